From an optimization exercise on the open Yosys and OpenROAD flow, aimed at small area; shortcuts taken in it are not production practice. Only simulation tests tie the RTL to the original design; equivalence was not proved. Runs are listed by start time; runs that overlapped did not see each other's results, and the first one shown may already differ from the original design. Not every run is shown, and edits may drop behaviour that the tests do not exercise.

### design/flow/design.v
package auc_pkg;
  localparam int AUC_WIDTH = 256;
  localparam int AUC_BUS   = 32;
  localparam int AUC_DEPTH = 4;
  localparam int AUC_BEATS = AUC_WIDTH / AUC_BUS;
  localparam logic [2:0] MODE_RAND = 3'b000;
  localparam logic [2:0] MODE_INVS = 3'b001;
  localparam logic [2:0] MODE_R    = 3'b010;
  localparam logic [2:0] MODE_S    = 3'b011;
  localparam logic [2:0] MODE_MMUL = 3'b101;
  typedef struct packed {
    logic       legal;
    logic [2:0] n;
  } opcnt_t;
  typedef enum logic [1:0] {
    ST_LOAD = 2'd0,
    ST_SEND = 2'd1,
    ST_HOLD = 2'd2
  } ldr_state_t;
  function automatic opcnt_t auc_opcnt(input logic [2:0] mode);
    opcnt_t r;
    r.legal = 1'b1;
    r.n     = 3'd0;
    case (mode)
      MODE_RAND: r.n = 3'd0;
      MODE_INVS: r.n = 3'd0;
      MODE_R:    r.n = 3'd0;
      MODE_S:    r.n = 3'd2;
      MODE_MMUL: r.n = 3'd4;
      default:   r.legal = 1'b0;
    endcase
    auc_opcnt = r;
  endfunction
endpackage
module auc_wbuf
#(
  parameter int WIDTH = auc_pkg::AUC_WIDTH,
  parameter int BUS   = auc_pkg::AUC_BUS,
  parameter int DEPTH = auc_pkg::AUC_DEPTH
) (
  input  logic                          clk,
  input  logic                          rst,
  input  logic                          beat_en,
  input  logic [BUS-1:0]                beat_dat,
  input  logic                          clr,
  input  logic [$clog2(DEPTH)-1:0]      rd_idx,
  output logic [WIDTH-1:0]              rd_dat,
  output logic [$clog2(WIDTH/BUS)-1:0]  bcnt,
  output logic [$clog2(DEPTH+1)-1:0]    wcnt
);
  localparam int BW = $clog2(WIDTH / BUS);
  localparam int WW = $clog2(DEPTH + 1);
  localparam int IW = $clog2(DEPTH);
  localparam logic [BW-1:0] BLAST = BW'(WIDTH / BUS - 1);
  logic [WIDTH-1:0] asm_q, asm_d;
  logic [BW-1:0]    bcnt_q, bcnt_d;
  logic [WW-1:0]    wcnt_q, wcnt_d;
  logic [WIDTH-1:0] buf_q [DEPTH];
  logic [WIDTH-1:0] word;
  logic             wr_en;
  always_comb begin
    asm_d  = asm_q;
    bcnt_d = bcnt_q;
    wcnt_d = wcnt_q;
    word   = {beat_dat, asm_q[WIDTH-1:BUS]};
    wr_en  = beat_en && !clr && (bcnt_q == BLAST);
    if (clr) begin
      bcnt_d = '0;
      wcnt_d = '0;
    end else if (beat_en) begin
      asm_d  = word;
      bcnt_d = bcnt_q + BW'(1);
      if (wr_en) wcnt_d = wcnt_q + WW'(1);
    end
  end
  always_ff @(posedge clk or negedge rst) begin
    if (!rst) begin
      asm_q  <= '0;
      bcnt_q <= '0;
      wcnt_q <= '0;
    end else begin
      asm_q  <= asm_d;
      bcnt_q <= bcnt_d;
      wcnt_q <= wcnt_d;
    end
  end
  always_ff @(posedge clk or negedge rst) begin
    if (!rst) begin
      for (int i = 0; i < DEPTH; i++) buf_q[i] <= '0;
    end else if (wr_en) begin
      buf_q[wcnt_q[IW-1:0]] <= word;
    end
  end
  assign rd_dat = buf_q[rd_idx];
  assign bcnt   = bcnt_q;
  assign wcnt   = wcnt_q;
endmodule
module auc_loader
#(
  parameter int WIDTH = auc_pkg::AUC_WIDTH,
  parameter int BUS   = auc_pkg::AUC_BUS,
  parameter int DEPTH = auc_pkg::AUC_DEPTH
) (
  input  logic             clk,
  input  logic             rst,
  input  logic             host_wr,
  input  logic [BUS-1:0]   host_wdat,
  output logic             host_rdy,
  input  logic             host_cmd_vld,
  input  logic [2:0]       host_cmd_mode,
  output logic             host_cmd_rdy,
  input  logic             core_busy,
  output logic [WIDTH-1:0] auc_dat,
  output logic             auc_start,
  output logic [2:0]       auc_mode,
  output logic             ldr_busy,
  output logic             ldr_err
);
  localparam int BW = $clog2(WIDTH / BUS);
  localparam int WW = $clog2(DEPTH + 1);
  localparam int IW = $clog2(DEPTH);
  auc_pkg::ldr_state_t       state_q, state_d;
  logic [IW-1:0]    kcnt_q, kcnt_d;
  logic             hold_q, hold_d;
  logic [2:0]       mode_q, mode_d;
  logic             err_q, err_d;
  logic [WIDTH-1:0] dat_q, dat_d;
  logic [BW-1:0]    bcnt;
  logic [WW-1:0]    wcnt;
  logic [IW-1:0]    rd_idx;
  logic [WIDTH-1:0] rd_dat;
  logic             beat_en;
  logic             clr;
  logic             cmd_fire;
  logic             cmd_ok;
  auc_pkg::opcnt_t           op_cmd;
  auc_pkg::opcnt_t           op_cur;
  logic [2:0]       last3;
  logic [IW-1:0]    klast;
  assign host_rdy     = (state_q == auc_pkg::ST_LOAD) &&
                        (wcnt < WW'(DEPTH)) && !host_cmd_vld;
  assign host_cmd_rdy = (state_q == auc_pkg::ST_LOAD) &&
                        (bcnt == '0) && !core_busy;
  assign beat_en  = host_wr && host_rdy;
  assign cmd_fire = host_cmd_vld && host_cmd_rdy;
  assign op_cmd = auc_pkg::auc_opcnt(host_cmd_mode);
  assign cmd_ok = op_cmd.legal && (wcnt == WW'(op_cmd.n));
  assign op_cur = auc_pkg::auc_opcnt(mode_q);
  assign last3  = (op_cur.legal && op_cur.n != 3'd0) ?
                  op_cur.n - 3'd1 : 3'd0;
  assign klast  = IW'(last3);
  auc_wbuf #(
    .WIDTH (WIDTH),
    .BUS   (BUS),
    .DEPTH (DEPTH)
  ) u_wbuf (
    .clk      (clk),
    .rst      (rst),
    .beat_en  (beat_en),
    .beat_dat (host_wdat),
    .clr      (clr),
    .rd_idx   (rd_idx),
    .rd_dat   (rd_dat),
    .bcnt     (bcnt),
    .wcnt     (wcnt)
  );
  always_comb begin
    state_d = state_q;
    kcnt_d  = kcnt_q;
    hold_d  = hold_q;
    mode_d  = mode_q;
    err_d   = err_q;
    dat_d   = dat_q;
    clr     = 1'b0;
    rd_idx  = kcnt_q + IW'(1);
    unique case (state_q)
      auc_pkg::ST_LOAD: begin
        rd_idx = '0;
        if (cmd_fire) begin
          if (cmd_ok) begin
            state_d = auc_pkg::ST_SEND;
            mode_d  = host_cmd_mode;
            err_d   = 1'b0;
            kcnt_d  = '0;
            dat_d   = (op_cmd.n == 3'd0) ? '0 : rd_dat;
          end else begin
            err_d = 1'b1;
            clr   = 1'b1;
          end
        end
      end
      auc_pkg::ST_SEND: begin
        if (kcnt_q == klast) begin
          state_d = auc_pkg::ST_HOLD;
          hold_d  = 1'b0;
        end else begin
          kcnt_d = kcnt_q + IW'(1);
          dat_d  = rd_dat;
        end
      end
      auc_pkg::ST_HOLD: begin
        if (hold_q) begin
          state_d = auc_pkg::ST_LOAD;
          clr     = 1'b1;
        end else begin
          hold_d = 1'b1;
        end
      end
      default: state_d = auc_pkg::ST_LOAD;
    endcase
  end
  always_ff @(posedge clk or negedge rst) begin
    if (!rst) begin
      state_q <= auc_pkg::ST_LOAD;
      kcnt_q  <= '0;
      hold_q  <= 1'b0;
      mode_q  <= 3'b000;
      err_q   <= 1'b0;
      dat_q   <= '0;
    end else begin
      state_q <= state_d;
      kcnt_q  <= kcnt_d;
      hold_q  <= hold_d;
      mode_q  <= mode_d;
      err_q   <= err_d;
      dat_q   <= dat_d;
    end
  end
  assign auc_start = (state_q == auc_pkg::ST_SEND);
  assign ldr_busy  = (state_q != auc_pkg::ST_LOAD);
  assign auc_dat   = dat_q;
  assign auc_mode  = mode_q;
  assign ldr_err   = err_q;
endmodule
### design/flow/run.sh
#!/bin/bash
# synth_recipe.tcl (not shown) runs the flow's synth.tcl, then flattens the netlist and writes it again
# the make line also repeats each setting of config.mk as NAME=value (left out here)
make -C /OpenROAD-flow-scripts/flow DESIGN_CONFIG=/design/flow/config.mk WORK_HOME=/design/flow/orfs CLKGATE_MAP_FILE= SYNTH_SCRIPT=/design/flow/synth_recipe.tcl finish
### design/flow/config.mk
export PLATFORM = sky130hd
export DESIGN_NAME = auc_loader
export DESIGN_NICKNAME = auc_loader
export VERILOG_FILES = /design/flow/design.v
export SDC_FILE = /design/flow/constraint.sdc
export NUM_CORES = 4
export LEC_CHECK = 0
export CAP_MARGIN = 20
export CORE_MARGIN = 2
export CORE_UTILIZATION = 40
export SLEW_MARGIN = 20
### design/flow/constraint.sdc
create_clock -name core_clock -period 4.0 [get_ports {clk}]
set_input_delay 0.8000 -clock core_clock [delete_from_list [all_inputs] [get_ports {clk}]]
set_output_delay 0.8000 -clock core_clock [all_outputs]
set_load 0.01 [all_outputs]
==> qor.csv, run 1 <==
stage;metric;value;unit
run_status;status;complete, no violations;
route;drtAntennaViolNets;0;
min_path;hp-class;reg -> reg;
route;dr.pass1.iters;5;
place;dp_hpwl;106500;um
route;vias_per_cell;5.438;
global_routing;grt_busiest_layer;met2;
global_routing;grt_first_pass_wirelength;272100;um
sta;relSlewSlack;30.54;%
die;io_pins;304;
global_routing;grt_use_met2;34.22;%
yosys;yosysWarnings;3;
place;port_buffers;303;
worst_setup_path;end_kind;output pin;
yosys;synthCells;4938;
global_routing;grtUsageMet1;30.47;%
route;first_iter_violations;2435;
die;start_util;40.38;%
global_routing;grt_overflow;0;
cts;cts.path.max_buffers;3;
worst_setup_path;arrival;2.93;ns
worst_setup_path;critPathKind;reg -> out;
cts;cts_tree;built;
layout;final_common_cell;dfrtp_1;
sta;rsz0062_at_grt;no;
run;drv_cap;0;
global_routing;track_usage;21.47;%
place;gp_congestion;0.7715;
cts;cts_setup_buffers;0;
route;num_vias;40600;
die;die_height;407.1;um
die;fp.dieW;407.1;um
sta;fin_tns_setup;0;ns
cts;htree_levels;4;
cts;cts_resized;0;
yosys;ys_ff_latch;1519;
global_routing;antenna_found_initial;3;
die;core_region_area;160900;sq um
layout;drive_gt1_share;18.28;%
sta;setup_viol;0;
layout;final_cell_mix;1517 x dfrtp_1, 967 x mux2_1, 685 x nand2_1;
sta;finalCritPeriodShare;93.36;%
yosys;ys_types;36;
cts;clockRootBuffer;clkbuf_16;
layout;num-nets-final;5213;
sta;drv_slew;0;
sta;tightest_slew;1.042;ns
cts;clk_pin_slew_worst_paths;0.06;ns
worst_setup_path;start_kind;register;
sta;hold_violations;0;
cts;cts.sinks;1519;
yosys;netlist_area;64980;sq um
cts;cts_made_buffers;163;
cts;clock_latency;0.81;ns
global_routing;use_met3;3.207;%
route;drc;0;
route;wl_per_cell;23.65;um
yosys;syn_avg_cell_area;13.16;sq um
route;finalWirelength;176600;um
yosys;ys_seq_area_share;58.49;%
sta;period_needed;3.734;ns
global_routing;grt_max_degree;129;
worst_setup_path;cp_max_fo;40;
cts;cts_hold_buf;1;
sta;max_freq;0.2678;GHz
worst_setup_path;critPathRequiredTime;3.20;ns
layout;area_delta_synth_final;16.60;%
global_routing;first_global_vias;42380;
die;die_area;165700;sq um
yosys;syn-num-nets;4985;
sta;finClkSkew;0.04023;ns
die;fp-row-count;147;
-- worst paths after layout --
kind                                 startpoint                   end  slack [ns]  cells past startpoint
max reg2reg                          state_q[1]   u_wbuf.buf_q[1][67]        0.68                      8
min                        u_wbuf.buf_q[3][166]  u_wbuf.buf_q[3][166]        0.48                      1
min in group asynchronous                   rst             dat_q[34]        0.67                      2
max in group asynchronous                   rst     u_wbuf.asm_q[226]        2.16                      3
max                                  state_q[1]              host_rdy        0.27                      4
min reg2reg                u_wbuf.buf_q[3][166]  u_wbuf.buf_q[3][166]        0.48                      1
-- cell usage after synthesis --
cell	count	share of area [%]
ha_1	7	0.13
dfrtp_1	1519	58
nor3_1	2	0.015
nor4bb_1	1	0.015
clkbuf_1	203	1.2
a211oi_1	257	3.0
mux2_1	967	17
inv_1	10	0.058
o211ai_1	1	0.012
and2_1	1	0.0096
buf_4	20	0.23
nor2_2	2	0.019
o22ai_1	257	2.5
or3b_1	1	0.013
buf_1	22	0.13
nor2_1	258	1.5
inv_2	1	0.0058
and3_1	1	0.0096
nor4_1	1	0.0096
nand3b_1	1	0.012
nand2b_1	3	0.029
a21o_1	1	0.012
nand2_4	4	0.069
xor2_1	2	0.027
nand2_1	686	4.0
a311oi_1	1	0.013
a21oi_1	8	0.062
mux2_2	572	9.9
nor4b_2	1	0.023
nand4_1	2	0.019
buf_2	28	0.22
and4bb_2	1	0.019
o21ai_0	6	0.046
o31ai_1	2	0.023
buf_6	88	1.5
a21oi_2	1	0.013
-- layout make-up --
class,count,area [sq um]
antenna,4,10.01
clock buffer,251,4913
clock inverter,50,621.8
fill,14220,85170
inverter,11,48.80
multi-input combinational,3047,24890
sequential,1519,38020
tap,2160,2703
timing repair buffer,424,4562
-- cells by family (layout without fill, tap and decap cells) --
family	after synthesis	after routing	synth area share (%)
other	0	4	0
muxes	1539	1539	26.67
adders and majority gates	7	7	0.1348
xor gates and xnor gates	2	2	0.02696
DFF	1519	1519	58.49
buffers and inverters	372	736	3.335
and+or+nand+nor	965	965	5.717
AOI/OAI and AO/OA	534	534	5.624
-- flip-flops by register name, indices dropped and copies added (netlist names) --
name / cells
u_wbuf.asm_q: 224
err_q: 1
kcnt_q: 2
mode_q: 3
state_q: 2
u_wbuf.wcnt_q: 3
u_wbuf.buf_q: 1024
hold_q: 1
u_wbuf.bcnt_q: 3
dat_q: 256
-- per-layer routing --
metal  vias up  wire length, um
met5         -               30
met4         4             3999
met3       242             7443
met2       854            83110
met1     21550            81990
li1      17960                -
-- critical path, cell delays in order (launching register included) --
cell,delay [ns]
dfrtp_1,0.44
nor2_2,0.41
inv_8,0.24
nor3_1,0.41
clkdlybuf4s50_1,0.62
-- through the flow --
step	hold slack, ns	instance area, sq um	utilization [%]	worst slack [ns]	cells
after floorplan	0.4585	64980	-	1.535	4938
after global placement	0.4673	70210	43.63	0.4901	7160
after detailed placement	0.4752	70210	43.63	0.4658	7160
after CTS	0.4891	75760	47.07	0.1982	7462
after global routing	0.4957	75760	47.07	0.07376	7462
final	0.4837	75770	47.08	0.2656	7466
Power of run 1 is not shown: the default activity estimate is doubtful for this run.
==> run 2, diff against run 1 <==
==> design/flow/design.v (replaced) <==
package auc_pkg;
  localparam int AUC_WIDTH = 256;
  localparam int AUC_BUS   = 32;
  localparam int AUC_DEPTH = 4;
  localparam int AUC_BEATS = AUC_WIDTH / AUC_BUS;
  localparam logic [2:0] MODE_RAND = 3'b000;
  localparam logic [2:0] MODE_INVS = 3'b001;
  localparam logic [2:0] MODE_R    = 3'b010;
  localparam logic [2:0] MODE_S    = 3'b011;
  localparam logic [2:0] MODE_MMUL = 3'b101;
endpackage
module auc_wbuf
#(
  parameter int WIDTH = auc_pkg::AUC_WIDTH,
  parameter int BUS   = auc_pkg::AUC_BUS,
  parameter int DEPTH = auc_pkg::AUC_DEPTH
) (
  input  logic                  clk,
  input  logic [WIDTH/BUS-1:0]  col_en,
  input  logic [BUS-1:0]        beat_dat,
  output logic [WIDTH-1:0]      row0_n,
  output logic [WIDTH-1:0]      row2_n
);
  localparam int NB = WIDTH / BUS;
  logic [WIDTH-1:0] row0_q, row1_q, row2_q, row3_q;
  always_ff @(posedge clk) begin
    for (int j = 0; j < NB; j++) begin
      if (col_en[j]) begin
        row0_q[j*BUS +: BUS] <= row1_q[j*BUS +: BUS];
        row1_q[j*BUS +: BUS] <= row2_q[j*BUS +: BUS];
        row2_q[j*BUS +: BUS] <= row3_q[j*BUS +: BUS];
        row3_q[j*BUS +: BUS] <= ~beat_dat;
      end
    end
  end
  assign row0_n = row0_q;
  assign row2_n = row2_q;
endmodule
module auc_loader
#(
  parameter int WIDTH = auc_pkg::AUC_WIDTH,
  parameter int BUS   = auc_pkg::AUC_BUS,
  parameter int DEPTH = auc_pkg::AUC_DEPTH
) (
  input  logic             clk,
  input  logic             rst,
  input  logic             host_wr,
  input  logic [BUS-1:0]   host_wdat,
  output logic             host_rdy,
  input  logic             host_cmd_vld,
  input  logic [2:0]       host_cmd_mode,
  output logic             host_cmd_rdy,
  input  logic             core_busy,
  output logic [WIDTH-1:0] auc_dat,
  output logic             auc_start,
  output logic [2:0]       auc_mode,
  output logic             ldr_busy,
  output logic             ldr_err
);
  localparam int NB = WIDTH / BUS;
  logic       busy_q;
  logic [2:0] bcnt_q;
  logic [2:0] wcnt_q;
  logic [2:0] mode_q;
  logic       err_q;
  logic       beat_en, cmd_fire, cmd_ok, legal;
  logic [2:0] nwords;
  logic [2:0] blen;
  logic [NB-1:0]    col_en;
  logic [WIDTH-1:0] row0_n, row2_n;
  logic       sel4_n, sel2_n;
  assign host_rdy     = !busy_q && !wcnt_q[2] && !host_cmd_vld;
  assign host_cmd_rdy = !busy_q && (bcnt_q == 3'd0) && !core_busy;
  assign beat_en  = host_wr && host_rdy;
  assign cmd_fire = host_cmd_vld && host_cmd_rdy;
  always_comb begin
    legal  = 1'b1;
    nwords = 3'd0;
    blen   = 3'd2;
    case (host_cmd_mode)
      auc_pkg::MODE_RAND,
      auc_pkg::MODE_INVS,
      auc_pkg::MODE_R:    begin nwords = 3'd0; blen = 3'd2; end
      auc_pkg::MODE_S:    begin nwords = 3'd2; blen = 3'd3; end
      auc_pkg::MODE_MMUL: begin nwords = 3'd4; blen = 3'd5; end
      default:            legal = 1'b0;
    endcase
  end
  assign cmd_ok = legal && (wcnt_q == nwords);
  always_ff @(posedge clk or negedge rst) begin
    if (!rst) begin
      busy_q <= 1'b0;
      bcnt_q <= 3'd0;
      wcnt_q <= 3'd0;
      mode_q <= 3'b000;
      err_q  <= 1'b0;
    end else if (busy_q) begin
      if (bcnt_q == 3'd0) busy_q <= 1'b0;
      else                bcnt_q <= bcnt_q - 3'd1;
    end else if (cmd_fire) begin
      err_q  <= !cmd_ok;
      wcnt_q <= 3'd0;
      if (cmd_ok) begin
        busy_q <= 1'b1;
        bcnt_q <= blen;
        mode_q <= host_cmd_mode;
      end
    end else if (beat_en) begin
      bcnt_q <= bcnt_q + 3'd1;
      if (bcnt_q == 3'd7) wcnt_q <= wcnt_q + 3'd1;
    end
  end
  for (genvar j = 0; j < NB; j++) begin : g_en
    assign col_en[j] = busy_q || (beat_en && bcnt_q == 3'(j));
  end
  auc_wbuf #(
    .WIDTH (WIDTH),
    .BUS   (BUS),
    .DEPTH (DEPTH)
  ) u_wbuf (
    .clk      (clk),
    .col_en   (col_en),
    .beat_dat (host_wdat),
    .row0_n   (row0_n),
    .row2_n   (row2_n)
  );
  assign sel4_n = !mode_q[2];
  assign sel2_n = !(mode_q[1] && mode_q[0]);
  assign auc_dat = ~((WIDTH'({WIDTH{sel4_n}}) | row0_n) &
                     (WIDTH'({WIDTH{sel2_n}}) | row2_n));
  assign auc_start = busy_q && (bcnt_q >= 3'd2);
  assign ldr_busy  = busy_q;
  assign auc_mode  = mode_q;
  assign ldr_err   = err_q;
endmodule
==> qor.csv, run 2 <==
stage;metric;value;unit;change
place;gp_congestion;0.7777;;+0.80%
worst_setup_path;r2r-end;u_wbuf.row3_q[253];;
place;port_buffers;303;;unchanged
min_path;min_to;u_wbuf.row2_q[26];;
min_path;hp-start;u_wbuf.row3_q[26];;
place;placedCellCount;2814;;-61%
yosys;ys_top_cells_by_count;1024 x edfxtp_1, 257 x o22ai_1, 54 x clkbuf_1;;
layout;final_common_cell;edfxtp_1;;
sta;relSlewSlack;44.50;%;+14 points
route;first_iter_violations;1383;;-43%
yosys;postSynth.topFlopCell;edfxtp_1;;
yosys;synth_edf_count;1024;;+1024
worst_setup_path;rrSetupSlack;1.13;ns;+0.45 ns
cts;cts_resized;0;;unchanged
worst_setup_path;end_kind;output pin;;
yosys;syn_avg_cell_area;23.09;sq um;+75%
layout;final_cell_mix;1024 x edfxtp_1, 303 x clkdlybuf4s50_1, 257 x o22ai_1;;
yosys;yosysTopAreaCellShare;91.70;%;+33 points
route;vias_per_cell;5.078;;-6.6%
route;wl_per_cell;22.78;um;-3.7%
cts;clockRootBuffer;clkbuf_16;;
cts;clk_pin_slew_worst_paths;0.06;ns;about the same
global_routing;grt_first_pass_wirelength;99640;um;-63%
sta;hold_violations;0;;unchanged
die;io_pins;304;;unchanged
sta;drv_slew;0;;unchanged
yosys;synthArstFlopShare;1.063;%;-99 points
route;drtAntennaViolNets;0;;unchanged
global_routing;first_global_vias;15230;;-64%
cts;cts_tree;built;;
layout;area_delta_synth_final;23.86;%;
layout;num-nets-final;1885;;-64%
die;die_area;86170;sq um;-48%
sta;finClkSkew;0.04436;ns;+0.004136 ns
min_path;holdPathStages;0;;-1
route;dr.pass1.iters;4;;-1
sta;period_needed;3.587;ns;-0.1469 ns
layout;n_fill_cell;6634;;-53%
yosys;syn-num-nets;1500;;-70%
yosys;netlist_area;33530;sq um;-48%
route;finalWirelength;68310;um;-61%
global_routing;antenna_found_initial;0;;-3
yosys;synthCells;1452;;-71%
yosys;yosysWarnings;2;;-1
yosys;ys_ff_latch;1035;;-32%
die;fp-row-count;106;;-28%
die;core_region_area;83290;sq um;-48%
global_routing;grt_max_degree;77;;-40%
worst_setup_path;arrival;2.79;ns;-0.14 ns
die;die_height;293.5;um;-28%
yosys;synth_top_area_cell;edfxtp_1;;
worst_setup_path;ff2ff_path_depth;5;;-3
layout;multi_input_area;2200;sq um;-91%
yosys;ys_seq_area_share;92.52;%;+34 points
run;drv_cap;0;;unchanged
cts;clock_latency;0.67;ns;-0.14 ns
layout;drive_gt1_share;10.22;%;-8.1 points
cts;cts_setup_buffers;0;;unchanged
worst_setup_path;critPathKind;reg -> out;;
place;dp_hpwl;40960;um;-62%
sta;max_freq;0.2788;GHz;+4.1%
global_routing;track_usage;15.56;%;-5.9 points
min_path;hp-class;reg -> reg;;
worst_setup_path;critPathRequiredTime;3.20;ns;about the same
die;fp.dieW;293.5;um;-28%
worst_setup_path;start_kind;register;;
route;drc;0;;unchanged
sta;fin_tns_setup;0;ns;unchanged
yosys;ys_types;38;;+5.6%
die;start_util;40.26;%;-0.12 points
layout;utilization;49.87;%;+2.8 points
cts;htree_levels;3;;-1
run_status;status;complete, no violations;;
route;num_vias;15230;;-62%
worst_setup_path;cp_max_fo;68;;+70%
sta;tightest_slew;0.8324;ns;-0.2095 ns
yosys;synthTopCellsByArea;edfxtp_1 92%, o22ai_1 4.8%, dfrtp_1 0.82%;;
sta;setup_viol;0;;unchanged
global_routing;grt_overflow;0;;unchanged
layout;fin_cells;2999;;-60%
cts;cts.sinks;1035;;-32%
sta;finalCritPeriodShare;89.69;%;-3.7 points
yosys;yosysMostFrequentCell;edfxtp_1;;
cts;cts_made_buffers;101;;-38%
worst_setup_path;r2r_start;busy_q;;
cts;cts.path.max_buffers;3;;unchanged
cts;cts_hold_buf;0;;-1
layout;seqCellArea;31020;sq um;-18%
sta;rsz0062_at_grt;no;;
run 2: cell type report:
| class | instances | share of cell area (%) |
|---|---|---|
| Multi-Input combinational cell | 320 | 5.296 |
| Timing Repair Buffer | 343 | 8.688 |
| Clock buffer | 121 | 6.266 |
| Antenna cell | 1 | 0.006025 |
| Tap cell | 1080 | 3.253 |
| Clock inverter | 63 | 1.455 |
| Inverter | 36 | 0.3434 |
| Sequential cell | 1035 | 74.69 |
run 2: per-layer routing:
layer	track usage (%)	wire length (um)	up-vias
met3	2.859	3405	99
li1	-	-	6770
met4	4.866	1298	0
met1	21.72	30370	7921
met2	25.00	33230	440
met5	0	0	-
run 2: worst max-delay path, cell delays in order (launching register included):
cell and delay (ns):
dfrtp_1 0.41, nand2_4 0.32, buf_12 0.32, o22ai_1 0.35, clkdlybuf4s50_1 0.61
run 2: metrics by stage:
stage,hold slack (ns),worst slack (ns),area [sq um]
detailed placement,0.4045,0.6246,38330
CTS,0.3948,0.3388,41530
global placement,0.4006,0.6062,38330
floorplan,0.4003,0.2786,33540
global route,0.4016,0.2792,41530
finish,0.3881,0.4126,41540
run 2: how the worst max path moves through the flow:
stage | from | cells past startpoint | end | slack (ns)
2_1_floorplan | host_cmd_vld | 4 | u_wbuf.row0_q[128] | 0.28
3_3_place_gp | host_cmd_vld | 6 | u_wbuf.row3_q[227] | 0.61
3_5_place_dp | host_cmd_vld | 6 | u_wbuf.row3_q[254] | 0.62
4_1_cts | mode_q[2] | 5 | auc_dat[224] | 0.34
5_1_grt | mode_q[2] | 5 | auc_dat[224] | 0.28
6_report | mode_q[0] | 4 | auc_dat[156] | 0.41
run 2: kinds of logic (layout without fill, tap and decap cells):
family,count (synthesis),count (layout),synth area share [%]
adder cells (fa/ha/maj),8,8,0.2985
flip-flops,1035,1035,92.52
XOR/XNOR,2,2,0.05225
buffers and inverters,97,563,1.134
other,0,1,0
multiplexers,4,4,0.1418
AO/OA/AOI/OAI,278,278,5.339
AND/OR/NAND/NOR,28,28,0.5149
Power of run 2 is not shown: the default activity estimate is doubtful for this run.
==> run 3, diff against run 2 <==
--- a/design/flow/config.mk
+++ b/design/flow/config.mk
@@ -7,5 +7,5 @@
 export LEC_CHECK = 0
 export CAP_MARGIN = 20
 export CORE_MARGIN = 2
-export CORE_UTILIZATION = 40
+export CORE_UTILIZATION = 60
 export SLEW_MARGIN = 20
==> qor.csv, run 3 <==
stage;metric;value;unit;change
run_status;status;complete, no violations;;
die;start_util;60.75;%;+20 points
sta;max_freq;0.2818;GHz;+1.1%
worst_setup_path;cpPeakStageDelay;0.62;ns;about the same
worst_setup_path;r2r-end;u_wbuf.row2_q[224];;
global_routing;grt_max_degree;128;;+66%
sta;hold_violations;0;;unchanged
min_path;hp-class;reg -> reg;;
global_routing;first_global_vias;14680;;-3.6%
route;dr.pass1.iters;7;;+3
yosys;synthArstFlopShare;1.063;%;unchanged
sta;tightest_slew;0.8365;ns;+0.004029 ns
route;drc;0;;unchanged
place;gp_congestion;0.7703;;-0.95%
route;finalWirelength;64790;um;-5.1%
cts;cts.path.max_buffers;3;;unchanged
worst_setup_path;arrival;2.75;ns;-0.04 ns
yosys;postSynth.topFlopCell;edfxtp_1;;
layout;insertedDiodeCount;0;;-1
yosys;synth_edf_count;1024;;unchanged
layout;final_common_cell;edfxtp_1;;
cts;htree_levels;3;;unchanged
sta;relSlewSlack;44.24;%;-0.27 points
route;num_vias;15110;;-0.79%
layout;num-nets-final;1869;;-0.85%
run;drv_cap;0;;unchanged
worst_setup_path;critPathRequiredTime;3.20;ns;about the same
route;drtAntennaViolNets;0;;unchanged
cts;cts_hold_buf;0;;unchanged
cts;cts_setup_buffers;0;;unchanged
die;fp-row-count;86;;-19%
worst_setup_path;slowest_stage;clkdlybuf4s50_1;;
die;io_pins;304;;unchanged
yosys;ys_top_cells_by_count;1024 x edfxtp_1, 257 x o22ai_1, 54 x clkbuf_1;;
layout;drive_gt1_share;9.700;%;-0.52 points
yosys;ys_seq_area_share;92.52;%;unchanged
cts;cts_tree;built;;
yosys;netlist_area;33530;sq um;unchanged
sta;finalCritPeriodShare;88.73;%;-0.96 points
worst_setup_path;crit_chain;nand2_4, buf_12, o22ai_1, clkdlybuf4s50_1;;
die;die_height;240.4;um;-18%
yosys;ys_ff_latch;1035;;unchanged
sta;rsz0062_at_grt;no;;
cts;clockRootBuffer;clkbuf_16;;
worst_setup_path;ff2ff_path_depth;5;;unchanged
yosys;ys_types;38;;unchanged
yosys;synth_top_area_cell;edfxtp_1;;
cts;cts_resized;0;;unchanged
yosys;synthTopCellsByArea;edfxtp_1 92%, o22ai_1 4.8%, dfrtp_1 0.82%;;
global_routing;grt_overflow;0;;unchanged
worst_setup_path;start_kind;register;;
yosys;synthCells;1452;;unchanged
place;dp_hpwl;38140;um;-6.9%
yosys;yosysMostFrequentCell;edfxtp_1;;
sta;finClkSkew;0.01588;ns;-0.02848 ns
cts;cts.sinks;1035;;unchanged
min_path;holdPathStages;0;;unchanged
worst_setup_path;rrSetupSlack;1.08;ns;-0.05 ns
route;wl_per_cell;24.49;um;+7.5%
global_routing;grt_first_pass_wirelength;92900;um;-6.8%
worst_setup_path;cp_max_fo;64;;-5.9%
global_routing;track_usage;22.29;%;+6.7 points
sta;fin_tns_setup;0;ns;unchanged
die;core_region_area;55200;sq um;-34%
sta;setup_viol;0;;unchanged
min_path;hp-start;u_wbuf.row3_q[225];;
yosys;yosysWarnings;2;;unchanged
worst_setup_path;end_kind;output pin;;
min_path;min_to;u_wbuf.row2_q[225];;
die;fp.dieW;240.4;um;-18%
die;die_area;57800;sq um;-33%
cts;clk_pin_slew_worst_paths;0.06;ns;about the same
yosys;syn-num-nets;1500;;unchanged
layout;final_cell_mix;1024 x edfxtp_1, 303 x clkdlybuf4s50_1, 257 x o22ai_1;;
cts;clock_latency;0.62;ns;-0.05 ns
cts;cts_made_buffers;97;;-4.0%
place;port_buffers;303;;unchanged
route;vias_per_cell;5.712;;+12%
worst_setup_path;r2r_start;busy_q;;
global_routing;antenna_found_initial;2;;+2
yosys;yosysTopAreaCellShare;91.70;%;unchanged
worst_setup_path;critPathKind;reg -> out;;
yosys;syn_avg_cell_area;23.09;sq um;unchanged
route;first_iter_violations;1546;;+12%
sta;drv_slew;0;;unchanged
sta;period_needed;3.549;ns;-0.03827 ns
layout;area_delta_synth_final;22.32;%;
## run 3: cell types whose count changed in the layout (fill, tap and decap cells not counted), sizes merged
cell / change
clkinv: -10
diode: -1
buf: -12
inv: +1
clkbuf: -5
bufinv: +5
## run 3: metrics by stage
stage / utilization [%] / hold WS [ns] / instance area, sq um / cells / setup WS [ns]
global placement: 68.52 / 0.4003 / 37820 / 2470 / 0.6512
floorplan: - / 0.4003 / 33540 / 1452 / 0.2786
CTS: 74.31 / 0.4107 / 41020 / 2645 / 0.4100
detailed placement: 68.52 / 0.4045 / 37820 / 2470 / 0.5750
global route: 74.31 / 0.4168 / 41020 / 2645 / 0.3152
finish: 74.31 / 0.4100 / 41020 / 2645 / 0.4508
## run 3: worst max-delay path by stage
stage | startpoint | endpoint | slack (ns) | depth (start not counted)
4_1_cts | mode_q[1] | auc_dat[112] | 0.41 | 4
6_report | mode_q[1] | auc_dat[112] | 0.45 | 4
5_1_grt | mode_q[1] | auc_dat[136] | 0.32 | 4
3_3_place_gp | host_cmd_vld | u_wbuf.row0_q[230] | 0.65 | 6
2_1_floorplan | host_cmd_vld | u_wbuf.row0_q[128] | 0.28 | 4
3_5_place_dp | host_cmd_vld | u_wbuf.row2_q[228] | 0.58 | 6
## run 3: metal layers
metal / vias up / global-route usage [%] / part of all wire [%]
li1: 6727 / - / -
met1: 7831 / 32.85 / 44
met2: 475 / 33.94 / 48
met3: 76 / 5.465 / 6.5
met4: 0 / 6.343 / 1.8
met5: - / 0 / 0
## run 3: final cells by class
type	instances	area, sq um
Multi-Input combinational cell	320	2200
Clock buffer	116	2584
Tap cell	748	935.9
Timing Repair Buffer	331	3518
Inverter	36	142.6
Sequential cell	1035	31020
Fill cell	3166	14180
Clock inverter	59	611.8
## run 3: cells by family after synthesis
group,share of synthesized area (%)
xor+xnor,0.05225
mux,0.1418
flops,92.52
compound gates,5.339
simple gates,0.5149
buf+inv,1.134
fa+ha+maj,0.2985
## run 3: worst max-delay path, delay by kind of cell, from the launching register on
kind	cells	cell delay, ns
buf+inv	2	0.97
flops	1	0.40
compound gates	1	0.36
simple gates	1	0.33
Power of run 3 is not shown: the default activity estimate is doubtful for this run.
==> run 4, diff against run 3 <==
--- a/design/flow/config.mk
+++ b/design/flow/config.mk
@@ -8,4 +8,7 @@
 export CAP_MARGIN = 20
 export CORE_MARGIN = 2
 export CORE_UTILIZATION = 60
+export CTS_BUF_LIST = sky130_fd_sc_hd__clkbuf_8 sky130_fd_sc_hd__clkbuf_16
+export CTS_CLUSTER_DIAMETER = 80
+export CTS_CLUSTER_SIZE = 24
 export SLEW_MARGIN = 20
==> qor.csv, run 4 <==
stage;metric;value;unit;change
yosys;ys_ff_latch;1035;;unchanged
global_routing;first_global_vias;14060;;-4.3%
sta;period_needed;3.551;ns;+0.001771 ns
place;port_buffers;303;;unchanged
sta;finClkSkew;0.02920;ns;+0.01331 ns
sta;relSlewSlack;43.65;%;-0.59 points
layout;num-nets-final;1821;;-2.6%
die;core_region_area;55200;sq um;unchanged
die;start_util;60.75;%;unchanged
min_path;min_to;u_wbuf.row2_q[97];;
worst_setup_path;end_kind;output pin;;
sta;tightest_slew;0.8453;ns;+0.008845 ns
sta;rsz0062_at_grt;no;;
place;dp_slack;0.5750;ns;unchanged
sta;hold_violations;0;;unchanged
sta;max_freq;0.2816;GHz;about the same
min_path;holdPathStages;0;;unchanged
worst_setup_path;ff2ff_path_depth;4;;-1
worst_setup_path;critPathKind;reg -> out;;
yosys;netlist_area;33530;sq um;unchanged
cts;cts_made_buffers;49;;-49%
route;wl_per_cell;25.06;um;+2.3%
yosys;yosysTopAreaCellShare;91.70;%;unchanged
sta;finalCritPeriodShare;88.77;%;about the same
route;vias_per_cell;5.824;;+2.0%
worst_setup_path;r2r-end;u_wbuf.row0_q[177];;
cts;cts_tree;built;;
route;drc;0;;unchanged
layout;insertedDiodeCount;0;;unchanged
die;io_pins;304;;unchanged
layout;final_cell_mix;1024 x edfxtp_1, 303 x clkdlybuf4s50_1, 257 x o22ai_1;;
layout;fin_cells;2532;;-4.3%
global_routing;grt_max_degree;128;;unchanged
global_routing;grt_first_pass_wirelength;91250;um;-1.8%
yosys;ys_types;38;;unchanged
worst_setup_path;rrSetupSlack;1.10;ns;+0.02 ns
sta;fin_tns_setup;0;ns;unchanged
place;placedCellCount;2470;;unchanged
cts;cts_resized;0;;unchanged
worst_setup_path;start_kind;register;;
yosys;yosysMostFrequentCell;edfxtp_1;;
min_path;hp-start;u_wbuf.row3_q[97];;
cts;cts.sinks;1035;;unchanged
route;first_iter_violations;1451;;-6.1%
yosys;synthCells;1452;;unchanged
sta;drv_slew;0;;unchanged
run;drv_cap;0;;unchanged
cts;cts_setup_buffers;0;;unchanged
yosys;ys_top_cells_by_count;1024 x edfxtp_1, 257 x o22ai_1, 54 x clkbuf_1;;
yosys;synth_top_area_cell;edfxtp_1;;
worst_setup_path;arrival;2.75;ns;about the same
yosys;ys_seq_area_share;92.52;%;unchanged
route;drtAntennaViolNets;0;;unchanged
die;die_height;240.4;um;unchanged
place;gp_congestion;0.7703;;unchanged
route;finalWirelength;63450;um;-2.1%
worst_setup_path;critPathRequiredTime;3.20;ns;about the same
yosys;synthTopCellsByArea;edfxtp_1 92%, o22ai_1 4.8%, dfrtp_1 0.82%;;
layout;area_delta_synth_final;16.79;%;
global_routing;track_usage;21.81;%;-0.48 points
cts;cts.path.max_buffers;3;;unchanged
route;dr.pass1.iters;5;;-2
cts;clockRootBuffer;clkbuf_16;;
min_path;hp-class;reg -> reg;;
yosys;syn-num-nets;1500;;unchanged
cts;clock_latency;0.62;ns;about the same
sta;setup_viol;0;;unchanged
die;fp-row-count;86;;unchanged
global_routing;antenna_found_initial;4;;+2
layout;utilization;70.95;%;-3.4 points
worst_setup_path;cp_max_fo;64;;unchanged
cts;htree_levels;2;;-1
yosys;synthArstFlopShare;1.063;%;unchanged
run_status;status;complete, no violations;;
yosys;yosysWarnings;2;;unchanged
global_routing;grt_overflow;0;;unchanged
cts;cts_hold_buf;0;;unchanged
die;fp.dieW;240.4;um;unchanged
yosys;syn_avg_cell_area;23.09;sq um;unchanged
yosys;postSynth.topFlopCell;edfxtp_1;;
layout;final_common_cell;edfxtp_1;;
layout;drive_gt1_share;5.774;%;-3.9 points
cts;clk_pin_slew_worst_paths;0.09;ns;+0.03 ns
sta;fin_ws;0.4491;ns;-0.001771 ns
worst_setup_path;r2r_start;busy_q;;
place;dp_hpwl;38140;um;unchanged
route;num_vias;14750;;-2.4%
yosys;synth_edf_count;1024;;unchanged
die;die_area;57800;sq um;unchanged
run 4: cell counts after synthesis:
No cell type changed its count.
run 4: routing by layer:
metal	GRT usage, %	routed length (um)	vias up
met1	32.60	27590	7678
li1	-	-	6554
met2	33.76	30590	445
met5	0	0	-
met4	5.157	1122	0
met3	4.627	4145	70
run 4: area by class of cell:
cell class | count | area (sq um)
inverter | 36 | 142.6
multi-input combinational | 320 | 2200
clock buffer | 51 | 1276
clock inverter | 11 | 66.31
sequential | 1035 | 31020
timing repair buffer | 331 | 3518
tap | 748 | 935.9
fill | 3346 | 16040
run 4: worst max-delay path, cell delays in order (launching register included):
cell	delay [ns]
dfrtp_1	0.41
nand2_4	0.33
buf_12	0.35
o22ai_1	0.38
clkdlybuf4s50_1	0.62
run 4: per-stage QoR:
stage               instance area [sq um]  hold WS, ns
floorplan                           33540       0.4003
global placement                    37820       0.4003
detailed placement                  37820       0.4045
CTS                                 39160       0.4158
global route                        39160       0.4220
finish                              39160       0.4129
run 4: cell families (layout without fill, tap and decap cells):
logic type	count (synthesis)	in the layout	share of synthesized area [%]
AND/OR/NAND/NOR	28	28	0.5149
buffers and inverters	97	429	1.134
multiplexers	4	4	0.1418
adder cells (fa/ha/maj)	8	8	0.2985
XOR/XNOR	2	2	0.05225
flip-flops	1035	1035	92.52
AO/OA/AOI/OAI	278	278	5.339
run 4: how the worst max path moves through the flow:
stage,from,endpoint,slack (ns)
final,mode_q[1],auc_dat[112],0.45
after global routing,mode_q[1],auc_dat[136],0.32
after global placement,host_cmd_vld,u_wbuf.row0_q[230],0.65
after detailed placement,host_cmd_vld,u_wbuf.row2_q[228],0.58
after CTS,mode_q[1],auc_dat[112],0.42
after floorplan,host_cmd_vld,u_wbuf.row0_q[128],0.28
Power of run 4 is not shown: the default activity estimate is doubtful for this run.
==> run 5, diff against run 4 <==
--- a/design/flow/config.mk
+++ b/design/flow/config.mk
@@ -8,7 +8,7 @@
 export CAP_MARGIN = 20
 export CORE_MARGIN = 2
 export CORE_UTILIZATION = 60
-export CTS_BUF_LIST = sky130_fd_sc_hd__clkbuf_8 sky130_fd_sc_hd__clkbuf_16
-export CTS_CLUSTER_DIAMETER = 80
-export CTS_CLUSTER_SIZE = 24
+export CTS_BUF_LIST = sky130_fd_sc_hd__clkbuf_8
+export CTS_CLUSTER_DIAMETER = 60
+export CTS_CLUSTER_SIZE = 20
 export SLEW_MARGIN = 20
==> qor.csv, run 5 <==
stage;metric;value;unit;change
cts;cts_hold_buf;0;;unchanged
yosys;ys_seq_area_share;92.52;%;unchanged
sta;rsz0062_at_grt;no;;
yosys;synth_top_area_cell;edfxtp_1;;
layout;final_cell_mix;1024 x edfxtp_1, 303 x clkdlybuf4s50_1, 257 x o22ai_1;;
place;dp_hpwl;38140;um;unchanged
yosys;syn_avg_cell_area;23.09;sq um;unchanged
layout;n_fill_cell;3401;;+1.6%
global_routing;grt_overflow;0;;unchanged
yosys;synth_mux_area_share;0.1418;%;unchanged
cts;clock_latency;0.71;ns;+0.09 ns
yosys;synthCells;1452;;unchanged
cts;clockRootBuffer;clkbuf_8;;
layout;multi_input_area;2200;sq um;unchanged
yosys;syn-num-nets;1500;;unchanged
layout;num-nets-final;1831;;+0.55%
global_routing;grt_max_degree;128;;unchanged
yosys;ys_ff_latch;1035;;unchanged
yosys;synth-simple-area-share;0.5149;%;unchanged
yosys;synthTopCellsByArea;edfxtp_1 92%, o22ai_1 4.8%, dfrtp_1 0.82%;;
run_status;status;complete, no violations;;
cts;cts_tree;built;;
cts;clk_pin_slew_worst_paths;0.12;ns;+0.03 ns
die;core_region_area;55200;sq um;unchanged
die;fp.dieW;240.4;um;unchanged
worst_setup_path;start_kind;register;;
sta;tightest_slew;0.8589;ns;+0.01360 ns
die;die_height;240.4;um;unchanged
worst_setup_path;critPathRequiredTime;3.20;ns;about the same
sta;max_freq;0.2736;GHz;-2.8%
cts;htree_levels;2;;unchanged
route;vias_per_cell;5.827;;about the same
yosys;ys_top_cells_by_count;1024 x edfxtp_1, 257 x o22ai_1, 54 x clkbuf_1;;
layout;final_common_cell;edfxtp_1;;
global_routing;grt_first_pass_wirelength;91530;um;+0.31%
cts;cts.sinks;1035;;unchanged
place;gp_congestion;0.7703;;unchanged
sta;fin_tns_setup;0;ns;unchanged
die;io_pins;304;;unchanged
sta;period_needed;3.655;ns;+0.1042 ns
place;placed_area;37820;sq um;unchanged
yosys;yosysWarnings;2;;unchanged
route;drtAntennaViolNets;0;;unchanged
layout;seqCellArea;31020;sq um;unchanged
yosys;synthXorXnorAreaFrac;0.05224;%;unchanged
route;num_vias;14860;;+0.75%
yosys;yosysTopAreaCellShare;91.70;%;unchanged
run;drv_cap;0;;unchanged
worst_setup_path;cp_max_fo;64;;unchanged
yosys;postSynth.topFlopCell;edfxtp_1;;
yosys;synth_comb_area_leader;compound AO/OA/AOI/OAI gates;;
sta;finalCritPeriodShare;91.38;%;+2.6 points
global_routing;track_usage;21.89;%;+0.078 points
die;start_util;60.75;%;unchanged
global_routing;first_global_vias;14140;;+0.56%
layout;drive_gt1_share;6.441;%;+0.67 points
sta;drv_slew;0;;unchanged
worst_setup_path;arrival;2.86;ns;+0.11 ns
die;die_area;57800;sq um;unchanged
die;fp-row-count;86;;unchanged
cts;cts_setup_buffers;0;;unchanged
cts;cts_made_buffers;59;;+20%
route;dr.pass1.iters;5;;unchanged
yosys;synthAdderAreaFrac;0.2985;%;unchanged
yosys;synth-compound-area-share;5.339;%;unchanged
yosys;synth_edf_count;1024;;unchanged
sta;hold_violations;0;;unchanged
global_routing;antenna_found_initial;5;;+1
route;wl_per_cell;25.09;um;+0.13%
route;first_iter_violations;1530;;+5.4%
place;port_buffers;303;;unchanged
yosys;netlist_area;33530;sq um;unchanged
worst_setup_path;end_kind;output pin;;
cts;cts.path.max_buffers;3;;unchanged
layout;area_delta_synth_final;15.73;%;
sta;finClkSkew;0.03257;ns;+0.003374 ns
route;drc;0;;unchanged
sta;setup_viol;0;;unchanged
yosys;yosysMostFrequentCell;edfxtp_1;;
layout;fin_area;38810;sq um;-0.91%
min_path;hp-class;reg -> reg;;
cts;cts_resized;0;;unchanged
sta;timing.hold.ws;0.4214;ns;+0.008498 ns
route;finalWirelength;63980;um;+0.84%
worst_setup_path;critPathKind;reg -> out;;
yosys;ys_types;38;;unchanged
yosys;synthArstFlopShare;1.063;%;unchanged
sta;relSlewSlack;42.74;%;-0.91 points
## run 5: cell count changes in the layout (fill, tap and decap cells not counted)
cell        before  now
clkinv_8         1    0
clkinv_1         0    2
inv_1           43   45
clkbuf_16       51    0
bufinv_16        0    2
diode_2          0    1
inv_8            2    3
clkbuf_8         0   61
clkinvlp_4       0    1
## run 5: through the flow
| stage | util, % | worst slack [ns] | cells |
|---|---|---|---|
| after floorplan | - | 0.2786 | 1452 |
| after global placement | 68.52 | 0.6512 | 2470 |
| after detailed placement | 68.52 | 0.5750 | 2470 |
| after CTS | 70.30 | 0.2877 | 2549 |
| after global routing | 70.30 | 0.1908 | 2550 |
| final | 70.30 | 0.3449 | 2550 |
## run 5: worst paths after layout
check                      cells past startpoint  slack (ns)            endpoint          startpoint
max                                            4        0.34        auc_dat[112]           mode_q[1]
min                                            0        0.42  u_wbuf.row2_q[125]  u_wbuf.row3_q[125]
max reg2reg                                    5        1.09  u_wbuf.row0_q[227]              busy_q
min reg2reg                                    0        0.42  u_wbuf.row2_q[125]  u_wbuf.row3_q[125]
max in group asynchronous                      1        3.20           mode_q[2]                 rst
min in group asynchronous                      1        0.45           wcnt_q[0]                 rst
## run 5: kinds of logic after synthesis
logic type      after synthesis
xor+xnor                      2
simple gates                 28
flops                      1035
fa+ha+maj                     8
mux                           4
compound gates              278
buf+inv                      97
## run 5: cell type report
cell class / count / share of cell area [%]
tap: 748 / 2.412
clock inverter: 18 / 0.3708
inverter: 36 / 0.3676
sequential: 1035 / 79.95
clock buffer: 61 / 2.163
antenna: 1 / 0.006448
multi-input combinational: 320 / 5.668
timing repair buffer: 331 / 9.066
## run 5: layer usage
metal | track usage [%] | vias up | wire length (um)
li1 | - | 6561 | -
met2 | 33.54 | 437 | 30370
met3 | 4.707 | 88 | 4025
met1 | 32.94 | 7772 | 28350
met5 | 0 | - | 0
met4 | 5.327 | 0 | 1237
## run 5: critical path: stages (launching register included)
cell and delay (ns):
dfrtp_1 0.42, nand2_4 0.32, buf_12 0.35, o22ai_1 0.38, clkdlybuf4s50_1 0.62
Power of run 5 is not shown: the default activity estimate is doubtful for this run.
==> run 6, diff against run 5 <==
--- a/design/flow/config.mk
+++ b/design/flow/config.mk
@@ -9,6 +9,6 @@
 export CORE_MARGIN = 2
 export CORE_UTILIZATION = 60
 export CTS_BUF_LIST = sky130_fd_sc_hd__clkbuf_8
-export CTS_CLUSTER_DIAMETER = 60
-export CTS_CLUSTER_SIZE = 20
+export CTS_CLUSTER_DIAMETER = 50
+export CTS_CLUSTER_SIZE = 16
 export SLEW_MARGIN = 20
==> qor.csv, run 6 <==
stage;metric;value;unit;change
worst_setup_path;critPathKind;reg -> out;;
cts;cts_resized;0;;unchanged
route;finalWirelength;64160;um;+0.28%
sta;finalCritPeriodShare;90.52;%;-0.86 points
yosys;yosysTopAreaCellShare;91.70;%;unchanged
sta;relSlewSlack;42.72;%;about the same
place;placed_area;37820;sq um;unchanged
global_routing;grt_use_met2;33.48;%;-0.061 points
global_routing;grtUsageMet1;33.10;%;+0.16 points
run;drv_cap;0;;unchanged
worst_setup_path;arrival;2.82;ns;-0.04 ns
route;first_iter_violations;1489;;-2.7%
cts;cts_tree;built;;
sta;max_freq;0.2762;GHz;+0.95%
yosys;synth_edf_count;1024;;unchanged
yosys;yosysWarnings;2;;unchanged
yosys;ys_types;38;;unchanged
layout;num-nets-final;1854;;+1.3%
layout;area_delta_synth_final;17.14;%;
cts;clockRootBuffer;clkbuf_8;;
global_routing;grt_busiest_layer;met2;;
worst_setup_path;cp.buffers_inverters;2;;unchanged
yosys;ys_ff_latch;1035;;unchanged
layout;fin_area;39280;sq um;+1.2%
layout;fin_cells;2593;;+1.7%
place;gp_congestion;0.7703;;unchanged
yosys;synth_top_area_cell;edfxtp_1;;
global_routing;track_usage;22.12;%;+0.23 points
yosys;synthTopCellsByArea;edfxtp_1 92%, o22ai_1 4.8%, dfrtp_1 0.82%;;
global_routing;antenna_found_initial;4;;-1
sta;fin_ws;0.3791;ns;+0.03425 ns
route;drc;0;;unchanged
worst_setup_path;crit_chain;nand2_4, buf_12, o22ai_1, clkdlybuf4s50_1;;
place;port_buffers;303;;unchanged
yosys;syn-num-nets;1500;;unchanged
layout;n_fill_cell;3354;;-1.4%
layout;seqCellArea;31020;sq um;unchanged
die;fp.dieW;240.4;um;unchanged
cts;htree_levels;3;;+1
route;vias_per_cell;5.736;;-1.6%
sta;period_needed;3.621;ns;-0.03425 ns
place;dp_slack;0.5750;ns;unchanged
yosys;postSynth.topFlopCell;edfxtp_1;;
worst_setup_path;cpPeakStageDelay;0.62;ns;about the same
global_routing;first_global_vias;14340;;+1.5%
worst_setup_path;end_kind;output pin;;
cts;cts_setup_buffers;0;;unchanged
layout;final_common_cell;edfxtp_1;;
cts;clk_pin_slew_worst_paths;0.09;ns;-0.03 ns
global_routing;grt_overflow;0;;unchanged
yosys;synthArstFlopShare;1.063;%;unchanged
layout;multi_input_area;2200;sq um;unchanged
run_status;status;complete, no violations;;
sta;setup_viol;0;;unchanged
cts;cts.sinks;1035;;unchanged
cts;cts_hold_buf;0;;unchanged
die;die_height;240.4;um;unchanged
die;fp-row-count;86;;unchanged
worst_setup_path;critPathRequiredTime;3.20;ns;about the same
worst_setup_path;rrSetupSlack;1.05;ns;-0.04 ns
sta;hold_violations;0;;unchanged
place;dp_hpwl;38140;um;unchanged
global_routing;use_met3;5.660;%;+0.95 points
global_routing;grt_max_degree;128;;unchanged
worst_setup_path;slowest_stage;clkdlybuf4s50_1;;
die;start_util;60.75;%;unchanged
die;io_pins;304;;unchanged
route;drtAntennaViolNets;0;;unchanged
yosys;ys_top_cells_by_count;1024 x edfxtp_1, 257 x o22ai_1, 54 x clkbuf_1;;
die;die_area;57800;sq um;unchanged
layout;final_cell_mix;1024 x edfxtp_1, 303 x clkdlybuf4s50_1, 257 x o22ai_1;;
sta;fin_tns_setup;0;ns;unchanged
layout;drive_gt1_share;8.623;%;+2.2 points
worst_setup_path;path_delay_family;buffers and inverters;;
place;placedCellCount;2470;;unchanged
min_path;hp-class;reg -> reg;;
global_routing;grt_first_pass_wirelength;92070;um;+0.59%
yosys;yosysMostFrequentCell;edfxtp_1;;
yosys;netlist_area;33530;sq um;unchanged
yosys;ys_seq_area_share;92.52;%;unchanged
cts;cts_made_buffers;82;;+39%
yosys;syn_avg_cell_area;23.09;sq um;unchanged
yosys;synthCells;1452;;unchanged
route;dr.pass1.iters;5;;unchanged
route;num_vias;14870;;+0.10%
sta;finClkSkew;0.02881;ns;-0.003764 ns
sta;rsz0062_at_grt;no;;
worst_setup_path;start_kind;register;;
route;wl_per_cell;24.74;um;-1.4%
sta;tightest_slew;0.8592;ns;+0.0002742 ns
cts;cts.path.max_buffers;3;;unchanged
worst_setup_path;cp_max_fo;64;;unchanged
die;core_region_area;55200;sq um;unchanged
cts;clock_latency;0.69;ns;-0.02 ns
sta;drv_slew;0;;unchanged
[run 6: area by class of cell]
class | count | area share, %
clock inverter | 38 | 0.7708
antenna | 1 | 0.006370
multi-input combinational | 320 | 5.599
sequential | 1035 | 78.98
clock buffer | 84 | 2.943
inverter | 36 | 0.3631
tap | 748 | 2.382
timing repair buffer | 331 | 8.957
[run 6: stage by stage]
step / util, % / hold slack, ns
after global placement: 68.52 / 0.4003
after detailed placement: 68.52 / 0.4045
after floorplan: - / 0.4003
after global routing: 71.16 / 0.4097
after CTS: 71.16 / 0.4093
final: 71.16 / 0.4065
[run 6: cells by family after synthesis]
logic type / Yosys count / synth area share, %
flip-flops: 1035 / 92.52
AND/OR/NAND/NOR: 28 / 0.5149
adder cells (fa/ha/maj): 8 / 0.2985
buffers and inverters: 97 / 1.134
multiplexers: 4 / 0.1418
XOR/XNOR: 2 / 0.05225
AO/OA/AOI/OAI: 278 / 5.339
[run 6: worst paths after layout]
| path | from | to | cells after the start |
|---|---|---|---|
| setup / recovery | mode_q[1] | auc_dat[112] | 4 |
| hold / removal | u_wbuf.row1_q[55] | u_wbuf.row0_q[55] | 0 |
| setup reg to reg | busy_q | u_wbuf.row1_q[254] | 5 |
| hold reg to reg | u_wbuf.row1_q[55] | u_wbuf.row0_q[55] | 0 |
| max in group asynchronous | rst | err_q | 1 |
| min in group asynchronous | rst | mode_q[2] | 1 |
[run 6: worst register-to-register path, cell delays in order (launching register included)]
cell and delay [ns]:
dfrtp_1 0.70, nor3_1 0.50, and2_1 0.48, nand2_1 0.23
nand2b_4 0.39, buf_4 0.35
[run 6: per-layer routing]
| layer | share of wire [%] | wire [um] |
|---|---|---|
| met1 | 44 | 28190 |
| met3 | 6.6 | 4203 |
| met4 | 1.7 | 1110 |
| met2 | 48 | 30650 |
| met5 | 0 | 0 |
Power of run 6 is not shown: the default activity estimate is doubtful for this run.
==> run 7, diff against run 6 <==
==> design/flow/flow/run.sh (new file) <==
#!/bin/bash
set -uo pipefail
cts_args=$(cat flow/cts_args.txt)
cat >> config.mk <<EOC
export BUFFER_PORTS_ARGS = -buffer_cell sky130_fd_sc_hd__buf_1
export CTS_ARGS = ${cts_args}
EOC
cp config.mk config_used.log
bash standard.sh > standard.log 2>&1
==> design/flow/flow/cts_args.txt (new file) <==
-sink_clustering_enable -repair_clock_nets -sink_clustering_size 20 -sink_clustering_max_diameter 50 -buf_list sky130_fd_sc_hd__clkbuf_8 -dont_use_dummy_load
==> design/flow/standard.sh (new file) <==
#!/bin/bash
# synth_recipe.tcl (not shown) runs the flow's synth.tcl, then flattens the netlist and writes it again
# the make line also repeats each setting of config.mk as NAME=value (left out here)
make -C /OpenROAD-flow-scripts/flow DESIGN_CONFIG=/design/flow/config.mk WORK_HOME=/design/flow/orfs CLKGATE_MAP_FILE= SYNTH_SCRIPT=/design/flow/synth_recipe.tcl "${@:-finish}"
--- a/design/flow/config.mk
+++ b/design/flow/config.mk
@@ -8,7 +8,6 @@
 export CAP_MARGIN = 20
 export CORE_MARGIN = 2
 export CORE_UTILIZATION = 60
-export CTS_BUF_LIST = sky130_fd_sc_hd__clkbuf_8
-export CTS_CLUSTER_DIAMETER = 50
-export CTS_CLUSTER_SIZE = 16
 export SLEW_MARGIN = 20
+export BUFFER_PORTS_ARGS = -buffer_cell sky130_fd_sc_hd__buf_1
+export CTS_ARGS = -sink_clustering_enable -repair_clock_nets -sink_clustering_size 20 -sink_clustering_max_diameter 50 -buf_list sky130_fd_sc_hd__clkbuf_8 -dont_use_dummy_load
removed: design/flow/run.sh
==> qor.csv, run 7 <==
stage;metric;value;unit;change
worst_setup_path;cp_max_fo;44;;-31%
cts;cts.path.max_buffers;3;;unchanged
yosys;synth_comb_area_leader;compound AO/OA/AOI/OAI gates;;
sta;tightest_slew;0.8086;ns;-0.05058 ns
global_routing;track_usage;21.64;%;-0.48 points
cts;clockRootBuffer;clkbuf_8;;
cts;cts_hold_buf;0;;unchanged
worst_setup_path;cpPeakStageDelay;0.51;ns;-0.11 ns
yosys;netlist_area;33530;sq um;unchanged
worst_setup_path;end_kind;output pin;;
yosys;ys_top_cells_by_count;1024 x edfxtp_1, 257 x o22ai_1, 54 x clkbuf_1;;
yosys;synthArstFlopShare;1.063;%;unchanged
sta;rsz0062_at_grt;no;;
route;num_vias;14780;;-0.63%
die;fp.dieW;240.4;um;unchanged
yosys;ys_seq_area_share;92.52;%;unchanged
sta;finalCritPeriodShare;82.86;%;-7.7 points
die;die_height;240.4;um;unchanged
yosys;postSynth.topFlopCell;edfxtp_1;;
layout;num-nets-final;1850;;-0.22%
yosys;ys_ff_latch;1035;;unchanged
worst_setup_path;crit_chain;nand2_4, buf_4, o22ai_1, buf_1;;
layout;utilization;66.90;%;-4.3 points
route;wl_per_cell;24.85;um;+0.43%
die;io_pins;304;;unchanged
cts;clk_pin_slew_worst_paths;0.09;ns;about the same
global_routing;antenna_found_initial;3;;-1
die;core_region_area;55200;sq um;unchanged
route;drc;0;;unchanged
worst_setup_path;r2r-end;u_wbuf.row2_q[253];;
yosys;synth-simple-area-share;0.5149;%;unchanged
sta;relSlewSlack;46.09;%;+3.4 points
layout;drive_gt1_share;7.056;%;-1.6 points
sta;drv_slew;0;;unchanged
yosys;syn_avg_cell_area;23.09;sq um;unchanged
worst_setup_path;critPathKind;reg -> out;;
route;vias_per_cell;5.798;;+1.1%
sta;finClkSkew;0.06306;ns;+0.03425 ns
worst_setup_path;ff2ff_path_depth;5;;unchanged
run_status;status;complete, no violations;;
global_routing;grt_max_degree;99;;-23%
worst_setup_path;start_kind;register;;
yosys;syn-num-nets;1500;;unchanged
sta;hold_violations;0;;unchanged
route;drtAntennaViolNets;0;;unchanged
yosys;yosysWarnings;2;;unchanged
cts;cts.sinks;1035;;unchanged
sta;period_needed;3.314;ns;-0.3065 ns
cts;htree_levels;3;;unchanged
die;die_area;57800;sq um;unchanged
sta;setup_viol;0;;unchanged
place;port_buffers;303;;unchanged
yosys;synth_edf_count;1024;;unchanged
route;dr.pass1.iters;5;;unchanged
worst_setup_path;slowest_stage;nand2_4;;
yosys;ys_types;38;;unchanged
cts;clock_latency;0.69;ns;about the same
sta;fin_tns_setup;0;ns;unchanged
yosys;synth-compound-area-share;5.339;%;unchanged
layout;final_cell_mix;1024 x edfxtp_1, 303 x buf_1, 257 x o22ai_1;;
worst_setup_path;r2r_start;busy_q;;
layout;final_common_cell;edfxtp_1;;
yosys;synthTopCellsByArea;edfxtp_1 92%, o22ai_1 4.8%, dfrtp_1 0.82%;;
layout;area_delta_synth_final;10.12;%;
place;dp_hpwl;37800;um;-0.89%
route;finalWirelength;63340;um;-1.3%
run;drv_cap;0;;unchanged
yosys;synthXorXnorAreaFrac;0.05224;%;unchanged
cts;cts_resized;0;;unchanged
global_routing;grt_first_pass_wirelength;89450;um;-2.8%
worst_setup_path;rrSetupSlack;0.98;ns;-0.07 ns
yosys;synthAdderAreaFrac;0.2985;%;unchanged
worst_setup_path;arrival;2.51;ns;-0.31 ns
yosys;yosysTopAreaCellShare;91.70;%;unchanged
place;placed_area;35910;sq um;-5.1%
yosys;synth_top_area_cell;edfxtp_1;;
global_routing;first_global_vias;13940;;-2.8%
die;start_util;60.75;%;unchanged
route;first_iter_violations;1338;;-10%
place;gp_congestion;0.7750;;+0.61%
yosys;synthCells;1452;;unchanged
min_path;hp-class;in -> async;;
yosys;synth_mux_area_share;0.1418;%;unchanged
die;fp-row-count;86;;unchanged
cts;cts_tree;built;;
yosys;yosysMostFrequentCell;edfxtp_1;;
global_routing;grt_overflow;0;;unchanged
cts;cts_made_buffers;74;;-9.8%
cts;cts_setup_buffers;0;;unchanged
sta;max_freq;0.3017;GHz;+9.2%
layout;fin_area;36930;sq um;-6.0%
worst_setup_path;critPathRequiredTime;3.20;ns;about the same
[run 7: worst max-delay path by stage]
stage / startpoint / endpoint / depth (start not counted)
global placement: host_cmd_vld / u_wbuf.row3_q[224] / 6
CTS: mode_q[2] / auc_dat[34] / 4
finish: mode_q[1] / auc_dat[138] / 4
detailed placement: host_cmd_vld / u_wbuf.row1_q[250] / 6
global route: mode_q[1] / auc_dat[138] / 4
floorplan: host_cmd_vld / u_wbuf.row0_q[128] / 4
[run 7: logic make-up (layout without fill, tap and decap cells)]
family          count (synthesis)  in the layout
buf+inv                        97            445
compound gates                278            278
flops                        1035           1035
xor+xnor                        2              2
simple gates                   28             28
other cells                     0              1
fa+ha+maj                       8              8
mux                             4              4
[run 7: final cells by class]
cell class | instances | area (sq um)
flip-flops and latches | 1035 | 31020
fillers | 3684 | 18270
multi-input cells | 320 | 2200
clock buffers | 74 | 1018
diodes | 1 | 2.502
inverters | 36 | 142.6
well taps | 748 | 935.9
repair buffers | 335 | 1603
[run 7: critical path: cells and delay by family (launching register included)]
family	cells	cell delay, ns
AO/OA/AOI/OAI	1	0.20
flip-flops	1	0.43
AND/OR/NAND/NOR	1	0.51
buffers and inverters	2	0.69
[run 7: metrics by stage]
stage	instances	hold WS, ns	worst slack [ns]
2_1_floorplan	1452	0.4003	0.2786
3_3_place_gp	2474	0.4001	0.9287
3_5_place_dp	2474	0.4045	0.8293
4_1_cts	2548	0.1011	0.6151
5_1_grt	2549	0.1546	0.5604
6_report	2549	0.1373	0.6857
[run 7: routing by layer]
| metal | wire (um) | vias to the layer above | GRT usage (%) |
|---|---|---|---|
| met5 | 0 | - | 0 |
| met4 | 1274 | 0 | 5.590 |
| met3 | 3864 | 83 | 5.006 |
| met2 | 30040 | 425 | 33.05 |
| met1 | 28160 | 7704 | 32.28 |
| li1 | - | 6568 | - |
Power of run 7 is not shown: the default activity estimate is doubtful for this run.
==> run 8, diff against run 7 <==
--- a/design/flow/config.mk
+++ b/design/flow/config.mk
@@ -7,7 +7,7 @@
 export LEC_CHECK = 0
 export CAP_MARGIN = 20
 export CORE_MARGIN = 2
-export CORE_UTILIZATION = 60
+export CORE_UTILIZATION = 75
 export SLEW_MARGIN = 20
 export BUFFER_PORTS_ARGS = -buffer_cell sky130_fd_sc_hd__buf_1
 export CTS_ARGS = -sink_clustering_enable -repair_clock_nets -sink_clustering_size 20 -sink_clustering_max_diameter 50 -buf_list sky130_fd_sc_hd__clkbuf_8 -dont_use_dummy_load
==> qor.csv, run 8 <==
stage;metric;value;unit;change
route;finalWirelength;61630;um;-2.7%
sta;drv_slew;0;;unchanged
yosys;synth_edf_count;1024;;unchanged
yosys;ys_top_cells_by_count;1024 x edfxtp_1, 257 x o22ai_1, 54 x clkbuf_1;;
cts;cts_setup_buffers;0;;unchanged
yosys;synthTopCellsByArea;edfxtp_1 92%, o22ai_1 4.8%, dfrtp_1 0.82%;;
sta;period_needed;3.339;ns;+0.02452 ns
place;gp_congestion;0.8074;;+4.2%
worst_setup_path;crit_chain;nand2_4, buf_4, o22ai_1, buf_1;;
layout;final_common_cell;edfxtp_1;;
layout;num-nets-final;1831;;-1.0%
sta;max_freq;0.2995;GHz;-0.73%
global_routing;grt_first_pass_wirelength;88440;um;-1.1%
global_routing;track_usage;26.46;%;+4.8 points
route;first_iter_violations;1950;;+46%
cts;cts_resized;0;;unchanged
cts;clockRootBuffer;clkbuf_8;;
die;core_region_area;44220;sq um;-20%
global_routing;antenna_found_initial;0;;-3
worst_setup_path;slowest_stage;buf_4;;
worst_setup_path;cp.buffers_inverters;2;;unchanged
global_routing;grt_max_degree;129;;+30%
die;io_pins;304;;unchanged
place;dp_hpwl;37650;um;-0.41%
yosys;syn_avg_cell_area;23.09;sq um;unchanged
die;die_height;215.5;um;-10%
cts;clk_pin_slew_worst_paths;0.11;ns;+0.02 ns
die;die_area;46420;sq um;-20%
worst_setup_path;arrival;2.54;ns;+0.03 ns
cts;cts_hold_buf;0;;unchanged
yosys;netlist_area;33530;sq um;unchanged
sta;rsz0062_at_grt;no;;
yosys;syn-num-nets;1500;;unchanged
worst_setup_path;start_kind;register;;
sta;timing.hold.ws;0.09088;ns;-0.04641 ns
die;fp.dieW;215.5;um;-10%
worst_setup_path;cpPeakStageDelay;0.56;ns;+0.05 ns
cts;cts.path.max_buffers;3;;unchanged
worst_setup_path;path_delay_family;buffers and inverters;;
sta;tightest_slew;0.7938;ns;-0.01479 ns
run;drv_cap;0;;unchanged
die;fp-row-count;77;;-10%
yosys;postSynth.topFlopCell;edfxtp_1;;
cts;cts_tree;built;;
route;vias_per_cell;6.316;;+8.9%
layout;final_cell_mix;1024 x edfxtp_1, 303 x buf_1, 257 x o22ai_1;;
route;num_vias;14990;;+1.4%
layout;drive_gt1_share;6.064;%;-0.99 points
layout;insertedDiodeCount;0;;-1
sta;relSlewSlack;47.08;%;+0.99 points
worst_setup_path;critPathRequiredTime;3.20;ns;about the same
yosys;synthCells;1452;;unchanged
route;wl_per_cell;25.97;um;+4.5%
yosys;yosysMostFrequentCell;edfxtp_1;;
global_routing;grt_overflow;0;;unchanged
worst_setup_path;end_kind;output pin;;
yosys;ys_seq_area_share;92.52;%;unchanged
global_routing;first_global_vias;14180;;+1.7%
route;drc;0;;unchanged
run_status;status;complete, no violations;;
yosys;synth_top_area_cell;edfxtp_1;;
worst_setup_path;rrSetupSlack;1.17;ns;+0.19 ns
place;port_buffers;303;;unchanged
yosys;ys_types;38;;unchanged
min_path;hp-class;in -> async;;
worst_setup_path;critPathKind;reg -> out;;
die;start_util;75.83;%;+15 points
cts;clock_latency;0.71;ns;+0.02 ns
yosys;yosysWarnings;2;;unchanged
layout;area_delta_synth_final;8.854;%;
cts;cts_made_buffers;61;;-18%
route;drtAntennaViolNets;0;;unchanged
sta;hold_violations;0;;unchanged
sta;fin_tns_setup;0;ns;unchanged
sta;setup_viol;0;;unchanged
sta;finClkSkew;0.05653;ns;-0.006532 ns
worst_setup_path;cp_max_fo;43;;-2.3%
route;dr.pass1.iters;6;;+1
cts;htree_levels;2;;-1
sta;finalCritPeriodShare;83.47;%;+0.61 points
yosys;ys_ff_latch;1035;;unchanged
yosys;synthArstFlopShare;1.063;%;unchanged
cts;cts.sinks;1035;;unchanged
yosys;yosysTopAreaCellShare;91.70;%;unchanged
[run 8: worst register-to-register path, cell delays in order (launching register included)]
cell     delay, ns
dfrtp_1       0.68
nor3_1        0.40
and2_1        0.45
a31o_4        0.64
buf_4         0.36
[run 8: per-layer routing]
layer  vias up  share of wire (%)  global-route usage [%]
li1       6542                  -                       -
met1      7629                 41                   40.07
met2       736                 47                   40.34
met3        82                8.7                   5.976
met4         0                2.4                   7.839
met5         -                  0                       0
[run 8: final cells by class]
| cell class | count | area (sq um) |
|---|---|---|
| fillers | 1990 | 7719 |
| well taps | 592 | 740.7 |
| clock buffers | 61 | 839.6 |
| inverters | 36 | 140.1 |
| repair buffers | 329 | 1558 |
| flip-flops and latches | 1035 | 31020 |
| multi-input cells | 320 | 2200 |
[run 8: path summary, 6_finish.rpt]
path,from,depth (start not counted),endpoint
setup / recovery,mode_q[0],4,auc_dat[135]
hold / removal,rst,1,wcnt_q[0]
setup reg to reg,busy_q,4,u_wbuf.row0_q[167]
hold reg to reg,u_wbuf.row3_q[11],0,u_wbuf.row2_q[11]
max in group asynchronous,rst,1,err_q
min in group core_clock,u_wbuf.row3_q[11],0,u_wbuf.row2_q[11]
[run 8: metrics by stage]
step	utilization (%)	setup WS (ns)	area (sq um)	cells
3_3_place_gp	80.65	1.063	35660	2312
5_1_grt	82.55	0.5301	36500	2373
6_report	82.55	0.6612	36500	2373
4_1_cts	82.55	0.6236	36500	2373
3_5_place_dp	80.65	1.027	35660	2312
2_1_floorplan	-	0.2786	33540	1452
[run 8: logic make-up (layout without fill, tap and decap cells)]
group / count (synthesis) / in the layout / synth area share, %
buffers and inverters: 97 / 426 / 1.134
DFF: 1035 / 1035 / 92.52
and+or+nand+nor: 28 / 28 / 0.5149
AOI/OAI and AO/OA: 278 / 278 / 5.339
muxes: 4 / 4 / 0.1418
xor gates and xnor gates: 2 / 2 / 0.05225
adders and majority gates: 8 / 8 / 0.2985
Power of run 8 is not shown: the default activity estimate is doubtful for this run.
==> run 9, diff against run 8 <==
--- a/design/flow/config.mk
+++ b/design/flow/config.mk
@@ -7,7 +7,7 @@
 export LEC_CHECK = 0
 export CAP_MARGIN = 20
 export CORE_MARGIN = 2
-export CORE_UTILIZATION = 75
+export CORE_UTILIZATION = 85
 export SLEW_MARGIN = 20
 export BUFFER_PORTS_ARGS = -buffer_cell sky130_fd_sc_hd__buf_1
 export CTS_ARGS = -sink_clustering_enable -repair_clock_nets -sink_clustering_size 20 -sink_clustering_max_diameter 50 -buf_list sky130_fd_sc_hd__clkbuf_8 -dont_use_dummy_load
==> qor.csv, run 9 <==
stage;metric;value;unit;change
yosys;synth_edf_count;1024;;unchanged
run_status;error;Error: detail_place.tcl, 38 bad optional access;;
die;fp-row-count;72;;-6.5%
place;port_buffers;303;;unchanged
yosys;netlist_area;33530;sq um;unchanged
yosys;synthArstFlopShare;1.063;%;unchanged
yosys;synthCells;1452;;unchanged
yosys;syn_avg_cell_area;23.09;sq um;unchanged
die;die_height;202.6;um;-6.0%
die;fp.dieW;202.6;um;-6.0%
yosys;ys_types;38;;unchanged
yosys;ys_seq_area_share;92.52;%;unchanged
yosys;yosysTopAreaCellShare;91.70;%;unchanged
yosys;yosysWarnings;2;;unchanged
run_status;status;stopped before the end;;
yosys;ys_top_cells_by_count;1024 x edfxtp_1, 257 x o22ai_1, 54 x clkbuf_1;;
place;gp_congestion;0.8098;;+0.30%
yosys;postSynth.topFlopCell;edfxtp_1;;
yosys;yosysMostFrequentCell;edfxtp_1;;
yosys;synthTopCellsByArea;edfxtp_1 92%, o22ai_1 4.8%, dfrtp_1 0.82%;;
yosys;syn-num-nets;1500;;unchanged
yosys;synth_top_area_cell;edfxtp_1;;
run_status;lastStage;detailed placement (3_5_place_dp);;
die;io_pins;304;;unchanged
die;start_util;86.37;%;+11 points
yosys;ys_ff_latch;1035;;unchanged
==> run 9: logic make-up after synthesis <==
kind of cell,Yosys count,synth area share [%]
buffers and inverters,97,1.134
adders and majority gates,8,0.2985
DFF,1035,92.52
xor gates and xnor gates,2,0.05225
muxes,4,0.1418
AOI/OAI and AO/OA,278,5.339
and+or+nand+nor,28,0.5149
==> run 9: worst min-delay path by stage <==
stage / start / endpoint / slack (ns) / depth (start not counted)
2_1_floorplan: u_wbuf.row1_q[0] / u_wbuf.row0_q[0] / 0.40 / 0
3_3_place_gp: u_wbuf.row1_q[129] / u_wbuf.row0_q[129] / 0.40 / 0
==> run 9: stage by stage <==
stage,setup WS [ns],hold slack [ns],instances,cell area [sq um]
3_3_place_gp,1.067,0.4002,2237,35580
2_1_floorplan,0.2786,0.4003,1452,33540
==> run 10, diff against run 9 <==
==> design/flow/config.mk (replaced) <==
export PLATFORM = sky130hd
export DESIGN_NAME = auc_loader
export DESIGN_NICKNAME = auc_loader
export VERILOG_FILES = /design/flow/design.v
export SDC_FILE = /design/flow/constraint.sdc
export NUM_CORES = 4
export LEC_CHECK = 0
export CAP_MARGIN = 0
export CORE_MARGIN = 2
export CORE_UTILIZATION = 75
export SLEW_MARGIN = 0
export BUFFER_PORTS_ARGS = -buffer_cell sky130_fd_sc_hd__buf_1
export CTS_ARGS = -sink_clustering_enable -repair_clock_nets -sink_clustering_size 20 -sink_clustering_max_diameter 50 -buf_list sky130_fd_sc_hd__clkbuf_8 -dont_use_dummy_load
==> qor.csv, run 10 <==
stage;metric;value;unit;change
yosys;ys_top_cells_by_count;1024 x edfxtp_1, 257 x o22ai_1, 54 x clkbuf_1;;
global_routing;grt_max_degree;129;;
place;gp_congestion;0.8074;;-0.30%
sta;hold_violations;0;;
worst_setup_path;r2r-end;u_wbuf.row0_q[167];;
worst_setup_path;start_kind;register;;
sta;finalCritPeriodShare;83.47;%;
yosys;yosysWarnings;2;;unchanged
layout;n_fill_cell;1990;;
yosys;synthArstFlopShare;1.063;%;unchanged
sta;relSlewSlack;47.08;%;
worst_setup_path;ff2ff_path_depth;4;;
cts;clk_pin_slew_worst_paths;0.11;ns;
sta;tightest_slew;0.7938;ns;
worst_setup_path;r2r_start;busy_q;;
worst_setup_path;critical_path_depth;4;;
yosys;ys_ff_latch;1035;;unchanged
place;placed_area;35660;sq um;
run_status;status;complete, no violations;;
cts;cts_tree;built;;
place;port_buffers;303;;unchanged
worst_setup_path;endpoint;auc_dat[135];;
worst_setup_path;cp.buffers_inverters;2;;
die;fp.dieW;215.5;um;+6.3%
route;vias_per_cell;6.316;;
yosys;ys_seq_area_share;92.52;%;unchanged
global_routing;track_usage;26.46;%;
die;fp-row-count;77;;+6.9%
die;die_area;46420;sq um;
yosys;synthTopCellsByArea;edfxtp_1 92%, o22ai_1 4.8%, dfrtp_1 0.82%;;
layout;fin_cells;2373;;
route;first_iter_violations;1950;;
min_path;hp-class;in -> async;;
yosys;yosysMostFrequentCell;edfxtp_1;;
layout;final_common_cell;edfxtp_1;;
die;io_pins;304;;unchanged
layout;seqCellArea;31020;sq um;
layout;drive_gt1_share;6.064;%;
global_routing;first_global_vias;14180;;
cts;cts.path.max_buffers;3;;
sta;fin_tns_setup;0;ns;
yosys;synth_edf_count;1024;;unchanged
yosys;synth_top_area_cell;edfxtp_1;;
worst_setup_path;crit_chain;nand2_4, buf_4, o22ai_1, buf_1;;
die;die_height;215.5;um;+6.3%
cts;cts_resized;0;;
yosys;syn_avg_cell_area;23.09;sq um;unchanged
worst_setup_path;slowest_stage;buf_4;;
cts;cts.sinks;1035;;
sta;drv_slew;0;;
layout;area_delta_synth_final;8.854;%;
layout;insertedDiodeCount;0;;
sta;setup_viol;0;;
worst_setup_path;arrival;2.54;ns;
yosys;synthCells;1452;;unchanged
layout;fin_area;36500;sq um;
worst_setup_path;critPathRequiredTime;3.20;ns;
global_routing;grt_overflow;0;;
layout;multi_input_area;2200;sq um;
yosys;ys_types;38;;unchanged
sta;finClkSkew;0.05653;ns;
global_routing;grt_first_pass_wirelength;88440;um;
layout;utilization;82.55;%;
sta;rsz0062_at_grt;no;;
worst_setup_path;rrSetupSlack;1.17;ns;
sta;period_needed;3.339;ns;
worst_setup_path;cp_max_fo;43;;
layout;final_cell_mix;1024 x edfxtp_1, 303 x buf_1, 257 x o22ai_1;;
route;drc;0;;
global_routing;antenna_found_initial;0;;
die;start_util;75.83;%;-11 points
cts;htree_levels;2;;
route;drtAntennaViolNets;0;;
cts;cts_setup_buffers;0;;
worst_setup_path;critPathKind;reg -> out;;
cts;clockRootBuffer;clkbuf_8;;
cts;clock_latency;0.71;ns;
yosys;postSynth.topFlopCell;edfxtp_1;;
route;finalWirelength;61630;um;
place;dp_hpwl;37650;um;
place;placedCellCount;2312;;
worst_setup_path;end_kind;output pin;;
cts;cts_made_buffers;61;;
worst_setup_path;path_delay_family;buffers and inverters;;
yosys;yosysTopAreaCellShare;91.70;%;unchanged
worst_setup_path;cpPeakStageDelay;0.56;ns;
run;drv_cap;0;;
route;wl_per_cell;25.97;um;
sta;max_freq;0.2995;GHz;
layout;num-nets-final;1831;;
yosys;syn-num-nets;1500;;unchanged
route;num_vias;14990;;
yosys;netlist_area;33530;sq um;unchanged
cts;cts_hold_buf;0;;
worst_setup_path;cp-startpoint;mode_q[0];;
route;dr.pass1.iters;6;;
die;core_region_area;44220;sq um;
==> run 10: logic make-up (layout without fill, tap and decap cells) <==
logic type	after synthesis	in the layout	share of synthesized area, %
fa+ha+maj	8	8	0.2985
buf+inv	97	426	1.134
mux	4	4	0.1418
simple gates	28	28	0.5149
xor+xnor	2	2	0.05225
compound gates	278	278	5.339
flops	1035	1035	92.52
==> run 10: how the worst min path moves through the flow <==
stage / startpoint / endpoint / slack, ns / cells past startpoint
3_5_place_dp: u_wbuf.row1_q[177] / u_wbuf.row0_q[177] / 0.40 / 0
3_3_place_gp: u_wbuf.row3_q[93] / u_wbuf.row2_q[93] / 0.40 / 0
6_report: rst / wcnt_q[0] / 0.09 / 1
5_1_grt: rst / wcnt_q[0] / 0.10 / 1
2_1_floorplan: u_wbuf.row1_q[0] / u_wbuf.row0_q[0] / 0.40 / 0
4_1_cts: rst / wcnt_q[0] / 0.06 / 1
==> run 10: per-stage QoR <==
stage / hold WS [ns] / setup slack, ns
2_1_floorplan: 0.4003 / 0.2786
6_report: 0.09088 / 0.6612
4_1_cts: 0.05631 / 0.6236
5_1_grt: 0.1018 / 0.5301
3_3_place_gp: 0.4000 / 1.063
3_5_place_dp: 0.4045 / 1.027
==> run 10: area by class of cell <==
cell class / instances / share of cell area, %
multi-input combinational: 320 / 6.026
tap: 592 / 2.029
clock buffer: 61 / 2.300
sequential: 1035 / 84.99
timing repair buffer: 329 / 4.267
inverter: 36 / 0.3839
==> run 10: per-layer routing <==
layer | vias up | wire (um) | global-route usage [%]
met5 | - | 0 | 0
met4 | 0 | 1479 | 7.839
met3 | 82 | 5370 | 5.976
met2 | 736 | 29260 | 40.34
met1 | 7629 | 25520 | 40.07
li1 | 6542 | - | -
Power of run 10 is not shown: the default activity estimate is doubtful for this run.
==> run 11, diff against run 10 <==
--- a/design/flow/config.mk
+++ b/design/flow/config.mk
@@ -5,9 +5,10 @@
 export SDC_FILE = /design/flow/constraint.sdc
 export NUM_CORES = 4
 export LEC_CHECK = 0
-export CAP_MARGIN = 0
+export CAP_MARGIN = 20
 export CORE_MARGIN = 2
 export CORE_UTILIZATION = 75
-export SLEW_MARGIN = 0
+export GPL_TIMING_DRIVEN = 0
+export SLEW_MARGIN = 20
 export BUFFER_PORTS_ARGS = -buffer_cell sky130_fd_sc_hd__buf_1
 export CTS_ARGS = -sink_clustering_enable -repair_clock_nets -sink_clustering_size 20 -sink_clustering_max_diameter 50 -buf_list sky130_fd_sc_hd__clkbuf_8 -dont_use_dummy_load
==> qor.csv, run 11 <==
stage;metric;value;unit;change
cts;clk_pin_slew_worst_paths;0.11;ns;about the same
worst_setup_path;cp-startpoint;mode_q[2];;
cts;cts.sinks;1035;;unchanged
sta;drv_slew;0;;unchanged
die;io_pins;304;;unchanged
global_routing;grt_overflow;0;;unchanged
yosys;synthTopCellsByArea;edfxtp_1 92%, o22ai_1 4.8%, dfrtp_1 0.82%;;
layout;n_fill_cell;1928;;-3.1%
worst_setup_path;start_kind;register;;
layout;drive_gt1_share;5.456;%;-0.61 points
global_routing;grt_first_pass_wirelength;87390;um;-1.2%
run;drv_cap;0;;unchanged
sta;relSlewSlack;21.62;%;-25 points
worst_setup_path;critPathRequiredTime;3.20;ns;about the same
global_routing;first_global_vias;14080;;-0.71%
route;num_vias;15060;;+0.48%
global_routing;use_met3;5.483;%;-0.49 points
layout;area_delta_synth_final;9.608;%;
die;fp-row-count;77;;unchanged
yosys;yosysTopAreaCellShare;91.70;%;unchanged
route;drc;0;;unchanged
global_routing;grtUsageMet1;39.76;%;-0.31 points
yosys;netlist_area;33530;sq um;unchanged
sta;max_freq;0.2618;GHz;-13%
yosys;ys_types;38;;unchanged
layout;multi_input_area;2192;sq um;-0.34%
yosys;syn-num-nets;1500;;unchanged
sta;finalCritPeriodShare;95.48;%;+12 points
min_path;hp-class;in -> async;;
yosys;synth-simple-area-share;0.5149;%;unchanged
worst_setup_path;rrSetupSlack;1.36;ns;+0.19 ns
layout;final_common_cell;edfxtp_1;;
global_routing;grt_use_met2;39.87;%;-0.47 points
run_status;status;complete, no violations;;
yosys;synth_top_area_cell;edfxtp_1;;
sta;rsz0062_at_grt;no;;
cts;cts.path.max_buffers;3;;unchanged
die;fp.dieW;215.5;um;unchanged
route;vias_per_cell;6.211;;-1.7%
yosys;yosysMostFrequentCell;edfxtp_1;;
worst_setup_path;cp_max_fo;10;;-77%
worst_setup_path;r2r_start;busy_q;;
yosys;synth_comb_area_leader;compound AO/OA/AOI/OAI gates;;
layout;num-nets-final;1883;;+2.8%
worst_setup_path;arrival;3.02;ns;+0.48 ns
cts;cts_tree;built;;
yosys;ys_top_cells_by_count;1024 x edfxtp_1, 257 x o22ai_1, 54 x clkbuf_1;;
place;gp_congestion;0.8788;;+8.8%
yosys;synthAdderAreaFrac;0.2985;%;unchanged
die;core_region_area;44220;sq um;unchanged
layout;utilization;83.12;%;+0.57 points
cts;clock_latency;0.72;ns;about the same
yosys;synth_edf_count;1024;;unchanged
global_routing;grt_busiest_layer;met2;;
global_routing;grt_max_degree;68;;-47%
sta;period_needed;3.819;ns;+0.4803 ns
sta;finClkSkew;0.09636;ns;+0.03984 ns
sta;hold_violations;0;;unchanged
route;wl_per_cell;25.24;um;-2.8%
cts;htree_levels;2;;unchanged
yosys;syn_avg_cell_area;23.09;sq um;unchanged
yosys;yosysWarnings;2;;unchanged
die;die_area;46420;sq um;unchanged
layout;final_cell_mix;1024 x edfxtp_1, 307 x buf_1, 257 x o22ai_1;;
route;finalWirelength;61200;um;-0.69%
cts;cts_resized;0;;unchanged
die;die_height;215.5;um;unchanged
cts;cts_hold_buf;0;;unchanged
yosys;synth-compound-area-share;5.339;%;unchanged
place;dp_hpwl;38790;um;+3.0%
route;drtAntennaViolNets;0;;unchanged
yosys;synth_mux_area_share;0.1418;%;unchanged
layout;seqCellArea;31020;sq um;unchanged
cts;clockRootBuffer;clkbuf_8;;
cts;cts_setup_buffers;0;;unchanged
sta;tightest_slew;1.176;ns;+0.3818 ns
global_routing;track_usage;26.36;%;-0.10 points
place;port_buffers;303;;unchanged
route;first_iter_violations;1838;;-5.7%
worst_setup_path;end_kind;output pin;;
route;dr.pass1.iters;5;;-1
die;start_util;75.83;%;unchanged
yosys;postSynth.topFlopCell;edfxtp_1;;
yosys;synthCells;1452;;unchanged
worst_setup_path;critPathKind;reg -> out;;
layout;insertedDiodeCount;0;;unchanged
yosys;ys_seq_area_share;92.52;%;unchanged
global_routing;antenna_found_initial;3;;+3
yosys;synthXorXnorAreaFrac;0.05224;%;unchanged
yosys;synthArstFlopShare;1.063;%;unchanged
cts;cts_made_buffers;61;;unchanged
sta;setup_viol;0;;unchanged
yosys;ys_ff_latch;1035;;unchanged
## run 11: cell types whose count changed in the layout (fill, tap and decap cells not counted), moves of 2 or more
cell / previous run / this run
buf_16: 0 / 14
clkbuf_1: 0 / 54
buf_6: 0 / 2
buf_12: 18 / 2
buf_1: 303 / 307
buf_4: 8 / 0
## run 11: stage by stage
stage / hold slack (ns) / cell area (sq um) / std cells / worst slack, ns / TNS, ns
floorplan: 0.4003 / 33540 / 1452 / 0.2786 / 0
global placement: 0.4000 / 35420 / 2347 / -0.4352 / -225.22
detailed placement: 0.4045 / 35900 / 2363 / 0.7794 / 0
CTS: 0.07864 / 36740 / 2424 / 0.05252 / 0
global route: 0.1351 / 36760 / 2425 / 0.07390 / 0
finish: 0.1237 / 36760 / 2425 / 0.1809 / 0
## run 11: path summary, 6_finish.rpt
check                                      to  cells after the start
setup reg to reg           u_wbuf.row1_q[246]                      7
setup / recovery                 auc_dat[168]                      5
max in group asynchronous               err_q                      1
hold reg to reg            u_wbuf.row0_q[113]                      0
min in group core_clock    u_wbuf.row0_q[113]                      0
hold / removal                      bcnt_q[0]                      1
## run 11: cells by family (layout without fill, tap and decap cells)
family,after synthesis,after routing
adder cells (fa/ha/maj),8,8
multiplexers,4,4
AND/OR/NAND/NOR,28,28
AO/OA/AOI/OAI,278,278
flip-flops,1035,1035
buffers and inverters,97,478
XOR/XNOR,2,2
## run 11: final cells by class
cell class	instances	area share [%]
flip-flops and latches	1035	84.41
plain buffers	61	0.6672
inverters	36	0.3676
multi-input cells	320	5.964
well taps	592	2.015
clock buffers	61	2.284
repair buffers	320	4.293
## run 11: critical path: stages, from the launching register on
cell      delay (ns)
dfrtp_1         0.44
clkinv_1        0.17
clkbuf_1        0.86
clkbuf_1        0.43
o22ai_1         0.28
buf_1           0.19
## run 11: metal layers
layer  up-vias  part of all wire, %  routed length, um
li1       6658                    -                  -
met1      7556                   41              25240
met2       743                   47              28820
met3       104                  8.5               5199
met4         0                  3.2               1942
met5         -                    0                  0
Power of run 11 is not shown: the default activity estimate is doubtful for this run.
==> run 12, diff against run 11 <==
--- a/design/flow/design.v
+++ b/design/flow/design.v
@@ -12,29 +12,31 @@
 module auc_wbuf
 #(
   parameter int WIDTH = auc_pkg::AUC_WIDTH,
-  parameter int BUS   = auc_pkg::AUC_BUS,
-  parameter int DEPTH = auc_pkg::AUC_DEPTH
+  parameter int BUS   = auc_pkg::AUC_BUS
 ) (
   input  logic                  clk,
-  input  logic [WIDTH/BUS-1:0]  col_en,
+  input  logic [WIDTH/BUS-1:0]  lo_en,
+  input  logic [WIDTH/BUS-1:0]  hi_en,
   input  logic [BUS-1:0]        beat_dat,
   output logic [WIDTH-1:0]      row0_n,
-  output logic [WIDTH-1:0]      row2_n
+  output logic [WIDTH-1:0]      row1_n
 );
   localparam int NB = WIDTH / BUS;
   logic [WIDTH-1:0] row0_q, row1_q, row2_q, row3_q;
   always_ff @(posedge clk) begin
     for (int j = 0; j < NB; j++) begin
-      if (col_en[j]) begin
+      if (lo_en[j]) begin
         row0_q[j*BUS +: BUS] <= row1_q[j*BUS +: BUS];
         row1_q[j*BUS +: BUS] <= row2_q[j*BUS +: BUS];
+      end
+      if (hi_en[j]) begin
         row2_q[j*BUS +: BUS] <= row3_q[j*BUS +: BUS];
         row3_q[j*BUS +: BUS] <= ~beat_dat;
       end
     end
   end
   assign row0_n = row0_q;
-  assign row2_n = row2_q;
+  assign row1_n = row1_q;
 endmodule
 module auc_loader
 #(
@@ -66,9 +68,10 @@
   logic       beat_en, cmd_fire, cmd_ok, legal;
   logic [2:0] nwords;
   logic [2:0] blen;
-  logic [NB-1:0]    col_en;
-  logic [WIDTH-1:0] row0_n, row2_n;
-  logic       sel4_n, sel2_n;
+  logic [5:0] bidx;
+  logic [NB-1:0]    lo_en, hi_en;
+  logic [WIDTH-1:0] row0_n, row1_n;
+  logic       n4, n2;
   assign host_rdy     = !busy_q && !wcnt_q[2] && !host_cmd_vld;
   assign host_cmd_rdy = !busy_q && (bcnt_q == 3'd0) && !core_busy;
   assign beat_en  = host_wr && host_rdy;
@@ -110,24 +113,34 @@
       if (bcnt_q == 3'd7) wcnt_q <= wcnt_q + 3'd1;
     end
   end
+  assign bidx = {wcnt_q, bcnt_q};
   for (genvar j = 0; j < NB; j++) begin : g_en
-    assign col_en[j] = busy_q || (beat_en && bcnt_q == 3'(j));
+    logic beat_j, extra_j;
+    assign beat_j  = beat_en && (bcnt_q == 3'(j));
+    assign extra_j = (beat_en && (bidx == 6'(9 + j) || bidx == 6'(10 + j))) ||
+                     (j >= NB - 2 && cmd_fire && wcnt_q == 3'd2);
+    assign hi_en[j] = busy_q || beat_j || extra_j;
+    assign lo_en[j] = busy_q || (beat_j && !wcnt_q[1] && !wcnt_q[2]) ||
+                      extra_j;
   end
   auc_wbuf #(
     .WIDTH (WIDTH),
-    .BUS   (BUS),
-    .DEPTH (DEPTH)
+    .BUS   (BUS)
   ) u_wbuf (
     .clk      (clk),
-    .col_en   (col_en),
+    .lo_en    (lo_en),
+    .hi_en    (hi_en),
     .beat_dat (host_wdat),
     .row0_n   (row0_n),
-    .row2_n   (row2_n)
+    .row1_n   (row1_n)
   );
-  assign sel4_n = !mode_q[2];
-  assign sel2_n = !(mode_q[1] && mode_q[0]);
-  assign auc_dat = ~((WIDTH'({WIDTH{sel4_n}}) | row0_n) &
-                     (WIDTH'({WIDTH{sel2_n}}) | row2_n));
+  assign n4 = mode_q[2];
+  assign n2 = mode_q[1] && mode_q[0];
+  assign auc_dat[WIDTH-BUS-1:0] = ~(row0_n[WIDTH-BUS-1:0] |
+                                    {(WIDTH-BUS){!(n4 || n2)}});
+  assign auc_dat[WIDTH-1:WIDTH-BUS] =
+    ~(({BUS{!n4}} | row0_n[WIDTH-1:WIDTH-BUS]) &
+      ({BUS{!n2}} | row1_n[WIDTH-1:WIDTH-BUS]));
   assign auc_start = busy_q && (bcnt_q >= 3'd2);
   assign ldr_busy  = busy_q;
   assign auc_mode  = mode_q;
--- a/design/flow/config.mk
+++ b/design/flow/config.mk
@@ -8,7 +8,6 @@
 export CAP_MARGIN = 20
 export CORE_MARGIN = 2
 export CORE_UTILIZATION = 75
-export GPL_TIMING_DRIVEN = 0
 export SLEW_MARGIN = 20
 export BUFFER_PORTS_ARGS = -buffer_cell sky130_fd_sc_hd__buf_1
 export CTS_ARGS = -sink_clustering_enable -repair_clock_nets -sink_clustering_size 20 -sink_clustering_max_diameter 50 -buf_list sky130_fd_sc_hd__clkbuf_8 -dont_use_dummy_load
==> qor.csv, run 12 <==
stage;metric;value;unit;change
cts;cts_tree;built;;
layout;final_cell_mix;1024 x edfxtp_1, 303 x buf_1, 233 x nor2_1;;
run_status;status;complete, no violations;;
layout;utilization;83.42;%;+0.31 points
place;gp_congestion;0.8417;;-4.2%
cts;cts_resized;0;;unchanged
sta;rsz0062_at_grt;no;;
cts;clk_pin_slew_worst_paths;0.08;ns;-0.03 ns
yosys;postSynth.topFlopCell;edfxtp_1;;
layout;area_delta_synth_final;9.087;%;
global_routing;antenna_found_initial;4;;+1
worst_setup_path;start_kind;register;;
cts;cts.path.max_buffers;3;;unchanged
sta;tightest_slew;1.000;ns;-0.1755 ns
yosys;yosysWarnings;2;;unchanged
die;fp.dieW;214.0;um;-0.65%
route;drc;0;;unchanged
cts;cts.sinks;1035;;unchanged
place;dp_hpwl;34320;um;-12%
die;io_pins;304;;unchanged
die;fp-row-count;76;;-1.3%
yosys;synthTopCellsByArea;edfxtp_1 93%, nor2_1 2.7%, dfrtp_1 0.83%;;
route;wl_per_cell;22.50;um;-11%
yosys;yosysTopAreaCellShare;92.93;%;+1.2 points
yosys;synthCells;1470;;+1.2%
place;port_buffers;303;;unchanged
cts;cts_setup_buffers;0;;unchanged
route;num_vias;13600;;-9.7%
yosys;ys_ff_latch;1035;;unchanged
sta;setup_viol;0;;unchanged
cts;cts_hold_buf;0;;unchanged
layout;final_common_cell;edfxtp_1;;
yosys;syn_avg_cell_area;22.51;sq um;-2.5%
yosys;ys_types;42;;+11%
sta;max_freq;0.2822;GHz;+7.8%
yosys;synth_top_area_cell;edfxtp_1;;
layout;n_fill_cell;1900;;-1.5%
route;finalWirelength;54120;um;-12%
cts;clock_latency;0.69;ns;-0.03 ns
sta;finClkSkew;0.05048;ns;-0.04588 ns
run;drv_cap;0;;unchanged
cts;cts_made_buffers;60;;-1.6%
yosys;synthArstFlopShare;1.063;%;unchanged
yosys;ys_top_cells_by_count;1024 x edfxtp_1, 234 x nor2_1, 39 x inv_1;;
global_routing;track_usage;23.82;%;-2.5 points
worst_setup_path;cp_max_fo;32;;+22
min_path;hp-class;in -> async;;
sta;finalCritPeriodShare;88.59;%;-6.9 points
global_routing;first_global_vias;13220;;-6.1%
cts;htree_levels;2;;unchanged
global_routing;grt_max_degree;117;;+72%
yosys;yosysMostFrequentCell;edfxtp_1;;
worst_setup_path;arrival;2.74;ns;-0.28 ns
yosys;synth_edf_count;1024;;unchanged
sta;fin_tns_setup;0;ns;unchanged
die;start_util;76.47;%;+0.64 points
yosys;netlist_area;33090;sq um;-1.3%
layout;drive_gt1_share;5.834;%;+0.38 points
cts;clockRootBuffer;clkbuf_8;;
sta;relSlewSlack;32.91;%;+11 points
route;drtAntennaViolNets;0;;unchanged
route;vias_per_cell;5.654;;-9.0%
sta;drv_slew;0;;unchanged
worst_setup_path;critPathKind;reg -> out;;
yosys;syn-num-nets;1519;;+1.3%
die;core_region_area;43270;sq um;-2.2%
die;die_area;45810;sq um;-1.3%
worst_setup_path;end_kind;output pin;;
route;first_iter_violations;1474;;-20%
yosys;ys_seq_area_share;93.76;%;+1.2 points
worst_setup_path;critPathRequiredTime;3.20;ns;about the same
layout;num-nets-final;1868;;-0.80%
sta;hold_violations;0;;unchanged
route;dr.pass1.iters;7;;+2
global_routing;grt_overflow;0;;unchanged
global_routing;grt_first_pass_wirelength;79230;um;-9.3%
die;die_height;214.0;um;-0.65%
sta;period_needed;3.544;ns;-0.2754 ns
[run 12: changes by cell type after synthesis, moves of 6 or more]
| cell | change |
|---|---|
| nand2_1 | +11 |
| o21ai_1 | +6 |
| o22ai_1 | -224 |
| clkbuf_1 | -25 |
| nor2_1 | +228 |
[run 12: critical path: stages, from the launching register on]
cell	delay, ns
dfrtp_1	0.44
clkinv_1	0.80
o22ai_1	0.61
buf_1	0.21
[run 12: cells by family after synthesis]
kind of cell               synth area share [%]
adders and majority gates                0.3403
DFF                                       93.76
buffers and inverters                    0.9302
muxes                                    0.2307
AOI/OAI and AO/OA                         1.278
xor gates and xnor gates                0.02647
and+or+nand+nor                           3.430
[run 12: per-layer routing]
| metal | part of all wire (%) | GRT usage (%) | wire, um | vias up |
|---|---|---|---|---|
| met3 | 8.3 | 4.539 | 4501 | 96 |
| met2 | 46 | 35.68 | 24850 | 569 |
| met4 | 3.2 | 8.252 | 1729 | 0 |
| met5 | 0 | 0 | 0 | - |
| li1 | - | - | - | 6225 |
| met1 | 43 | 36.80 | 23040 | 6713 |
[run 12: path summary, 6_finish.rpt]
kind,start,endpoint,slack [ns],cells after the start
worst max-delay path,mode_q[2],auc_dat[248],0.46,3
worst min-delay path,rst,err_q,0.13,1
worst max register to register,busy_q,u_wbuf.row3_q[181],0.94,5
worst min register to register,u_wbuf.row3_q[11],u_wbuf.row2_q[11],0.40,0
max in group asynchronous,rst,wcnt_q[2],3.43,1
min in group core_clock,u_wbuf.row3_q[11],u_wbuf.row2_q[11],0.40,0
[run 12: stage by stage]
stage | hold slack (ns) | setup WS [ns] | cells | instance area (sq um)
3_5_place_dp | 0.4045 | 0.8163 | 2342 | 35260
4_1_cts | 0.08900 | 0.7170 | 2402 | 36080
3_3_place_gp | 0.4001 | 0.9277 | 2342 | 35260
2_1_floorplan | 0.4003 | -0.1168 | 1470 | 33130
5_1_grt | 0.1513 | 0.3228 | 2402 | 36080
6_report | 0.1319 | 0.4563 | 2406 | 36090
[run 12: layout make-up]
class,count,area (sq um),area share (%)
multi-input cells,357,1874,5.193
flip-flops and latches,1035,31020,85.95
inverters,40,150.1,0.4160
diodes,4,10.01,0.02773
well taps,585,732.0,2.028
clock buffers,60,825.8,2.288
repair buffers,325,1478,4.094
Power of run 12 is not shown: the default activity estimate is doubtful for this run.
==> run 13, diff against run 12 <==
--- a/design/flow/config.mk
+++ b/design/flow/config.mk
@@ -7,7 +7,7 @@
 export LEC_CHECK = 0
 export CAP_MARGIN = 20
 export CORE_MARGIN = 2
-export CORE_UTILIZATION = 75
+export CORE_UTILIZATION = 80
 export SLEW_MARGIN = 20
 export BUFFER_PORTS_ARGS = -buffer_cell sky130_fd_sc_hd__buf_1
 export CTS_ARGS = -sink_clustering_enable -repair_clock_nets -sink_clustering_size 20 -sink_clustering_max_diameter 50 -buf_list sky130_fd_sc_hd__clkbuf_8 -dont_use_dummy_load
==> qor.csv, run 13 <==
stage;metric;value;unit;change
worst_setup_path;start_kind;register;;
die;core_region_area;40830;sq um;-5.6%
layout;utilization;88.27;%;+4.8 points
cts;clk_pin_slew_worst_paths;0.11;ns;+0.03 ns
worst_setup_path;critical_path_depth;6;;+3
die;fp.dieW;207.4;um;-3.1%
worst_setup_path;path_delay_family;simple AND/OR/NAND/NOR gates;;
die;io_pins;304;;unchanged
global_routing;grt_max_degree;102;;-13%
route;finalWirelength;61920;um;+14%
yosys;ys_seq_area_share;93.76;%;unchanged
sta;setup_viol;0;;unchanged
sta;drv_slew;0;;unchanged
layout;num-nets-final;1873;;+0.27%
worst_setup_path;crit_chain;nor4b_4, and2_1, and2b_1, o21ai_1, nand2_2, buf_12;;
sta;max_freq;0.2964;GHz;+5.1%
layout;n_fill_cell;1323;;-30%
die;start_util;81.04;%;+4.6 points
layout;final_cell_mix;1024 x edfxtp_1, 303 x buf_1, 233 x nor2_1;;
yosys;syn-num-nets;1519;;unchanged
yosys;netlist_area;33090;sq um;unchanged
cts;cts_setup_buffers;0;;unchanged
sta;fin_tns_setup;0;ns;unchanged
worst_setup_path;ff2ff_path_depth;6;;+1
sta;rsz0062_at_grt;no;;
cts;cts_tree;built;;
yosys;ys_ff_latch;1035;;unchanged
run;drv_cap;0;;unchanged
sta;relSlewSlack;29.26;%;-3.7 points
yosys;postSynth.topFlopCell;edfxtp_1;;
worst_setup_path;critPathKind;reg -> reg;;
layout;multi_input_area;1857;sq um;-0.93%
cts;clockRootBuffer;clkbuf_8;;
worst_setup_path;r2r-end;u_wbuf.row3_q[158];;
worst_setup_path;r2r_start;busy_q;;
cts;cts.sinks;1035;;unchanged
layout;seqCellArea;31020;sq um;unchanged
cts;cts.path.max_buffers;3;;unchanged
route;dr.pass1.iters;7;;unchanged
global_routing;grt_overflow;0;;unchanged
yosys;yosysWarnings;2;;unchanged
yosys;yosysMostFrequentCell;edfxtp_1;;
sta;hold_violations;0;;unchanged
global_routing;first_global_vias;14500;;+9.6%
worst_setup_path;cpPeakStageDelay;0.78;ns;-0.02 ns
yosys;synthArstFlopShare;1.063;%;unchanged
worst_setup_path;slowest_stage;dfrtp_1;;
yosys;synth_top_area_cell;edfxtp_1;;
global_routing;antenna_found_initial;3;;-1
global_routing;grt_first_pass_wirelength;90440;um;+14%
route;first_iter_violations;1730;;+17%
cts;cts_made_buffers;59;;-1.7%
yosys;ys_top_cells_by_count;1024 x edfxtp_1, 234 x nor2_1, 39 x inv_1;;
worst_setup_path;end_kind;register;;
die;die_area;43000;sq um;-6.1%
sta;finClkSkew;0.04423;ns;-0.006247 ns
layout;final_common_cell;edfxtp_1;;
yosys;ys_types;42;;unchanged
worst_setup_path;critPathRequiredTime;4.35;ns;+1.15 ns
worst_setup_path;rrSetupSlack;0.63;ns;-0.31 ns
worst_setup_path;arrival;3.72;ns;+0.98 ns
die;fp-row-count;74;;-2.6%
route;num_vias;14680;;+7.9%
global_routing;track_usage;29.34;%;+5.5 points
sta;finalCritPeriodShare;84.33;%;-4.3 points
yosys;synthCells;1470;;unchanged
layout;drive_gt1_share;6.147;%;+0.31 points
worst_setup_path;cp_max_fo;42;;+31%
sta;tightest_slew;1.061;ns;+0.06096 ns
worst_setup_path;cp.buffers_inverters;1;;-1
route;drtAntennaViolNets;0;;unchanged
worst_setup_path;endpoint;u_wbuf.row3_q[158];;
cts;htree_levels;2;;unchanged
run_status;status;complete, no violations;;
place;port_buffers;303;;unchanged
yosys;synth_edf_count;1024;;unchanged
worst_setup_path;cp-startpoint;busy_q;;
min_path;hp-class;in -> async;;
yosys;yosysTopAreaCellShare;92.93;%;unchanged
cts;cts_resized;0;;unchanged
yosys;synthTopCellsByArea;edfxtp_1 93%, nor2_1 2.7%, dfrtp_1 0.83%;;
place;dp_hpwl;40360;um;+18%
cts;clock_latency;0.69;ns;about the same
layout;area_delta_synth_final;8.928;%;
route;drc;0;;unchanged
route;vias_per_cell;6.226;;+10%
cts;cts_hold_buf;0;;unchanged
route;wl_per_cell;26.26;um;+17%
yosys;syn_avg_cell_area;22.51;sq um;unchanged
sta;period_needed;3.373;ns;-0.1704 ns
die;die_height;207.4;um;-3.1%
place;gp_congestion;0.8781;;+4.3%
[run 13: how the worst min path moves through the flow]
stage,slack [ns],depth (start not counted),endpoint,from
2_1_floorplan,0.40,0,u_wbuf.row0_q[0],u_wbuf.row1_q[0]
3_3_place_gp,0.40,0,u_wbuf.row2_q[69],u_wbuf.row3_q[69]
3_5_place_dp,0.40,0,u_wbuf.row0_q[111],u_wbuf.row1_q[111]
4_1_cts,0.04,1,wcnt_q[2],rst
5_1_grt,0.09,1,wcnt_q[2],rst
6_report,0.08,1,wcnt_q[2],rst
[run 13: layer usage]
layer / share of wire, % / routed length, um / global-route usage (%)
met5: 0 / 0 / 0
met4: 4.2 / 2595 / 11.23
met3: 9.4 / 5806 / 6.051
met2: 49 / 30440 / 46.67
met1: 37 / 23070 / 41.89
[run 13: cell type report]
| class | count | area share (%) |
|---|---|---|
| Timing Repair Buffer | 331 | 4.225 |
| Sequential cell | 1035 | 86.08 |
| Antenna cell | 4 | 0.02777 |
| Clock buffer | 59 | 2.253 |
| Inverter | 40 | 0.4166 |
| Multi-Input combinational cell | 357 | 5.152 |
| Tap cell | 532 | 1.847 |
[run 13: cell families after synthesis]
logic type | share of synthesized area (%)
buffers and inverters | 0.9302
xor gates and xnor gates | 0.02647
and+or+nand+nor | 3.430
AOI/OAI and AO/OA | 1.278
adders and majority gates | 0.3403
muxes | 0.2307
DFF | 93.76
[run 13: worst register-to-register path, delay by kind of cell, from the launching register on]
| kind | cells | cell delay, ns |
|---|---|---|
| buffers and inverters | 1 | 0.33 |
| and+or+nand+nor | 4 | 1.75 |
| AOI/OAI and AO/OA | 1 | 0.20 |
| DFF | 1 | 0.78 |
[run 13: metrics by stage]
stage	cells	hold WS, ns	setup slack [ns]	instance area, sq um
after detailed placement	2295	0.4045	0.6302	35220
final	2358	0.07797	0.6267	36040
after CTS	2354	0.04258	0.6075	36030
after global placement	2295	0.4004	0.8688	35220
after floorplan	1470	0.4003	-0.1168	33130
after global routing	2354	0.09453	0.4894	36030
Power of run 13 is not shown: the default activity estimate is doubtful for this run.
==> run 14, diff against run 13 <==
--- a/design/flow/config.mk
+++ b/design/flow/config.mk
@@ -5,9 +5,10 @@
 export SDC_FILE = /design/flow/constraint.sdc
 export NUM_CORES = 4
 export LEC_CHECK = 0
+export ABC_AREA = 1
 export CAP_MARGIN = 20
 export CORE_MARGIN = 2
-export CORE_UTILIZATION = 80
+export CORE_UTILIZATION = 75
 export SLEW_MARGIN = 20
 export BUFFER_PORTS_ARGS = -buffer_cell sky130_fd_sc_hd__buf_1
 export CTS_ARGS = -sink_clustering_enable -repair_clock_nets -sink_clustering_size 20 -sink_clustering_max_diameter 50 -buf_list sky130_fd_sc_hd__clkbuf_8 -dont_use_dummy_load
==> qor.csv, run 14 <==
stage;metric;value;unit;change
run_status;status;complete, no violations;;
layout;num-nets-final;1917;;+2.3%
die;fp-row-count;77;;+4.1%
global_routing;grt_first_pass_wirelength;79650;um;-12%
yosys;synthCells;1514;;+3.0%
layout;final_common_cell;edfxtp_1;;
yosys;ys_types;27;;-36%
yosys;ys_seq_area_share;93.58;%;-0.18 points
sta;max_freq;0.3009;GHz;+1.5%
layout;n_fill_cell;1975;;+49%
cts;cts.path.max_buffers;3;;unchanged
worst_setup_path;critPathRequiredTime;3.20;ns;-1.15 ns
place;dp_hpwl;34510;um;-14%
cts;clock_latency;0.65;ns;-0.04 ns
sta;fin_tns_setup;0;ns;unchanged
cts;htree_levels;3;;+1
sta;finalCritPeriodShare;83.09;%;-1.2 points
cts;cts_setup_buffers;0;;unchanged
yosys;yosysTopAreaCellShare;92.75;%;-0.18 points
run;drv_cap;0;;unchanged
layout;final_cell_mix;1024 x edfxtp_1, 303 x buf_1, 242 x nor2_1;;
global_routing;grt_overflow;0;;unchanged
cts;cts_resized;0;;unchanged
cts;cts.sinks;1035;;unchanged
die;core_region_area;43930;sq um;+7.6%
sta;hold_violations;0;;unchanged
route;finalWirelength;54970;um;-11%
sta;rsz0062_at_grt;no;;
route;vias_per_cell;5.667;;-9.0%
cts;cts_tree;built;;
cts;cts_made_buffers;66;;+12%
yosys;synth_top_area_cell;edfxtp_1;;
sta;relSlewSlack;31.82;%;+2.6 points
worst_setup_path;cp_max_fo;70;;+67%
route;drc;0;;unchanged
worst_setup_path;arrival;2.52;ns;-1.20 ns
yosys;syn-num-nets;1563;;+2.9%
cts;cts_hold_buf;0;;unchanged
die;fp.dieW;214.2;um;+3.3%
cts;clockRootBuffer;clkbuf_8;;
die;die_area;45900;sq um;+6.7%
yosys;synth_edf_count;1024;;unchanged
yosys;netlist_area;33150;sq um;+0.20%
cts;clk_pin_slew_worst_paths;0.11;ns;about the same
route;wl_per_cell;22.35;um;-15%
sta;period_needed;3.324;ns;-0.04977 ns
global_routing;track_usage;24.03;%;-5.3 points
die;die_height;214.2;um;+3.3%
route;first_iter_violations;1509;;-13%
yosys;postSynth.topFlopCell;edfxtp_1;;
min_path;hp-class;in -> async;;
global_routing;first_global_vias;13430;;-7.4%
die;start_util;75.46;%;-5.6 points
global_routing;antenna_found_initial;3;;unchanged
yosys;yosysWarnings;2;;unchanged
route;num_vias;13940;;-5.1%
layout;area_delta_synth_final;8.979;%;about the same
layout;seqCellArea;31020;sq um;unchanged
route;drtAntennaViolNets;0;;unchanged
place;port_buffers;303;;unchanged
yosys;ys_top_cells_by_count;1024 x edfxtp_1, 242 x nor2_1, 56 x nand2_1;;
yosys;syn_avg_cell_area;21.90;sq um;-2.7%
worst_setup_path;start_kind;register;;
yosys;synthArstFlopShare;1.063;%;unchanged
route;dr.pass1.iters;5;;-2
yosys;yosysMostFrequentCell;edfxtp_1;;
sta;drv_slew;0;;unchanged
sta;setup_viol;0;;unchanged
yosys;ys_ff_latch;1035;;unchanged
place;gp_congestion;0.9258;;+5.4%
worst_setup_path;critPathKind;reg -> out;;
layout;multi_input_area;1883;sq um;+1.4%
layout;drive_gt1_share;6.163;%;+0.016 points
yosys;synthTopCellsByArea;edfxtp_1 93%, nor2_1 2.7%, dfrtp_1 0.83%;;
global_routing;grt_max_degree;98;;-3.9%
die;io_pins;304;;unchanged
sta;tightest_slew;1.023;ns;-0.03840 ns
sta;finClkSkew;0.06127;ns;+0.01704 ns
worst_setup_path;end_kind;output pin;;
-- run 14: changes by cell type after synthesis, sizes merged, moves of 5 or more --
cell,delta
a21oi,+5
buf,+13
clkbuf,-17
inv,+14
mux2,-5
nand2,+40
nand3,+13
nand4,-5
nor2,+12
-- run 14: final cells by class --
type                    count  area share [%]
flip-flops and latches   1035           85.87
multi-input cells         391           5.212
repair buffers            320           3.778
clock buffers              66           2.514
well taps                 592           2.050
inverters                  54          0.5679
diodes                      1        0.006926
-- run 14: cell families after synthesis --
logic type	count (synthesis)	share of synthesized area [%]
flip-flops	1035	93.58
AO/OA/AOI/OAI	58	1.079
buffers and inverters	88	1.121
adder cells (fa/ha/maj)	9	0.3397
AND/OR/NAND/NOR	324	3.880
-- run 14: routing by layer --
| metal | track usage [%] | part of all wire (%) | wire [um] | vias to the layer above |
|---|---|---|---|---|
| li1 | - | - | - | 6334 |
| met1 | 36.65 | 43 | 23630 | 6870 |
| met2 | 35.90 | 46 | 25320 | 627 |
| met3 | 5.163 | 8.0 | 4374 | 104 |
| met4 | 8.750 | 3.0 | 1648 | 0 |
| met5 | 0 | 0 | 0 | - |
-- run 14: critical path, cell delays in order (launching register included) --
cell	delay, ns
dfrtp_1	0.46
a21oi_4	0.67
buf_12	0.33
nor2_1	0.13
buf_1	0.15
-- run 14: path summary, 6_finish.rpt --
kind / from / end / slack [ns] / cells past startpoint
worst max-delay path: mode_q[1] / auc_dat[176] / 0.68 / 4
worst max register to register: busy_q / u_wbuf.row0_q[139] / 1.21 / 5
max in group asynchronous: rst / bcnt_q[1] / 3.31 / 1
worst min-delay path: rst / wcnt_q[1] / 0.17 / 1
min in group core_clock: u_wbuf.row1_q[190] / u_wbuf.row0_q[190] / 0.38 / 0
worst min register to register: u_wbuf.row1_q[190] / u_wbuf.row0_q[190] / 0.38 / 0
-- run 14: through the flow --
step	util (%)	area (sq um)	setup slack [ns]	instances	hold slack, ns
3_3_place_gp	80.17	35220	1.059	2392	0.4001
2_1_floorplan	-	33160	-0.8649	1514	0.4003
3_5_place_dp	80.17	35220	0.9659	2392	0.4045
5_1_grt	82.23	36130	0.5957	2458	0.1663
6_report	82.24	36130	0.6765	2459	0.1683
4_1_cts	82.23	36130	0.6743	2458	0.1367
Power of run 14 is not shown: the default activity estimate is doubtful for this run.
==> run 15, diff against run 14 <==
==> design/flow/flow/cts_args.txt (replaced) <==
-sink_clustering_enable -repair_clock_nets -sink_clustering_size 22 -sink_clustering_max_diameter 45 -buf_list sky130_fd_sc_hd__clkbuf_8 -dont_use_dummy_load
==> design/flow/config.mk (replaced) <==
export PLATFORM = sky130hd
export DESIGN_NAME = auc_loader
export DESIGN_NICKNAME = auc_loader
export VERILOG_FILES = /design/flow/design.v
export SDC_FILE = /design/flow/constraint.sdc
export NUM_CORES = 4
export LEC_CHECK = 0
export CAP_MARGIN = 20
export CORE_MARGIN = 2
export CORE_UTILIZATION = 75
export SLEW_MARGIN = 20
export BUFFER_PORTS_ARGS = -buffer_cell sky130_fd_sc_hd__buf_1
export CTS_ARGS = -sink_clustering_enable -repair_clock_nets -sink_clustering_size 22 -sink_clustering_max_diameter 45 -buf_list sky130_fd_sc_hd__clkbuf_8 -dont_use_dummy_load
==> qor.csv, run 15 <==
stage;metric;value;unit;change
sta;relSlewSlack;32.98;%;+1.2 points
cts;cts_made_buffers;68;;+3.0%
route;dr_wl_met3;4509;um;+3.1%
yosys;synthArstFlopShare;1.063;%;unchanged
route;dr.pass1.iters;6;;+1
route;drtAntennaViolNets;0;;unchanged
yosys;synth_edf_count;1024;;unchanged
worst_setup_path;critPathRequiredTime;3.20;ns;about the same
die;io_pins;304;;unchanged
cts;cts.sinks;1035;;unchanged
global_routing;track_usage;24.02;%;about the same
min_path;hp-class;in -> async;;
cts;cts.path.max_buffers;3;;unchanged
global_routing;grt_first_pass_wirelength;79710;um;about the same
layout;num-nets-final;1876;;-2.1%
die;core_region_area;43270;sq um;-1.5%
sta;finalCritPeriodShare;88.41;%;+5.3 points
die;die_area;45810;sq um;-0.19%
sta;fin_tns_setup;0;ns;unchanged
layout;area_delta_synth_final;9.419;%;
worst_setup_path;critPathKind;reg -> out;;
sta;drv_slew;0;;unchanged
worst_setup_path;start_kind;register;;
worst_setup_path;arrival;2.74;ns;+0.22 ns
yosys;ys_types;42;;+56%
run_status;status;complete, no violations;;
route;vias_per_cell;5.683;;+0.29%
layout;drive_gt1_share;6.247;%;+0.084 points
yosys;netlist_area;33090;sq um;-0.20%
sta;timing.hold.ws;0.1447;ns;-0.02367 ns
run;drv_cap;0;;unchanged
place;gp_congestion;0.8417;;-9.1%
die;start_util;76.47;%;+1.0 points
worst_setup_path;end_kind;output pin;;
sta;setup_viol;0;;unchanged
yosys;syn-num-nets;1519;;-2.8%
worst_setup_path;rrSetupSlack;0.97;ns;-0.24 ns
yosys;ys_top_cells_by_count;1024 x edfxtp_1, 234 x nor2_1, 39 x inv_1;;
cts;cts_resized;0;;unchanged
yosys;synth-compound-area-share;1.278;%;+0.20 points
route;first_iter_violations;1482;;-1.8%
route;m1WireLength;23340;um;-1.2%
route;maxUsedRoutingLayer;met4;;
cts;clock_latency;0.65;ns;about the same
yosys;synthCells;1470;;-2.9%
yosys;synthAdderAreaFrac;0.3403;%;+0.00067 points
global_routing;antenna_found_initial;3;;unchanged
sta;max_freq;0.2828;GHz;-6.0%
worst_setup_path;r2r-end;u_wbuf.row2_q[176];;
worst_setup_path;cp-startpoint;mode_q[2];;
yosys;postSynth.topFlopCell;edfxtp_1;;
sta;finClkSkew;0.06226;ns;+0.0009864 ns
die;die_height;214.0;um;about the same
yosys;ys_seq_area_share;93.76;%;+0.18 points
sta;tightest_slew;0.9991;ns;-0.02359 ns
route;finalWirelength;54290;um;-1.2%
worst_setup_path;cp_max_fo;32;;-54%
global_routing;first_global_vias;13340;;-0.67%
layout;final_common_cell;edfxtp_1;;
layout;final_cell_mix;1024 x edfxtp_1, 303 x buf_1, 233 x nor2_1;;
yosys;yosysTopAreaCellShare;92.93;%;+0.18 points
layout;fin_area;36200;sq um;+0.21%
die;fp-row-count;76;;-1.3%
yosys;yosysWarnings;2;;unchanged
worst_setup_path;ff2ff_path_depth;5;;unchanged
yosys;synth_mux_area_share;0.2307;%;+0.23 points
cts;htree_levels;3;;unchanged
sta;rsz0062_at_grt;no;;
yosys;synth_comb_area_leader;simple AND/OR/NAND/NOR gates;;
global_routing;grt_overflow;0;;unchanged
layout;utilization;83.68;%;+1.4 points
place;placed_area;35260;sq um;+0.11%
yosys;synthXorXnorAreaFrac;0.02647;%;+0.026 points
global_routing;grt_max_degree;117;;+19%
cts;cts_hold_buf;0;;unchanged
route;num_vias;13720;;-1.6%
worst_setup_path;r2r_start;busy_q;;
sta;period_needed;3.537;ns;+0.2131 ns
cts;cts_tree;built;;
route;wl_per_cell;22.49;um;+0.60%
place;dp_hpwl;34320;um;-0.54%
place;port_buffers;303;;unchanged
cts;clockRootBuffer;clkbuf_8;;
route;routed-wl-met2;25000;um;-1.3%
worst_setup_path;endpoint;auc_dat[246];;
die;fp.dieW;214.0;um;about the same
route;drc;0;;unchanged
yosys;synth-simple-area-share;3.430;%;-0.45 points
yosys;ys_ff_latch;1035;;unchanged
yosys;synth_top_area_cell;edfxtp_1;;
cts;clk_pin_slew_worst_paths;0.12;ns;about the same
yosys;syn_avg_cell_area;22.51;sq um;+2.8%
sta;hold_violations;0;;unchanged
yosys;synthTopCellsByArea;edfxtp_1 93%, nor2_1 2.7%, dfrtp_1 0.83%;;
cts;cts_setup_buffers;0;;unchanged
yosys;yosysMostFrequentCell;edfxtp_1;;
run 15: metal layers:
layer	up-vias	GRT usage (%)
li1	6242	-
met1	6785	36.76
met2	604	36.11
met3	88	5.050
met4	0	7.972
met5	-	0
run 15: per-stage QoR:
stage,worst slack [ns],instances
2_1_floorplan,-0.1168,1470
3_3_place_gp,0.9277,2342
3_5_place_dp,0.8163,2342
4_1_cts,0.7226,2410
5_1_grt,0.3374,2410
6_report,0.4634,2414
run 15: layout make-up:
| class | count | area, sq um |
|---|---|---|
| Sequential cell | 1035 | 31020 |
| Fill cell | 1877 | 7062 |
| Multi-Input combinational cell | 357 | 1874 |
| Timing Repair Buffer | 325 | 1478 |
| Clock buffer | 68 | 935.9 |
| Tap cell | 585 | 732.0 |
| Inverter | 40 | 150.1 |
| Antenna cell | 4 | 10.01 |
run 15: worst min-delay path by stage:
stage	to	depth (start not counted)	slack, ns
6_report	mode_q[2]	1	0.14
5_1_grt	mode_q[2]	1	0.17
4_1_cts	mode_q[2]	1	0.10
3_5_place_dp	u_wbuf.row0_q[113]	0	0.40
3_3_place_gp	u_wbuf.row2_q[200]	0	0.40
2_1_floorplan	u_wbuf.row0_q[0]	0	0.40
run 15: critical path, stage by stage (launching register included):
cell and delay, ns:
dfrtp_1 0.45, clkinv_1 0.81, o22ai_1 0.60, buf_1 0.21
run 15: logic make-up (layout without fill, tap and decap cells):
group,Yosys count,in the layout
flops,1035,1035
compound gates,66,66
other cells,0,4
xor+xnor,1,1
buf+inv,78,433
fa+ha+maj,9,9
mux,7,7
simple gates,274,274
Power of run 15 is not shown: the default activity estimate is doubtful for this run.
==> run 16, diff against run 15 <==
==> design/flow/flow/cts_args.txt (replaced) <==
-sink_clustering_enable -repair_clock_nets -sink_clustering_size 28 -sink_clustering_max_diameter 40 -buf_list sky130_fd_sc_hd__clkbuf_16 -dont_use_dummy_load
--- a/design/flow/config.mk
+++ b/design/flow/config.mk
@@ -10,4 +10,4 @@
 export CORE_UTILIZATION = 75
 export SLEW_MARGIN = 20
 export BUFFER_PORTS_ARGS = -buffer_cell sky130_fd_sc_hd__buf_1
-export CTS_ARGS = -sink_clustering_enable -repair_clock_nets -sink_clustering_size 22 -sink_clustering_max_diameter 45 -buf_list sky130_fd_sc_hd__clkbuf_8 -dont_use_dummy_load
+export CTS_ARGS = -sink_clustering_enable -repair_clock_nets -sink_clustering_size 28 -sink_clustering_max_diameter 40 -buf_list sky130_fd_sc_hd__clkbuf_16 -dont_use_dummy_load
==> qor.csv, run 16 <==
stage;metric;value;unit;change
run_status;status;failed layout checks;;
run_status;so.violations;antenna rules;;
route;drtAntennaViolNets;1;;+1
sta;period_needed;3.450;ns;-0.08628 ns
layout;drive_gt1_share;7.015;%;+0.77 points
layout;area_delta_synth_final;12.80;%;
worst_setup_path;start_kind;register;;
yosys;synthTopCellsByArea;edfxtp_1 93%, nor2_1 2.7%, dfrtp_1 0.83%;;
yosys;yosysWarnings;2;;unchanged
die;fp.dieW;214.0;um;unchanged
place;placed_area;35260;sq um;unchanged
cts;cts_resized;0;;unchanged
sta;rsz0062_at_grt;no;;
route;wl_per_cell;30.42;um;+35%
die;die_height;214.0;um;unchanged
sta;setup_viol;0;;unchanged
layout;fin_area;37320;sq um;+3.1%
min_path;hp-class;in -> async;;
sta;finalCritPeriodShare;86.26;%;-2.2 points
yosys;netlist_area;33090;sq um;unchanged
global_routing;grtUsageMet1;45.51;%;+8.8 points
worst_setup_path;critPathRequiredTime;4.20;ns;+1.00 ns
cts;cts_setup_buffers;0;;unchanged
place;dp_hpwl;34320;um;unchanged
cts;clk_pin_slew_worst_paths;0.05;ns;-0.07 ns
die;io_pins;304;;unchanged
sta;finClkSkew;0.04783;ns;-0.01442 ns
die;fp-row-count;76;;unchanged
yosys;synth_top_area_cell;edfxtp_1;;
global_routing;use_met3;6.879;%;+1.8 points
cts;cts.sinks;1035;;unchanged
global_routing;first_global_vias;15840;;+19%
cts;cts_made_buffers;82;;+21%
global_routing;grt_max_degree;117;;unchanged
global_routing;track_usage;33.21;%;+9.2 points
route;first_iter_violations;2425;;+64%
layout;final_common_cell;edfxtp_1;;
global_routing;grt_overflow;0;;unchanged
die;die_area;45810;sq um;unchanged
yosys;synthArstFlopShare;1.063;%;unchanged
cts;clock_latency;0.63;ns;-0.02 ns
sta;drv_slew;0;;unchanged
global_routing;grt_use_met2;54.59;%;+18 points
layout;num-nets-final;1890;;+0.75%
place;port_buffers;303;;unchanged
worst_setup_path;critPathKind;reg -> reg;;
yosys;synthCells;1470;;unchanged
yosys;synthAdderAreaFrac;0.3403;%;unchanged
sta;hold_violations;0;;unchanged
cts;cts.path.max_buffers;3;;unchanged
die;start_util;76.47;%;unchanged
sta;fin_tns_setup;0;ns;unchanged
route;num_vias;15520;;+13%
sta;relSlewSlack;26.76;%;-6.2 points
yosys;ys_types;42;;unchanged
worst_setup_path;cp_max_fo;64;;+100%
layout;n_fill_cell;1495;;-20%
route;drc;0;;unchanged
run;drv_cap;0;;unchanged
worst_setup_path;arrival;3.65;ns;+0.91 ns
yosys;postSynth.topFlopCell;edfxtp_1;;
worst_setup_path;end_kind;register;;
cts;htree_levels;3;;unchanged
yosys;synth-simple-area-share;3.430;%;unchanged
yosys;syn_avg_cell_area;22.51;sq um;unchanged
cts;cts_tree;built;;
layout;final_cell_mix;1024 x edfxtp_1, 303 x buf_1, 233 x nor2_1;;
cts;clockRootBuffer;clkbuf_16;;
yosys;synth_comb_area_leader;simple AND/OR/NAND/NOR gates;;
yosys;ys_seq_area_share;93.76;%;unchanged
yosys;synth-compound-area-share;1.278;%;unchanged
global_routing;antenna_found_initial;2;;-1
route;finalWirelength;73880;um;+36%
route;dr.pass1.iters;6;;unchanged
yosys;synthXorXnorAreaFrac;0.02647;%;unchanged
global_routing;grt_first_pass_wirelength;107700;um;+35%
place;gp_congestion;0.8417;;unchanged
yosys;syn-num-nets;1519;;unchanged
sta;tightest_slew;1.099;ns;+0.09954 ns
route;vias_per_cell;6.390;;+12%
place;placedCellCount;2342;;unchanged
yosys;ys_ff_latch;1035;;unchanged
global_routing;grt_busiest_layer;met2;;
yosys;ys_top_cells_by_count;1024 x edfxtp_1, 234 x nor2_1, 39 x inv_1;;
layout;fin_cells;2429;;+0.62%
yosys;yosysTopAreaCellShare;92.93;%;unchanged
sta;timing.hold.ws;0.1997;ns;+0.05498 ns
yosys;yosysMostFrequentCell;edfxtp_1;;
yosys;synth_edf_count;1024;;unchanged
worst_setup_path;ff2ff_path_depth;5;;unchanged
die;core_region_area;43270;sq um;unchanged
sta;max_freq;0.2898;GHz;+2.5%
yosys;synth_mux_area_share;0.2307;%;unchanged
cts;cts_hold_buf;0;;unchanged
-- run 16: cell count changes in the layout (fill, tap and decap cells not counted) --
cell / delta
clkbuf_16: +82
inv_2: +1
clkbuf_8: -68
clkinv_1: -1
diode_2: +1
-- run 16: area by class of cell --
| type | count | area [sq um] | area share (%) |
|---|---|---|---|
| Sequential cell | 1035 | 31020 | 83.12 |
| Multi-Input combinational cell | 357 | 1874 | 5.022 |
| Clock buffer | 82 | 2052 | 5.498 |
| Antenna cell | 5 | 12.51 | 0.03352 |
| Inverter | 40 | 150.1 | 0.4023 |
| Timing Repair Buffer | 325 | 1478 | 3.959 |
| Tap cell | 585 | 732.0 | 1.961 |
-- run 16: path summary, 6_finish.rpt --
kind                                     from            endpoint  slack (ns)
setup / recovery                       busy_q  u_wbuf.row3_q[186]        0.55
max in group asynchronous                 rst           wcnt_q[1]        3.36
min in group core_clock    u_wbuf.row2_q[222]  u_wbuf.row1_q[222]        0.38
hold reg to reg            u_wbuf.row2_q[222]  u_wbuf.row1_q[222]        0.38
hold / removal                            rst           mode_q[1]        0.20
setup reg to reg                       busy_q  u_wbuf.row3_q[186]        0.55
-- run 16: cells by family after synthesis --
| logic type | after synthesis |
|---|---|
| buf+inv | 78 |
| flops | 1035 |
| compound gates | 66 |
| fa+ha+maj | 9 |
| mux | 7 |
| simple gates | 274 |
| xor+xnor | 1 |
-- run 16: per-layer routing --
metal	vias to the layer above	part of all wire [%]	wire length [um]
met1	7726	36	26490
li1	6286	-	-
met2	1273	50	37100
met3	237	9.9	7336
met5	-	0	0
met4	0	4.0	2956
-- run 16: metrics by stage --
stage,utilization [%],setup slack (ns)
after floorplan,-,-0.1168
after global placement,81.49,0.9277
after detailed placement,81.49,0.8163
after CTS,86.23,0.6773
after global routing,86.23,0.4754
final,86.26,0.5497
-- run 16: worst max-delay path: stages, from the launching register on --
cell,delay (ns)
dfrtp_1,0.78
nor4b_4,0.74
and2_1,0.29
and2b_1,0.29
a211o_2,0.22
buf_4,0.68
Power of run 16 is not shown: the default activity estimate is doubtful for this run.
==> run 17, diff against run 16 <==
==> design/flow/flow/cts_args.txt (replaced) <==
-sink_clustering_enable -repair_clock_nets -sink_clustering_size 20 -sink_clustering_max_diameter 50 -buf_list sky130_fd_sc_hd__clkbuf_8 -dont_use_dummy_load
==> design/flow/config.mk (replaced) <==
export PLATFORM = sky130hd
export DESIGN_NAME = auc_loader
export DESIGN_NICKNAME = auc_loader
export VERILOG_FILES = /design/flow/design.v
export SDC_FILE = /design/flow/constraint.sdc
export NUM_CORES = 4
export LEC_CHECK = 0
export CAP_MARGIN = 20
export CORE_MARGIN = 2
export CORE_UTILIZATION = 75
export GPL_ROUTABILITY_DRIVEN = 0
export SLEW_MARGIN = 20
export BUFFER_PORTS_ARGS = -buffer_cell sky130_fd_sc_hd__buf_1
export CTS_ARGS = -sink_clustering_enable -repair_clock_nets -sink_clustering_size 20 -sink_clustering_max_diameter 50 -buf_list sky130_fd_sc_hd__clkbuf_8 -dont_use_dummy_load
==> qor.csv, run 17 <==
stage;metric;value;unit;change
layout;drive_gt1_share;5.834;%;-1.2 points
yosys;yosysWarnings;2;;unchanged
yosys;synth_top_area_cell;edfxtp_1;;
place;dp_slack;0.8163;ns;unchanged
yosys;syn-num-nets;1519;;unchanged
cts;cts.path.max_buffers;3;;unchanged
global_routing;grt_overflow;0;;unchanged
sta;setup_viol;0;;unchanged
yosys;synth_mux_area_share;0.2307;%;unchanged
die;die_area;45810;sq um;unchanged
layout;multi_input_area;1874;sq um;unchanged
global_routing;first_global_vias;13220;;-16%
sta;drv_slew;0;;unchanged
worst_setup_path;critPathRequiredTime;3.20;ns;-1.00 ns
cts;clockRootBuffer;clkbuf_8;;
worst_setup_path;start_kind;register;;
sta;period_needed;3.544;ns;+0.09338 ns
yosys;synthTopCellsByArea;edfxtp_1 93%, nor2_1 2.7%, dfrtp_1 0.83%;;
sta;fin_ws;0.4563;ns;-0.09338 ns
place;placedCellCount;2342;;unchanged
route;num_vias;13600;;-12%
die;fp-row-count;76;;unchanged
cts;htree_levels;2;;-1
global_routing;grt_max_degree;117;;unchanged
yosys;yosysTopAreaCellShare;92.93;%;unchanged
sta;relSlewSlack;32.91;%;+6.2 points
global_routing;antenna_found_initial;4;;+2
run;drv_cap;0;;unchanged
yosys;netlist_area;33090;sq um;unchanged
min_path;hp-class;in -> async;;
die;io_pins;304;;unchanged
run_status;status;complete, no violations;;
yosys;synth_comb_area_leader;simple AND/OR/NAND/NOR gates;;
layout;final_cell_mix;1024 x edfxtp_1, 303 x buf_1, 233 x nor2_1;;
worst_setup_path;path_delay_family;buffers and inverters;;
yosys;ys_top_cells_by_count;1024 x edfxtp_1, 234 x nor2_1, 39 x inv_1;;
worst_setup_path;arrival;2.74;ns;-0.91 ns
layout;seqCellArea;31020;sq um;unchanged
sta;finalCritPeriodShare;88.59;%;+2.3 points
yosys;synthXorXnorAreaFrac;0.02647;%;unchanged
worst_setup_path;end_kind;output pin;;
global_routing;track_usage;23.82;%;-9.4 points
worst_setup_path;slowest_stage;clkinv_1;;
die;die_height;214.0;um;unchanged
yosys;syn_avg_cell_area;22.51;sq um;unchanged
cts;cts_setup_buffers;0;;unchanged
worst_setup_path;critPathKind;reg -> out;;
layout;n_fill_cell;1900;;+27%
yosys;synthCells;1470;;unchanged
cts;cts_hold_buf;0;;unchanged
yosys;synth-compound-area-share;1.278;%;unchanged
cts;cts_made_buffers;60;;-27%
route;wl_per_cell;22.50;um;-26%
route;dr.pass1.iters;7;;+1
yosys;synth_edf_count;1024;;unchanged
die;fp.dieW;214.0;um;unchanged
yosys;ys_ff_latch;1035;;unchanged
worst_setup_path;cpPeakStageDelay;0.80;ns;+0.02 ns
die;core_region_area;43270;sq um;unchanged
cts;cts_resized;0;;unchanged
route;vias_per_cell;5.654;;-12%
layout;num-nets-final;1868;;-1.2%
route;drtAntennaViolNets;0;;-1
yosys;postSynth.topFlopCell;edfxtp_1;;
sta;tightest_slew;1.000;ns;-0.09851 ns
layout;fin_cells;2406;;-0.95%
worst_setup_path;cp.buffers_inverters;2;;+1
sta;max_freq;0.2822;GHz;-2.6%
die;start_util;76.47;%;unchanged
cts;cts.sinks;1035;;unchanged
layout;utilization;83.42;%;-2.8 points
global_routing;grt_first_pass_wirelength;79230;um;-26%
yosys;yosysMostFrequentCell;edfxtp_1;;
yosys;ys_types;42;;unchanged
sta;rsz0062_at_grt;no;;
layout;area_delta_synth_final;9.087;%;
worst_setup_path;crit_chain;clkinv_1, o22ai_1, buf_1;;
cts;clk_pin_slew_worst_paths;0.08;ns;+0.03 ns
yosys;synth-simple-area-share;3.430;%;unchanged
route;drc;0;;unchanged
route;finalWirelength;54120;um;-27%
yosys;synthAdderAreaFrac;0.3403;%;unchanged
sta;hold_violations;0;;unchanged
worst_setup_path;cp_max_fo;32;;-50%
cts;clock_latency;0.69;ns;+0.06 ns
yosys;synthArstFlopShare;1.063;%;unchanged
layout;final_common_cell;edfxtp_1;;
sta;finClkSkew;0.05048;ns;+0.002644 ns
yosys;ys_seq_area_share;93.76;%;unchanged
route;first_iter_violations;1474;;-39%
cts;cts_tree;built;;
place;dp_hpwl;34320;um;unchanged
place;port_buffers;303;;unchanged
run 17: logic make-up (layout without fill, tap and decap cells):
| logic type | Yosys count | count (layout) |
|---|---|---|
| DFF | 1035 | 1035 |
| and+or+nand+nor | 274 | 274 |
| buffers and inverters | 78 | 425 |
| AOI/OAI and AO/OA | 66 | 66 |
| adders and majority gates | 9 | 9 |
| muxes | 7 | 7 |
| xor gates and xnor gates | 1 | 1 |
| other | 0 | 4 |
run 17: final cells by class:
class                      count  share of cell area [%]
sequential                  1035                   85.95
tap                          585                   2.028
inverter                      40                  0.4160
multi-input combinational    357                   5.193
antenna                        4                 0.02773
clock buffer                  60                   2.288
timing repair buffer         325                   4.094
run 17: stage by stage:
stage               TNS (ns)  hold WS [ns]  area (sq um)
finish                     0        0.1319         36090
global route               0        0.1513         36080
floorplan             -13.58        0.4003         33130
detailed placement         0        0.4045         35260
CTS                        0       0.08900         36080
global placement           0        0.4001         35260
run 17: metal layers:
| layer | track usage, % | routed length [um] |
|---|---|---|
| met1 | 36.80 | 23040 |
| met2 | 35.68 | 24850 |
| met3 | 4.539 | 4501 |
| met4 | 8.252 | 1729 |
| met5 | 0 | 0 |
run 17: worst paths after layout:
check | startpoint | to | slack [ns] | depth (start not counted)
setup / recovery | mode_q[2] | auc_dat[248] | 0.46 | 3
setup reg to reg | busy_q | u_wbuf.row3_q[181] | 0.94 | 5
hold reg to reg | u_wbuf.row3_q[11] | u_wbuf.row2_q[11] | 0.40 | 0
min in group core_clock | u_wbuf.row3_q[11] | u_wbuf.row2_q[11] | 0.40 | 0
max in group asynchronous | rst | wcnt_q[2] | 3.43 | 1
hold / removal | rst | err_q | 0.13 | 1
run 17: worst reg2reg max path: stages (launching register included):
cell and delay [ns]:
dfrtp_1 0.74, nor4b_4 0.68, and2_1 0.26, and2b_1 0.20, a211o_2 0.17, buf_4 0.65
Power of run 17 is not shown: the default activity estimate is doubtful for this run.

==> afterwards: timing with drivers on the ports <==
No port has a modelled driver above. Below, the same layouts with a new extraction and two added sets of constraints. Step 1 (the two cells are an assumption about what drives the block):
set clk [get_ports {clk}]
set_driving_cell -lib_cell sky130_fd_sc_hd__clkbuf_16 $clk
set_driving_cell -lib_cell sky130_fd_sc_hd__buf_2 [delete_from_list [all_inputs] $clk]
Step 2 adds t to the input delays and takes it off the output delays; t is the mean of the earliest and latest rising clock arrival at the registers after step 1. Input paths then give back, and output paths get back, about the clock's delay inside the block. a / b / c = ideal ports / drivers / drivers and shift; a / b = the first two.
run	t, ns	slack for setup (ns)	worst setup path at the end	worst data-port slew with drivers (ns)
run 1	0.875	0.266 / 0.186 / 0.455	input to register	0.10
run 2	0.702	0.413 / 0.355 / 0.601	input to register	0.04
run 3	0.676	0.451 / 0.391 / 0.563	input to register	0.04
run 4	0.664	0.449 / 0.391 / 0.595	input to register	0.04
run 5	0.750	0.345 / 0.289 / 0.602	input to register	0.04
run 6	0.730	0.379 / 0.321 / 0.560	input to register	0.04
run 7	0.708	0.686 / 0.629 / 0.819	input to register	0.07
run 8	0.734	0.661 / 0.605 / 1.025	input to register	0.05
run 10	0.734	0.661 / 0.605 / 1.025	input to register	0.05
run 11	0.722	0.181 / 0.126 / 0.848	register to output	0.04
run 12	0.714	0.456 / 0.407 / 0.792	input to register	0.05
run 13	0.723	0.627 / 0.627 / 0.557	input to register	0.05
run 14	0.676	0.676 / 0.616 / 0.949	input to register	0.05
run 15	0.663	0.463 / 0.408 / 0.804	input to register	0.05
run 16	0.661	0.550 / 0.550 / 0.443	input to register	0.06
run 17	0.714	0.456 / 0.407 / 0.792	input to register	0.05
For run 16, which loses most, drivers alone change the setup slack by 0.000 ns; drivers and shift together by -0.107 ns.
